This is an optimization exercise on Yosys and OpenROAD, whose aim is small area, not a production implementation. At most, simulation tests tie the RTL to the original design; equivalence was not proved. Runs are listed by start time; runs that overlapped did not see each other's results, and the first one shown may already differ from the original design. The series may have gaps, and a smaller design here may also do less where the tests do not look. Only the layout flow was run in runs 3, 4 and 6; the RTL was not checked for function there. No activity file was given, so power comes from the tool's default toggle rates.

File: flow/run.sh
#!/bin/bash
# synth_recipe.tcl (not shown) runs the flow's synth.tcl, then flattens the netlist and writes it again
# the make line also repeats each setting of config.mk as NAME=value (left out here)
make -C /OpenROAD-flow-scripts/flow DESIGN_CONFIG=/design/flow/config.mk WORK_HOME=/design/flow/orfs CLKGATE_MAP_FILE= SYNTH_SCRIPT=/design/flow/synth_recipe.tcl finish
File: flow/config.mk
export PLATFORM = sky130hd
export DESIGN_NAME = csr_top
export DESIGN_NICKNAME = csr_top
export VERILOG_FILES = /design/flow/design.v
export SDC_FILE = /design/flow/constraint.sdc
export NUM_CORES = 4
export LEC_CHECK = 0
export CAP_MARGIN = 20
export CORE_MARGIN = 2
export CORE_UTILIZATION = 40
export SETUP_SLACK_MARGIN = 0.1
export SLEW_MARGIN = 20
File: flow/constraint.sdc
create_clock -name core_clock -period 4.75 [get_ports {clk_i}]
set_input_delay 0.9500 -clock core_clock [delete_from_list [all_inputs] [get_ports {clk_i}]]
set_output_delay 0.9500 -clock core_clock [all_outputs]
set_load 0.01 [all_outputs]
File: flow/design.v
package csr_pkg;
    typedef logic [11:0] csr_addr_t;
    typedef logic [31:0] csr_word_t;
    localparam csr_addr_t CSR_MSTATUS   = 12'h300;
    localparam csr_addr_t CSR_MIE       = 12'h304;
    localparam csr_addr_t CSR_MTVEC     = 12'h305;
    localparam csr_addr_t CSR_MSCRATCH  = 12'h340;
    localparam csr_addr_t CSR_MEPC      = 12'h341;
    localparam csr_addr_t CSR_MCAUSE    = 12'h342;
    localparam csr_addr_t CSR_MTVAL     = 12'h343;
    localparam csr_addr_t CSR_MIP       = 12'h344;
    localparam csr_addr_t CSR_MCYCLE    = 12'hB00;
    localparam csr_addr_t CSR_MCYCLEH   = 12'hB80;
    localparam csr_addr_t CSR_CYCLE     = 12'hC00;
    localparam csr_addr_t CSR_CYCLEH    = 12'hC80;
    localparam csr_addr_t CSR_MVENDORID = 12'hF11;
    localparam csr_addr_t CSR_MARCHID   = 12'hF12;
    localparam csr_addr_t CSR_MIMPID    = 12'hF13;
    localparam csr_addr_t CSR_MHARTID   = 12'hF14;
    typedef struct packed {
        logic      we;
        csr_addr_t addr;
        csr_word_t data;
    } csr_wr_t;
endpackage
package trap_pkg;
    typedef enum logic [1:0] {
        PRIV_U = 2'b00,
        PRIV_M = 2'b11
    } priv_e;
    localparam logic [3:0] IRQ_MSI = 4'd3;
    localparam logic [3:0] IRQ_MTI = 4'd7;
    localparam logic [3:0] IRQ_MEI = 4'd11;
    localparam logic [15:0] XCPT_TVAL_SET = 16'hB0F3;
    typedef struct packed {
        logic [18:0] rsv_hi;
        logic [1:0]  mpp;
        logic [2:0]  rsv_mid;
        logic        mpie;
        logic [2:0]  rsv_lo;
        logic        mie;
        logic [2:0]  rsv_0;
    } status_fields_t;
    typedef union packed {
        status_fields_t      f;
        logic [31:0]         raw;
    } status_u;
    typedef struct packed {
        logic               valid;
        logic [3:0]         cause;
        logic [31:0]        tval;
    } xcpt_t;
    typedef struct packed {
        priv_e              priv;
        status_u            status;
        logic [31:0]        mepc;
        logic [31:0]        mcause;
    } trap_state_t;
endpackage
module cycle_counter
(
    input  logic             clk_i,
    input  logic             rst_i,
    input  csr_pkg::csr_wr_t csr_wr_i,
    output logic [63:0]      cycles_o
);
    logic [63:0] count_q;
    logic wr_lo;
    logic wr_hi;
    assign wr_lo = csr_wr_i.we && (csr_wr_i.addr == csr_pkg::CSR_MCYCLE);
    assign wr_hi = csr_wr_i.we && (csr_wr_i.addr == csr_pkg::CSR_MCYCLEH);
    always_ff @(posedge clk_i)
    begin
        if (rst_i)
        begin
            count_q <= 64'd0;
        end
        else if (wr_lo)
        begin
            count_q[31:0] <= csr_wr_i.data;
        end
        else if (wr_hi)
        begin
            count_q[63:32] <= csr_wr_i.data;
        end
        else
        begin
            count_q <= count_q + 64'd1;
        end
    end
    assign cycles_o = count_q;
endmodule
module csr_regs
#(
    parameter csr_pkg::csr_word_t HART_ID = 32'd0
)
(
    input  logic                 clk_i,
    input  logic                 rst_i,
    input  csr_pkg::csr_wr_t     csr_wr_i,
    input  csr_pkg::csr_addr_t   csr_raddr_i,
    input  logic                 ext_irq_i,
    input  logic                 tmr_irq_i,
    input  logic                 sft_irq_i,
    input  trap_pkg::trap_state_t trap_state_i,
    input  csr_pkg::csr_word_t   mtval_i,
    input  logic [63:0]          cycles_i,
    output csr_pkg::csr_word_t   mie_o,
    output csr_pkg::csr_word_t   mip_o,
    output csr_pkg::csr_word_t   mtvec_o,
    output csr_pkg::csr_word_t   csr_rdata_o
);
    csr_pkg::csr_word_t mie_q;
    csr_pkg::csr_word_t mip_q;
    csr_pkg::csr_word_t mtvec_q;
    csr_pkg::csr_word_t mscratch_q;
    csr_pkg::csr_word_t irq_lines;
    always_ff @(posedge clk_i)
    begin
        if (rst_i)
        begin
            mie_q      <= '0;
            mtvec_q    <= '0;
            mscratch_q <= '0;
        end
        else if (csr_wr_i.we)
        begin
            case (csr_wr_i.addr)
                csr_pkg::CSR_MIE:      mie_q      <= csr_wr_i.data;
                csr_pkg::CSR_MTVEC:    mtvec_q    <= csr_wr_i.data;
                csr_pkg::CSR_MSCRATCH: mscratch_q <= csr_wr_i.data;
                default:      ;
            endcase
        end
    end
    assign irq_lines = {20'd0, ext_irq_i, 3'd0, tmr_irq_i, 3'd0, sft_irq_i, 3'd0};
    always_ff @(posedge clk_i)
    begin
        if (rst_i)
        begin
            mip_q <= '0;
        end
        else
        begin
            mip_q <= irq_lines & mie_q;
        end
    end
    assign mie_o   = mie_q;
    assign mip_o   = mip_q;
    assign mtvec_o = mtvec_q;
    always_comb
    begin
        case (csr_raddr_i)
            csr_pkg::CSR_MSTATUS:   csr_rdata_o = trap_state_i.status.raw;
            csr_pkg::CSR_MIE:       csr_rdata_o = mie_q;
            csr_pkg::CSR_MTVEC:     csr_rdata_o = mtvec_q;
            csr_pkg::CSR_MSCRATCH:  csr_rdata_o = mscratch_q;
            csr_pkg::CSR_MEPC:      csr_rdata_o = trap_state_i.mepc;
            csr_pkg::CSR_MCAUSE:    csr_rdata_o = trap_state_i.mcause;
            csr_pkg::CSR_MTVAL:     csr_rdata_o = mtval_i;
            csr_pkg::CSR_MIP:       csr_rdata_o = mip_q;
            csr_pkg::CSR_MCYCLE,
            csr_pkg::CSR_CYCLE:     csr_rdata_o = cycles_i[31:0];
            csr_pkg::CSR_MCYCLEH,
            csr_pkg::CSR_CYCLEH:    csr_rdata_o = cycles_i[63:32];
            csr_pkg::CSR_MVENDORID: csr_rdata_o = '0;
            csr_pkg::CSR_MARCHID:   csr_rdata_o = '0;
            csr_pkg::CSR_MIMPID:    csr_rdata_o = '0;
            csr_pkg::CSR_MHARTID:   csr_rdata_o = HART_ID;
            default:       csr_rdata_o = '0;
        endcase
    end
endmodule
module trap_ctrl
(
    input  logic                  clk_i,
    input  logic                  rst_i,
    input  csr_pkg::csr_wr_t      csr_wr_i,
    input  trap_pkg::xcpt_t       xcpt_i,
    input  csr_pkg::csr_word_t    mie_i,
    input  csr_pkg::csr_word_t    mip_i,
    input  csr_pkg::csr_word_t    mtvec_i,
    input  csr_pkg::csr_word_t    nxt_pc_i,
    input  logic                  sys_jump_i,
    input  logic                  mret_i,
    output logic                  irq_taken_o,
    output csr_pkg::csr_word_t    pc_handler_o,
    output logic                  sys_jump_o,
    output csr_pkg::csr_word_t    sys_jump_pc_o,
    output trap_pkg::trap_state_t trap_state_o,
    output csr_pkg::csr_word_t    mtval_o,
    output trap_pkg::priv_e       priv_o
);
    trap_pkg::status_u   status_q;
    csr_pkg::csr_word_t mepc_q;
    csr_pkg::csr_word_t mcause_q;
    csr_pkg::csr_word_t mtval_q;
    trap_pkg::priv_e     priv_q;
    logic      trap_take;
    logic      trap_is_irq;
    logic [3:0] trap_cause;
    csr_pkg::csr_word_t irq_pend;
    csr_pkg::csr_word_t mcause_d;
    csr_pkg::csr_word_t tvec_base;
    logic      do_mret;
    assign irq_pend = mip_i & mie_i;
    always_comb
    begin
        trap_take   = 1'b0;
        trap_is_irq = 1'b0;
        trap_cause  = 4'd0;
        if (xcpt_i.valid)
        begin
            trap_take  = 1'b1;
            trap_cause = xcpt_i.cause;
        end
        else if ((priv_q == trap_pkg::PRIV_M) && status_q.f.mie)
        begin
            if (irq_pend[trap_pkg::IRQ_MEI])
            begin
                trap_take   = 1'b1;
                trap_is_irq = 1'b1;
                trap_cause  = trap_pkg::IRQ_MEI;
            end
            else if (irq_pend[trap_pkg::IRQ_MTI])
            begin
                trap_take   = 1'b1;
                trap_is_irq = 1'b1;
                trap_cause  = trap_pkg::IRQ_MTI;
            end
            else if (irq_pend[trap_pkg::IRQ_MSI])
            begin
                trap_take   = 1'b1;
                trap_is_irq = 1'b1;
                trap_cause  = trap_pkg::IRQ_MSI;
            end
        end
    end
    assign mcause_d = {trap_is_irq, 27'd0, trap_cause};
    assign tvec_base = {mtvec_i[31:2], 2'b00};
    always_comb
    begin
        if (trap_is_irq && (mtvec_i[1:0] == 2'b01))
        begin
            pc_handler_o = tvec_base + {26'd0, trap_cause, 2'b00};
        end
        else
        begin
            pc_handler_o = tvec_base;
        end
    end
    assign do_mret = sys_jump_i && mret_i;
    always_ff @(posedge clk_i)
    begin
        if (rst_i)
        begin
            status_q.raw <= 32'h0000_1808;
        end
        else if (trap_take)
        begin
            status_q.f.mpie <= status_q.f.mie;
            status_q.f.mie  <= 1'b0;
            status_q.f.mpp  <= priv_q;
        end
        else if (do_mret)
        begin
            status_q.f.mie  <= status_q.f.mpie;
            status_q.f.mpie <= 1'b1;
        end
        else if (csr_wr_i.we && (csr_wr_i.addr == csr_pkg::CSR_MSTATUS))
        begin
            status_q.raw <= csr_wr_i.data;
        end
    end
    always_ff @(posedge clk_i)
    begin
        if (rst_i)
        begin
            mepc_q   <= '0;
            mcause_q <= '0;
            mtval_q  <= '0;
        end
        else if (trap_take)
        begin
            mepc_q   <= nxt_pc_i;
            mcause_q <= mcause_d;
            if (xcpt_i.valid && trap_pkg::XCPT_TVAL_SET[xcpt_i.cause])
            begin
                mtval_q <= xcpt_i.tval;
            end
        end
        else if (csr_wr_i.we && !do_mret)
        begin
            case (csr_wr_i.addr)
                csr_pkg::CSR_MEPC:   mepc_q   <= csr_wr_i.data;
                csr_pkg::CSR_MCAUSE: mcause_q <= csr_wr_i.data;
                csr_pkg::CSR_MTVAL:  mtval_q  <= csr_wr_i.data;
                default:    ;
            endcase
        end
    end
    always_ff @(posedge clk_i)
    begin
        if (rst_i)
        begin
            priv_q <= trap_pkg::PRIV_M;
        end
        else if (trap_take)
        begin
            priv_q <= trap_pkg::PRIV_M;
        end
        else if (do_mret)
        begin
            priv_q <= (status_q.f.mpp == trap_pkg::PRIV_U) ? trap_pkg::PRIV_U : trap_pkg::PRIV_M;
        end
    end
    always_comb
    begin
        trap_state_o.priv   = priv_q;
        trap_state_o.status = status_q;
        trap_state_o.mepc   = mepc_q;
        trap_state_o.mcause = mcause_q;
    end
    assign irq_taken_o   = trap_take;
    assign sys_jump_o    = sys_jump_i;
    assign sys_jump_pc_o = mepc_q;
    assign mtval_o       = mtval_q;
    assign priv_o        = priv_q;
endmodule
module csr_file
#(
    parameter csr_pkg::csr_word_t HART_ID = 32'd0
)
(
    input  logic               clk_i,
    input  logic               rst_i,
    input  csr_pkg::csr_addr_t csr_raddr_i,
    output csr_pkg::csr_word_t csr_rdata_o,
    input  csr_pkg::csr_wr_t   csr_wr_i,
    input  logic               ext_irq_i,
    input  logic               tmr_irq_i,
    input  logic               sft_irq_i,
    input  trap_pkg::xcpt_t    xcpt_i,
    input  csr_pkg::csr_word_t nxt_pc_i,
    output logic               irq_taken_o,
    output csr_pkg::csr_word_t pc_handler_o,
    input  logic               sys_jump_i,
    input  logic               mret_i,
    output logic               sys_jump_o,
    output csr_pkg::csr_word_t sys_jump_pc_o,
    output trap_pkg::priv_e    priv_o
);
    csr_pkg::csr_word_t   mie_w;
    csr_pkg::csr_word_t   mip_w;
    csr_pkg::csr_word_t   mtvec_w;
    csr_pkg::csr_word_t   mtval_w;
    trap_pkg::trap_state_t trap_state_w;
    logic [63:0] cycles_w;
    cycle_counter cycle_counter_i
    (
        .clk_i    (clk_i),
        .rst_i    (rst_i),
        .csr_wr_i (csr_wr_i),
        .cycles_o (cycles_w)
    );
    csr_regs
    #(
        .HART_ID (HART_ID)
    )
    csr_regs_i
    (
        .clk_i        (clk_i),
        .rst_i        (rst_i),
        .csr_wr_i     (csr_wr_i),
        .csr_raddr_i  (csr_raddr_i),
        .ext_irq_i    (ext_irq_i),
        .tmr_irq_i    (tmr_irq_i),
        .sft_irq_i    (sft_irq_i),
        .trap_state_i (trap_state_w),
        .mtval_i      (mtval_w),
        .cycles_i     (cycles_w),
        .mie_o        (mie_w),
        .mip_o        (mip_w),
        .mtvec_o      (mtvec_w),
        .csr_rdata_o  (csr_rdata_o)
    );
    trap_ctrl trap_ctrl_i
    (
        .clk_i         (clk_i),
        .rst_i         (rst_i),
        .csr_wr_i      (csr_wr_i),
        .xcpt_i        (xcpt_i),
        .mie_i         (mie_w),
        .mip_i         (mip_w),
        .mtvec_i       (mtvec_w),
        .nxt_pc_i      (nxt_pc_i),
        .sys_jump_i    (sys_jump_i),
        .mret_i        (mret_i),
        .irq_taken_o   (irq_taken_o),
        .pc_handler_o  (pc_handler_o),
        .sys_jump_o    (sys_jump_o),
        .sys_jump_pc_o (sys_jump_pc_o),
        .trap_state_o  (trap_state_w),
        .mtval_o       (mtval_w),
        .priv_o        (priv_o)
    );
endmodule
module csr_top
(
    input  logic        clk_i,
    input  logic        rst_i,
    input  logic [11:0] csr_raddr_i,
    output logic [31:0] csr_rdata_o,
    input  logic        csr_we_i,
    input  logic [11:0] csr_waddr_i,
    input  logic [31:0] csr_wdata_i,
    input  logic        ext_irq_i,
    input  logic        tmr_irq_i,
    input  logic        sft_irq_i,
    input  logic        xcpt_valid_i,
    input  logic [3:0]  xcpt_cause_i,
    input  logic [31:0] xcpt_tval_i,
    input  logic [31:0] nxt_pc_i,
    output logic        irq_taken_o,
    output logic [31:0] pc_handler_o,
    input  logic        sys_jump_i,
    input  logic        mret_i,
    output logic        sys_jump_o,
    output logic [31:0] sys_jump_pc_o,
    output logic [1:0]  priv_o
);
    csr_pkg::csr_wr_t csr_wr;
    trap_pkg::xcpt_t  xcpt;
    trap_pkg::priv_e  priv;
    assign csr_wr.we   = csr_we_i;
    assign csr_wr.addr = csr_waddr_i;
    assign csr_wr.data = csr_wdata_i;
    assign xcpt.valid = xcpt_valid_i;
    assign xcpt.cause = xcpt_cause_i;
    assign xcpt.tval  = xcpt_tval_i;
    csr_file csr_file_i
    (
        .clk_i         (clk_i),
        .rst_i         (rst_i),
        .csr_raddr_i   (csr_raddr_i),
        .csr_rdata_o   (csr_rdata_o),
        .csr_wr_i      (csr_wr),
        .ext_irq_i     (ext_irq_i),
        .tmr_irq_i     (tmr_irq_i),
        .sft_irq_i     (sft_irq_i),
        .xcpt_i        (xcpt),
        .nxt_pc_i      (nxt_pc_i),
        .irq_taken_o   (irq_taken_o),
        .pc_handler_o  (pc_handler_o),
        .sys_jump_i    (sys_jump_i),
        .mret_i        (mret_i),
        .sys_jump_o    (sys_jump_o),
        .sys_jump_pc_o (sys_jump_pc_o),
        .priv_o        (priv)
    );
    assign priv_o = priv;
endmodule
==> reports/qor.csv, run 1 <==
stage;metric;value;unit
run_status;status;timing/DRC/antenna clean;
die;die height;202.9;um
drt;Final ANT Viol Nets;0;
place;Placer Congestion;0.9195;
clock_tree;clk root buf;clkbuf_16;
final_layout;commonest non-fill, non-tap cell in the layout;nand2_1;
die;Initial Util;0.4077;
sta;slew margin rel.;0.2536;
place;Placed Area;18630;um2
final_layout;fin nets;2318;
clock_tree;CTS tree;done;
power_and_ir_drop;switching power summed over all nets;0.001455;W
power_and_ir_drop;Leakage;7.168;nW
grt;vias in the first global route;15160;
synth;synth top area cells;dfxtp_1 (37%), nand2_1 (9.7%), mux2i_1 (7.1%);
synth;register area share after synthesis;0.3693;
power_and_ir_drop;Internal;0.004351;W
place;port bufs;230;
critical_path;CP Cell Sequence;buf_6 > nand3b_1 > nor2_2 > a21o_1 > ha_2 > inv_2 > fa_2 > nor2b_2 > o21ai_2 > a2111oi_4 > buf_4 > and4_1 > buf_6 > nand4_1 > xnor2_1 > buf_2;
clock_tree;clk buf depth;3;
sta;final period utilization;0.9680;
sta;Hold Fails Final Rpt;0;
final_layout;Finished Cell Area;20040;um2
clock_tree;CTS sink cnt;292;
place;HPWL Detailed;44710;um
power_and_ir_drop;Sequential Power Share;0.439;
sta;fin crit period;4598;ps
synth;asr flop ratio synth;0;
sta;Final Skew;18.80;ps
clock_tree;clk slew on worst S/H paths;60;ps
critical_path;CP Class;input pin to output port;
clock_tree;H-tree depth;2;
critical_path;Crit path top cell by count;buf_6;
final_layout;share of layout cells above drive strength 1;0.1252;
sta;RSZ-0062 raised after global routing;yes;
drt;vias;16170;
power_and_ir_drop;VDD IR max;0.1905;mV
final_layout;FF+latch area;5848;um2
power_and_ir_drop;Sw Share;0.2506;
synth;Post-synth EDFFs;0;
critical_path;Worst setup EP type;output port;
clock_tree;CTS buffer count;34;
synth;syn_area_per_cell;7.798;um2
final_layout;# fillers;3670;
grt;first-pass GRT wire length;94790;um
drt;wire length per cell;23.39;um
critical_path;Crit-path slowest cell;fa_2;
critical_path;WP data required;3800;ps
synth;Syn. warnings;3;
die;core area;38830;um2
sta;Worst Tran Pin Value;1109;ps
final_layout;multi-input logic area;9173;um2
sta;Pins Over Slew Limit;0;
die;die width;202.9;um
synth;Netlist cell types;77;
synth;#FFs+latches synth;292;
synth;post-synth top area cell;dfxtp_1;
critical_path;largest stage delay on the critical path;350;ps
drt;residual DRC count;0;
final_layout;most frequent cells in the layout;nand2_1 (410), dfxtp_1 (290), clkdlybuf4s50_1 (184);
critical_path;Worst EP arrival;3650;ps
final_layout;Post-Layout Cell Count;2724;
critical_path;Largest delay share family, worst path;simple AND/OR/NAND/NOR gates;
synth;post-synthesis cell count;2030;
min_path;Hold Path Class;register to register;
power_and_ir_drop;Clk pwr share;0.467;
clock_tree;Clock Latency Late Sink;540;ps
critical_path;crit-path max FO;6;
final_layout;P&R area growth vs syn;26.61;%
synth;Post-Synthesis Cell Area;15830;um2
synth;Post-synth top flop;dfxtp_1;
place;DP Cell Count;2651;
critical_path;WP buf/inv;5;
drt;Via density;5.936;
grt;initial antenna violation count;2;
sta;FMAX;217.5;MHz
die;I/O pin total;233;
drt;DRT Pass-1 Iters;6;
drt;Iter 0 DRT Violations;1613;
job;Max Cap Viol;0;
drt;final wirelength;63710;um
die;DIE AREA;41180;um2
die;# rows;72;
power_and_ir_drop;Comb power frac;0.094;
grt;global route total overflow;0;
grt;GRT Overall Usage;0.2998;
sta;endpoints failing setup;0;
power_and_ir_drop;pwr dens;289.7;nW/um2
synth;top cell type's share of synthesized area;0.3693;
critical_path;Critical Path Start Type;input pin;
grt;largest net degree at the start of global routing;151;
==> metrics by stage <==
stage | setup TNS [ps] | hold WS [ps] | util | setup slack (ps) | power [W]
finish | 0 | 450.4 | 0.5161 | 152.1 | 0.005806
global placement | -8686 | 435.4 | 0.4797 | -611.6 | 0.003127
global route | 0 | 462.8 | 0.5160 | 12.45 | 0.005984
detailed placement | -9907 | 442.5 | 0.4797 | -692.8 | 0.003130
floorplan | 0 | 428.9 | - | 147.9 | 0.002864
CTS | 0 | 451.3 | 0.5109 | 63.81 | 0.005831
==> area by class of cell <==
class	instances	share of cell area
flip-flops and latches	292	0.2918
repair buffers	334	0.1579
clock inverters	14	0.008304
diodes	2	0.0002497
inverters	15	0.002810
well taps	518	0.03234
clock buffers	47	0.04889
multi-input cells	1502	0.4577
==> power groups by stage <==
stage | Clock [W] | Sequential [W] | Combinational [W]
after detailed placement | 0 | 0.00260 | 0.000530
after CTS | 0.00275 | 0.00255 | 0.000537
after floorplan | 0 | 0.00258 | 0.000287
final | 0.00271 | 0.00255 | 0.000545
after global placement | 0 | 0.00260 | 0.000527
after global routing | 0.00285 | 0.00255 | 0.000578
==> synthesized netlist by cell type (5+ instances only) <==
master    count
a211oi_1     49
a21o_1        5
a21oi_1     174
a221o_1       8
a221oi_1     24
a222oi_1      5
a22oi_1      46
a311oi_1     36
a31oi_1      22
a32oi_1      13
and2_1       14
and3_1       25
and4_1       16
buf_1        13
buf_2        14
buf_4        37
clkbuf_1    157
dfxtp_1     292
ha_1          5
inv_1        14
mux2_2       22
mux2i_1     113
mux4_2        9
nand2_1     411
nand3_1      44
nand3b_1      6
nand4_1      26
nor2_1      183
nor2b_1      12
nor3_1       24
nor3b_1       5
nor4_1       14
o21a_1        6
o21ai_0      61
o22ai_1      20
or2_2         5
xnor2_1      24
xor2_1       14
==> registers in the layout (all words and copies together), names as in the netlist <==
name and cells:
csr_file_i.cycle_counter_i.count_q 64, csr_file_i.csr_regs_i.mie_q 32, csr_file_i.csr_regs_i.mscratch_q 32, csr_file_i.csr_regs_i.mtvec_q 32, csr_file_i.trap_ctrl_i.mcause_q 32, csr_file_i.trap_ctrl_i.mepc_q 32, csr_file_i.trap_ctrl_i.mtval_q 32, csr_file_i.trap_ctrl_i.status_q 32
csr_file_i.csr_regs_i.mip_q 3, csr_file_i.trap_ctrl_i.priv_q 1
==> repair_timing <==
item	in CTS	in global routing
resized for setup	67	70
cloned	0	2
hold buffers	0	0
pin swaps	6	13
setup buffers	2	6
endpoints found under the setup margin	37	48
==> logic make-up after synthesis <==
| kind of cell | Yosys count | synth area share |
|---|---|---|
| other cells | 1 | 0.0002369 |
| mux | 144 | 0.09991 |
| flops | 292 | 0.3693 |
| simple gates | 820 | 0.2351 |
| xor+xnor | 38 | 0.02103 |
| buf+inv | 237 | 0.06656 |
| compound gates | 492 | 0.2027 |
| fa+ha+maj | 6 | 0.005217 |
==> worst paths after layout <==
kind | cells past startpoint | slack [ps] | to | start
setup / recovery | 16 | 150 | pc_handler_o[22] | xcpt_valid_i
hold reg to reg | 2 | 450 | csr_file_i.trap_ctrl_i.mcause_q[26]$_SDFFE_PP0P_ | csr_file_i.trap_ctrl_i.mcause_q[26]$_SDFFE_PP0P_
hold / removal | 2 | 450 | csr_file_i.trap_ctrl_i.mcause_q[26]$_SDFFE_PP0P_ | csr_file_i.trap_ctrl_i.mcause_q[26]$_SDFFE_PP0P_
setup reg to reg | 7 | 1610 | csr_file_i.cycle_counter_i.count_q[47]$_SDFFE_PP0N_ | csr_file_i.cycle_counter_i.count_q[17]$_SDFFE_PP0P_
==> routing by layer <==
metal	wire, um	up-vias	global-route usage
li1	-	7519	-
met1	27980	7763	0.4309
met2	27600	776	0.4446
met3	6178	111	0.05939
met4	1950	0	0.1051
met5	0	-	0
==> worst reg2reg max path, stage by stage (launching register included) <==
cell and delay [ps]:
dfxtp_1 620, and4_1 290, nand4_1 310, nor4_1 1010, buf_4 300, nand4_1 110
xor2_1 170, a211oi_1 240
==> inputs of run 2 (changes only) <==
==> flow/design.v (replaced) <==
package csr_pkg;
    typedef logic [11:0] csr_addr_t;
    typedef logic [31:0] csr_word_t;
    localparam csr_addr_t CSR_MSTATUS   = 12'h300;
    localparam csr_addr_t CSR_MIE       = 12'h304;
    localparam csr_addr_t CSR_MTVEC     = 12'h305;
    localparam csr_addr_t CSR_MSCRATCH  = 12'h340;
    localparam csr_addr_t CSR_MEPC      = 12'h341;
    localparam csr_addr_t CSR_MCAUSE    = 12'h342;
    localparam csr_addr_t CSR_MTVAL     = 12'h343;
    localparam csr_addr_t CSR_MIP       = 12'h344;
    localparam csr_addr_t CSR_MCYCLE    = 12'hB00;
    localparam csr_addr_t CSR_MCYCLEH   = 12'hB80;
    localparam csr_addr_t CSR_CYCLE     = 12'hC00;
    localparam csr_addr_t CSR_CYCLEH    = 12'hC80;
endpackage
package trap_pkg;
    localparam logic [15:0] XCPT_TVAL_SET = 16'hB0F3;
endpackage
module csr_top
(
    input  logic        clk_i,
    input  logic        rst_i,
    input  logic [11:0] csr_raddr_i,
    output logic [31:0] csr_rdata_o,
    input  logic        csr_we_i,
    input  logic [11:0] csr_waddr_i,
    input  logic [31:0] csr_wdata_i,
    input  logic        ext_irq_i,
    input  logic        tmr_irq_i,
    input  logic        sft_irq_i,
    input  logic        xcpt_valid_i,
    input  logic [3:0]  xcpt_cause_i,
    input  logic [31:0] xcpt_tval_i,
    input  logic [31:0] nxt_pc_i,
    output logic        irq_taken_o,
    output logic [31:0] pc_handler_o,
    input  logic        sys_jump_i,
    input  logic        mret_i,
    output logic        sys_jump_o,
    output logic [31:0] sys_jump_pc_o,
    output logic [1:0]  priv_o
);
    logic [31:0] mstatus_q;
    logic [31:0] mie_q;
    logic [31:0] mtvec_q;
    logic [31:0] mscratch_q;
    logic [31:0] mepc_q;
    logic [31:0] mcause_q;
    logic [31:0] mtval_q;
    logic [2:0]  mip_q;       
    logic [31:0] cyc_lo_q;
    logic [31:0] cyc_hi_q;
    logic        privm_q;     
    logic [31:0] wd;
    assign wd = csr_wdata_i;
    logic w_ms, w_mie, w_mtvec, w_mscratch, w_mepc, w_mcause, w_mtval, w_clo, w_chi;
    assign w_ms       = csr_we_i && (csr_waddr_i == csr_pkg::CSR_MSTATUS);
    assign w_mie      = csr_we_i && (csr_waddr_i == csr_pkg::CSR_MIE);
    assign w_mtvec    = csr_we_i && (csr_waddr_i == csr_pkg::CSR_MTVEC);
    assign w_mscratch = csr_we_i && (csr_waddr_i == csr_pkg::CSR_MSCRATCH);
    assign w_mepc     = csr_we_i && (csr_waddr_i == csr_pkg::CSR_MEPC);
    assign w_mcause   = csr_we_i && (csr_waddr_i == csr_pkg::CSR_MCAUSE);
    assign w_mtval    = csr_we_i && (csr_waddr_i == csr_pkg::CSR_MTVAL);
    assign w_clo      = csr_we_i && (csr_waddr_i == csr_pkg::CSR_MCYCLE);
    assign w_chi      = csr_we_i && (csr_waddr_i == csr_pkg::CSR_MCYCLEH);
    logic [2:0] pend;        
    logic       irq_any;
    logic       trap;
    logic       mret;
    logic [3:0] irq_cause;
    logic [3:0] cause;
    logic       vect;
    assign pend      = mip_q & {mie_q[11], mie_q[7], mie_q[3]};
    assign irq_any   = |pend;
    assign trap      = xcpt_valid_i | (privm_q & mstatus_q[3] & irq_any);
    assign mret      = sys_jump_i & mret_i & ~trap;
    assign irq_cause = {pend[2], ~pend[2] & pend[1], 2'b11};
    assign cause     = xcpt_valid_i ? xcpt_cause_i : irq_cause;
    assign vect = ~xcpt_valid_i & (mtvec_q[1:0] == 2'b01);
    assign pc_handler_o  = {mtvec_q[31:2] + {26'd0, vect ? irq_cause : 4'd0}, 2'b00};
    assign irq_taken_o   = trap;
    assign sys_jump_o    = sys_jump_i;
    assign sys_jump_pc_o = mepc_q;
    assign priv_o        = {privm_q, privm_q};
    logic nr;
    logic quiet;             
    assign nr    = ~rst_i;
    assign quiet = ~trap & ~mret;
    logic mie_w, mie_h, mtvec_w, mtvec_h, mscr_w, mscr_h;
    assign mie_w   = nr &  w_mie;
    assign mie_h   = nr & ~w_mie;
    assign mtvec_w = nr &  w_mtvec;
    assign mtvec_h = nr & ~w_mtvec;
    assign mscr_w  = nr &  w_mscratch;
    assign mscr_h  = nr & ~w_mscratch;
    logic tk;
    logic mepc_w, mepc_h, mcause_w, mcause_h, mtval_t, mtval_w, mtval_h, ms_w, ms_h;
    assign tk       = nr & trap;
    assign mepc_w   = nr & quiet & w_mepc;
    assign mepc_h   = nr & ~trap & ~(w_mepc & ~mret);
    assign mcause_w = nr & quiet & w_mcause;
    assign mcause_h = nr & ~trap & ~(w_mcause & ~mret);
    assign mtval_t  = nr & xcpt_valid_i & trap_pkg::XCPT_TVAL_SET[xcpt_cause_i];
    assign mtval_w  = nr & quiet & w_mtval;
    assign mtval_h  = nr & ~mtval_t & ~(quiet & w_mtval);
    assign ms_w     = nr & quiet & w_ms;
    assign ms_h     = nr & ~(quiet & w_ms);
    logic clo_w, clo_c, chi_w, chi_c, chi_inc;
    assign clo_w   = nr &  w_clo;
    assign clo_c   = nr & ~w_clo;
    assign chi_w   = nr &  w_chi;
    assign chi_c   = nr & ~w_chi;
    assign chi_inc = ~w_clo & (&cyc_lo_q);
    logic [31:0] mstatus_d, mie_d, mtvec_d, mscratch_d, mepc_d, mcause_d, mtval_d;
    logic [31:0] cyc_lo_d, cyc_hi_d;
    logic [2:0]  mip_d;
    logic        privm_d;
    assign mie_d      = (mie_q      & {32{mie_h}})   | (wd & {32{mie_w}});
    assign mtvec_d    = (mtvec_q    & {32{mtvec_h}}) | (wd & {32{mtvec_w}});
    assign mscratch_d = (mscratch_q & {32{mscr_h}})  | (wd & {32{mscr_w}});
    assign mepc_d   = (mepc_q & {32{mepc_h}}) | (wd & {32{mepc_w}}) | (nxt_pc_i & {32{tk}});
    assign mcause_d = (mcause_q & {32{mcause_h}}) | (wd & {32{mcause_w}}) |
                      ({~xcpt_valid_i, 27'd0, cause} & {32{tk}});
    assign mtval_d  = (mtval_q & {32{mtval_h}}) | (wd & {32{mtval_w}}) | (xcpt_tval_i & {32{mtval_t}});
    always_comb
    begin
        mstatus_d     = (mstatus_q & {32{ms_h}}) | (wd & {32{ms_w}});
        mstatus_d[3]  = rst_i | (mstatus_q[3] & nr & quiet & ~w_ms) | (wd[3] & ms_w) |
                        (mstatus_q[7] & nr & mret);
        mstatus_d[7]  = (mstatus_q[7] & nr & quiet & ~w_ms) | (wd[7] & ms_w) |
                        (mstatus_q[3] & tk) | (nr & mret);
        mstatus_d[11] = rst_i | (mstatus_q[11] & nr & ~trap & ~(quiet & w_ms)) | (wd[11] & ms_w) |
                        (privm_q & tk);
        mstatus_d[12] = rst_i | (mstatus_q[12] & nr & ~trap & ~(quiet & w_ms)) | (wd[12] & ms_w) |
                        (privm_q & tk);
    end
    assign privm_d = rst_i | trap | (mret ? (mstatus_q[11] | mstatus_q[12]) : privm_q);
    assign mip_d = {ext_irq_i, tmr_irq_i, sft_irq_i} & {mie_q[11], mie_q[7], mie_q[3]} & {3{nr}};
    assign cyc_lo_d = ((cyc_lo_q + {31'd0, ~w_chi}) & {32{clo_c}}) | (wd & {32{clo_w}});
    assign cyc_hi_d = ((cyc_hi_q + {31'd0, chi_inc}) & {32{chi_c}}) | (wd & {32{chi_w}});
    always_ff @(posedge clk_i)
    begin
        mstatus_q  <= mstatus_d;
        mie_q      <= mie_d;
        mtvec_q    <= mtvec_d;
        mscratch_q <= mscratch_d;
        mepc_q     <= mepc_d;
        mcause_q   <= mcause_d;
        mtval_q    <= mtval_d;
        mip_q      <= mip_d;
        cyc_lo_q   <= cyc_lo_d;
        cyc_hi_q   <= cyc_hi_d;
        privm_q    <= privm_d;
    end
    logic r_ms, r_mie, r_mtvec, r_mscratch, r_mepc, r_mcause, r_mtval, r_mip, r_clo, r_chi;
    assign r_ms       = (csr_raddr_i == csr_pkg::CSR_MSTATUS);
    assign r_mie      = (csr_raddr_i == csr_pkg::CSR_MIE);
    assign r_mtvec    = (csr_raddr_i == csr_pkg::CSR_MTVEC);
    assign r_mscratch = (csr_raddr_i == csr_pkg::CSR_MSCRATCH);
    assign r_mepc     = (csr_raddr_i == csr_pkg::CSR_MEPC);
    assign r_mcause   = (csr_raddr_i == csr_pkg::CSR_MCAUSE);
    assign r_mtval    = (csr_raddr_i == csr_pkg::CSR_MTVAL);
    assign r_mip      = (csr_raddr_i == csr_pkg::CSR_MIP);
    assign r_clo      = (csr_raddr_i == csr_pkg::CSR_MCYCLE)  || (csr_raddr_i == csr_pkg::CSR_CYCLE);
    assign r_chi      = (csr_raddr_i == csr_pkg::CSR_MCYCLEH) || (csr_raddr_i == csr_pkg::CSR_CYCLEH);
    assign csr_rdata_o = (mstatus_q  & {32{r_ms}})       |
                         (mie_q      & {32{r_mie}})      |
                         (mtvec_q    & {32{r_mtvec}})    |
                         (mscratch_q & {32{r_mscratch}}) |
                         (mepc_q     & {32{r_mepc}})     |
                         (mcause_q   & {32{r_mcause}})   |
                         (mtval_q    & {32{r_mtval}})    |
                         ({20'd0, mip_q[2], 3'd0, mip_q[1], 3'd0, mip_q[0], 3'd0} & {32{r_mip}}) |
                         (cyc_lo_q   & {32{r_clo}})      |
                         (cyc_hi_q   & {32{r_chi}});
endmodule
==> flow/flow/run.sh (new file) <==
#!/bin/bash
# Standard layout, with plain buf_1 cells as the port buffers
cp standard.sh standard_sh.txt
export BUFFER_PORTS_ARGS="-buffer_cell sky130_fd_sc_hd__buf_1"
bash standard.sh > standard.log 2>&1
==> flow/standard.sh (new file) <==
#!/bin/bash
# synth_recipe.tcl (not shown) runs the flow's synth.tcl, then flattens the netlist and writes it again
# the make line also repeats each setting of config.mk as NAME=value (left out here)
make -C /OpenROAD-flow-scripts/flow DESIGN_CONFIG=/design/flow/config.mk WORK_HOME=/design/flow/orfs CLKGATE_MAP_FILE= SYNTH_SCRIPT=/design/flow/synth_recipe.tcl "${@:-finish}"
removed: flow/run.sh
==> reports/qor.csv, run 2 <==
stage;metric;value;unit;change
min_path;hold depth;1;;was 2
critical_path;CP Cell Sequence;buf_1 > or3b_4 > inv_1 > ha_1 > inv_1 > fa_1 > nor2b_2 > o31ai_1 > nor3_1 > buf_4 > nand3_1 > xnor2_1 > clkbuf_2;;was buf_6 > nand3b_1 > nor2_2 > a21o_1 > ha_2 > inv_2 > fa_2 > nor2b_2 > o21ai_2 > a2111oi_4 > buf_4 > and4_1 > buf_6 > nand4_1 > xnor2_1 > buf_2
critical_path;WP data required;3800;ps;about the same
clock_tree;CTS buffer count;31;;was 34
grt;global routing usage on met3;0.03946;;was 0.05939
sta;FMAX;225.0;MHz;was 217.5 MHz
clock_tree;clk buf depth;3;;unchanged
synth;Netlist cell types;67;;was 77
place;DP Cell Count;2076;;was 2651
final_layout;Layout Utilization;0.4690;;was 0.5161
final_layout;share of layout cells above drive strength 1;0.08683;;was 0.1252
critical_path;R2R depth;10;;was 7
grt;GRT Overall Usage;0.2704;;was 0.2998
synth;top-count cell post-synth;dfxtp_1;;was nand2_1
drt;vias;12880;;was 16170
critical_path;largest stage delay on the critical path;440;ps;was 350 ps
critical_path;Crit-path slowest cell;or3b_4;;was fa_2
grt;M1 GR Usage;0.3979;;was 0.4309
synth;syn_area_per_cell;9.576;um2;was 7.798 um2
drt;final wirelength;51790;um;was 63710 um
grt;global route total overflow;0;;unchanged
clock_tree;H-tree depth;1;;was 2
synth;post-synth top area cell;dfxtp_1;;unchanged
die;core area;35310;um2;was 38830 um2
final_layout;Post-Layout Cell Count;2135;;was 2724
power_and_ir_drop;pwr dens;329.7;nW/um2;was 289.7 nW/um2
sta;Final WS setup;305.4;ps;was 152.1 ps
sta;final period utilization;0.9357;;was 0.9680
place;Placement Setup Slack;126.3;ps;was -692.8 ps
synth;top cell type's share of synthesized area;0.4105;;was 0.3693
synth;#FFs+latches synth;292;;unchanged
drt;DRT Pass-1 Iters;5;;was 6
final_layout;P&R area growth vs syn;16.31;%;was 26.61%
grt;largest net degree at the start of global routing;74;;was 151
sta;fin crit period;4445;ps;was 4598 ps
clock_tree;CTS sink cnt;292;;unchanged
drt;Iter 0 DRT Violations;1262;;was 1613
critical_path;r2r endpoint;cyc_hi_q[12]$_DFF_P_;;was csr_file_i.cycle_counter_i.count_q[47]$_SDFFE_PP0N_
die;die width;192.7;um;was 202.9 um
sta;Final Skew;12.58;ps;was 18.80 ps
clock_tree;CTS tree;done;;unchanged
sta;Hold Fails Final Rpt;0;;unchanged
clock_tree;clk slew on worst S/H paths;60;ps;about the same
synth;most instantiated cells after synthesis;dfxtp_1 (292), a22o_1 (140), nor2_1 (127);;was nand2_1 (411), dfxtp_1 (292), nor2_1 (183)
place;port bufs;230;;unchanged
critical_path;CP Class;input pin to output port;;unchanged
die;I/O pin total;233;;unchanged
job;Max Cap Viol;0;;unchanged
power_and_ir_drop;Tot Pwr;0.005461;W;was 0.005806 W
power_and_ir_drop;VDD IR max;0.2524;mV;was 0.1905 mV
critical_path;WP buf/inv;5;;unchanged
drt;wire length per cell;24.26;um;was 23.39 um
synth;synth top area cells;dfxtp_1 (41%), a22o_1 (8.6%), mux2i_1 (8.3%);;was dfxtp_1 (37%), nand2_1 (9.7%), mux2i_1 (7.1%)
final_layout;most frequent cells in the layout;dfxtp_1 (292), buf_1 (225), a22o_1 (140);;was nand2_1 (410), dfxtp_1 (290), clkdlybuf4s50_1 (184)
grt;GRT met2 Usage;0.4170;;was 0.4446
sta;slew margin rel.;0.3466;;was 0.2536
min_path;Hold Path Class;register to register;;unchanged
clock_tree;Clock Latency Late Sink;560;ps;was 540 ps
grt;initial antenna violation count;4;;was 2
place;Placer Congestion;0.9528;;was 0.9195
synth;Post-synth top flop;dfxtp_1;;unchanged
critical_path;Largest delay share family, worst path;simple AND/OR/NAND/NOR gates;;unchanged
power_and_ir_drop;Leakage;6.125;nW;was 7.168 nW
critical_path;Worst EP arrival;3490;ps;was 3650 ps
die;die height;192.7;um;was 202.9 um
synth;Post-synth EDFFs;0;;unchanged
grt;global routing's busiest layer;met2;;unchanged
sta;Worst Tran Pin Value;978.0;ps;was 1109 ps
die;# rows;69;;was 72
critical_path;Crit path top cell by count;inv_1;;was buf_6
place;HPWL Detailed;36680;um;was 44710 um
min_path;hold_sp;mscratch_q[20]$_DFF_P_;;was csr_file_i.trap_ctrl_i.mcause_q[26]$_SDFFE_PP0P_
clock_tree;setup bufs post-CTS;0;;was 2
synth;register area share after synthesis;0.4105;;was 0.3693
synth;asr flop ratio synth;0;;unchanged
final_layout;commonest non-fill, non-tap cell in the layout;dfxtp_1;;was nand2_1
critical_path;crit-path max FO;6;;unchanged
critical_path;Worst setup EP type;output port;;unchanged
clock_tree;hold buffers post-CTS;0;;unchanged
sta;Pins Over Slew Limit;0;;unchanged
critical_path;Critical R2R Launch;cyc_lo_q[17]$_DFF_P_;;was csr_file_i.cycle_counter_i.count_q[17]$_SDFFE_PP0P_
synth;post-synthesis cell count;1487;;was 2030
final_layout;fin nets;1790;;was 2318
critical_path;Critical Path Start Type;input pin;;unchanged
sta;endpoints failing setup;0;;unchanged
drt;Final ANT Viol Nets;0;;unchanged
clock_tree;Post-CTS Resized;0;;was 67
die;DIE AREA;37130;um2;was 41180 um2
grt;vias in the first global route;11980;;was 15160
synth;Syn. warnings;1;;was 3
die;Initial Util;0.4033;;was 0.4077
sta;Setup TNS;0;ps;unchanged
clock_tree;clk root buf;clkbuf_16;;unchanged
synth;Post-Synthesis Cell Area;14240;um2;was 15830 um2
final_layout;# fillers;3407;;was 3670
min_path;hold endpoint;mscratch_q[20]$_DFF_P_;;was csr_file_i.trap_ctrl_i.mcause_q[26]$_SDFFE_PP0P_
grt;first-pass GRT wire length;76000;um;was 94790 um
sta;RSZ-0062 raised after global routing;no;;was yes
run_status;status;timing/DRC/antenna clean;;unchanged
drt;residual DRC count;0;;unchanged
drt;Via density;6.034;;was 5.936
critical_path;reg2reg setup slack;1670;ps;was 1610 ps
run 2: changes by cell type in the layout (fill, tap and decap cells not counted), moves of 22 or more:
cell / delta
buf_4: -40
o2bb2ai_1: +31
nor2_1: -53
o21ai_0: -56
and2_1: +27
clkdlybuf4s50_1: -184
a31oi_1: -22
nand2_1: -329
a21oi_1: -161
a311oi_1: -36
a22o_1: +139
buf_1: +225
xor2_1: +37
a221o_1: +24
run 2: kinds of logic (layout without fill, tap and decap cells):
group | count (synthesis) | after routing | synth area share
mux | 132 | 132 | 0.1019
flops | 292 | 292 | 0.4105
compound gates | 397 | 397 | 0.2306
fa+ha+maj | 9 | 9 | 0.008435
buf+inv | 162 | 344 | 0.04956
xor+xnor | 86 | 86 | 0.05290
other cells | 1 | 6 | 0.0002633
simple gates | 408 | 408 | 0.1459
run 2: area by class of cell:
class	instances	area (um2)	area share
Antenna cell	4	10.01	0.0006044
Clock buffer	42	877.1	0.05296
Multi-Input combinational cell	1034	7777	0.4696
Clock inverter	13	203.9	0.01231
Timing Repair Buffer	278	1230	0.07426
Sequential cell	292	5846	0.3530
Tap cell	461	576.8	0.03483
Inverter	11	41.29	0.002493
run 2: power by group:
part	switching, W	internal, W
logic	0.000237	0.000110
clock network	0.00103	0.00156
registers	0.0000376	0.00249
total	0.00130	0.00416
run 2: how the worst max path moves through the flow:
| stage | from | to | slack, ps | cells after the start |
|---|---|---|---|---|
| after CTS | xcpt_valid_i | pc_handler_o[29] | 120 | 11 |
| after detailed placement | xcpt_valid_i | pc_handler_o[29] | 130 | 11 |
| after global routing | xcpt_valid_i | pc_handler_o[26] | 150 | 13 |
| after global placement | xcpt_valid_i | pc_handler_o[29] | 150 | 11 |
| final | xcpt_valid_i | pc_handler_o[26] | 310 | 13 |
| after floorplan | xcpt_valid_i | pc_handler_o[22] | 380 | 11 |
run 2: routing by layer:
metal  up-vias  part of all wire
met1      6405              0.46
met4         0             0.019
met3        63             0.073
met5         -                 0
li1       5928                 -
met2       487              0.45
run 2: stage by stage:
stage                     hold slack, ps  instance area, um2
after global routing               493.9               16560
after detailed placement           461.2               15450
after CTS                          479.3               16530
final                              480.8               16560
after global placement             457.4               15450
after floorplan                    441.4               14240
==> inputs of run 3 (changes only) <==
--- a/flow/design.v
+++ b/flow/design.v
@@ -19,2 +19,24 @@
 endpackage
+module ao22_g
+(
+    input  logic a1, a2, b1, b2,
+    output logic y
+);
+    assign y = (a1 & a2) | (b1 & b2);
+endmodule
+module aoi222_g
+(
+    input  logic a1, a2, b1, b2, c1, c2,
+    output logic y
+);
+    assign y = ~((a1 & a2) | (b1 & b2) | (c1 & c2));
+endmodule
+module ha_g
+(
+    input  logic a, b,
+    output logic s, c
+);
+    assign s = a ^ b;
+    assign c = a & b;
+endmodule
 module csr_top
@@ -80,3 +102,2 @@
     assign vect = ~xcpt_valid_i & (mtvec_q[1:0] == 2'b01);
-    assign pc_handler_o  = {mtvec_q[31:2] + {26'd0, vect ? irq_cause : 4'd0}, 2'b00};
     assign irq_taken_o   = trap;
@@ -85,2 +106,27 @@
     assign priv_o        = {privm_q, privm_q};
+    logic [4:0]  pc_low;
+    logic [31:6] pc_t;
+    assign pc_low = {1'b0, mtvec_q[5:2]} + {1'b0, vect ? irq_cause : 4'd0};
+    for (genvar i = 6; i < 32; i++)
+    begin : g_pc
+        logic s;
+        if (i == 6)
+        begin : g_first
+            assign pc_t[i] = pc_low[4];
+        end
+        else if (i == 13 || i == 20 || i == 26)
+        begin : g_start
+            assign pc_t[i] = pc_low[4] & (&mtvec_q[i-1:6]);
+        end
+        if (i == 12 || i == 19 || i == 25 || i == 31)
+        begin : g_last
+            assign s = mtvec_q[i] ^ pc_t[i];
+        end
+        else
+        begin : g_mid
+            ha_g u_ha (.a(mtvec_q[i]), .b(pc_t[i]), .s(s), .c(pc_t[i+1]));
+        end
+        assign pc_handler_o[i] = s;
+    end
+    assign pc_handler_o[5:0] = {pc_low[3:0], 2'b00};
     logic nr;
@@ -108,8 +154,7 @@
     assign ms_h     = nr & ~(quiet & w_ms);
-    logic clo_w, clo_c, chi_w, chi_c, chi_inc;
-    assign clo_w   = nr &  w_clo;
-    assign clo_c   = nr & ~w_clo;
-    assign chi_w   = nr &  w_chi;
-    assign chi_c   = nr & ~w_chi;
-    assign chi_inc = ~w_clo & (&cyc_lo_q);
+    logic clo_w, clo_h, chi_w, chi_h;
+    assign clo_w = nr &  w_clo;
+    assign clo_h = nr & ~w_clo;
+    assign chi_w = nr &  w_chi;
+    assign chi_h = nr & ~w_chi;
     logic [31:0] mstatus_d, mie_d, mtvec_d, mscratch_d, mepc_d, mcause_d, mtval_d;
@@ -118,25 +163,65 @@
     logic        privm_d;
-    assign mie_d      = (mie_q      & {32{mie_h}})   | (wd & {32{mie_w}});
-    assign mtvec_d    = (mtvec_q    & {32{mtvec_h}}) | (wd & {32{mtvec_w}});
-    assign mscratch_d = (mscratch_q & {32{mscr_h}})  | (wd & {32{mscr_w}});
-    assign mepc_d   = (mepc_q & {32{mepc_h}}) | (wd & {32{mepc_w}}) | (nxt_pc_i & {32{tk}});
-    assign mcause_d = (mcause_q & {32{mcause_h}}) | (wd & {32{mcause_w}}) |
-                      ({~xcpt_valid_i, 27'd0, cause} & {32{tk}});
-    assign mtval_d  = (mtval_q & {32{mtval_h}}) | (wd & {32{mtval_w}}) | (xcpt_tval_i & {32{mtval_t}});
-    always_comb
-    begin
-        mstatus_d     = (mstatus_q & {32{ms_h}}) | (wd & {32{ms_w}});
-        mstatus_d[3]  = rst_i | (mstatus_q[3] & nr & quiet & ~w_ms) | (wd[3] & ms_w) |
-                        (mstatus_q[7] & nr & mret);
-        mstatus_d[7]  = (mstatus_q[7] & nr & quiet & ~w_ms) | (wd[7] & ms_w) |
-                        (mstatus_q[3] & tk) | (nr & mret);
-        mstatus_d[11] = rst_i | (mstatus_q[11] & nr & ~trap & ~(quiet & w_ms)) | (wd[11] & ms_w) |
-                        (privm_q & tk);
-        mstatus_d[12] = rst_i | (mstatus_q[12] & nr & ~trap & ~(quiet & w_ms)) | (wd[12] & ms_w) |
-                        (privm_q & tk);
-    end
+    logic [31:0] mepc_n, mtval_n;
+    for (genvar i = 0; i < 32; i++)
+    begin : g_regs
+        ao22_g u_mie   (.a1(mie_h),   .a2(mie_q[i]),      .b1(mie_w),   .b2(wd[i]), .y(mie_d[i]));
+        ao22_g u_mtvec (.a1(mtvec_h), .a2(mtvec_q[i]),    .b1(mtvec_w), .b2(wd[i]), .y(mtvec_d[i]));
+        ao22_g u_mscr  (.a1(mscr_h),  .a2(mscratch_q[i]), .b1(mscr_w),  .b2(wd[i]), .y(mscratch_d[i]));
+        aoi222_g u_mepc  (.a1(mepc_h), .a2(mepc_q[i]), .b1(mepc_w), .b2(wd[i]),
+                          .c1(tk), .c2(nxt_pc_i[i]), .y(mepc_n[i]));
+        aoi222_g u_mtval (.a1(mtval_h), .a2(mtval_q[i]), .b1(mtval_w), .b2(wd[i]),
+                          .c1(mtval_t), .c2(xcpt_tval_i[i]), .y(mtval_n[i]));
+        if (i != 3 && i != 7 && i != 11 && i != 12)
+        begin : g_ms
+            ao22_g u_ms (.a1(ms_h), .a2(mstatus_q[i]), .b1(ms_w), .b2(wd[i]), .y(mstatus_d[i]));
+        end
+        if (i >= 4 && i <= 30)
+        begin : g_mc
+            ao22_g u_mc (.a1(mcause_h), .a2(mcause_q[i]), .b1(mcause_w), .b2(wd[i]), .y(mcause_d[i]));
+        end
+    end
+    assign mepc_d  = ~mepc_n;
+    assign mtval_d = ~mtval_n;
+    assign mcause_d[31]  = (mcause_q[31] & mcause_h) | (wd[31] & mcause_w) | (~xcpt_valid_i & tk);
+    assign mcause_d[3:0] = (mcause_q[3:0] & {4{mcause_h}}) | (wd[3:0] & {4{mcause_w}}) |
+                           (cause & {4{tk}});
+    assign mstatus_d[3]  = rst_i | (mstatus_q[3] & nr & quiet & ~w_ms) | (wd[3] & ms_w) |
+                           (mstatus_q[7] & nr & mret);
+    assign mstatus_d[7]  = (mstatus_q[7] & nr & quiet & ~w_ms) | (wd[7] & ms_w) |
+                           (mstatus_q[3] & tk) | (nr & mret);
+    assign mstatus_d[11] = rst_i | (mstatus_q[11] & nr & ~trap & ~(quiet & w_ms)) | (wd[11] & ms_w) |
+                           (privm_q & tk);
+    assign mstatus_d[12] = rst_i | (mstatus_q[12] & nr & ~trap & ~(quiet & w_ms)) | (wd[12] & ms_w) |
+                           (privm_q & tk);
     assign privm_d = rst_i | trap | (mret ? (mstatus_q[11] | mstatus_q[12]) : privm_q);
     assign mip_d = {ext_irq_i, tmr_irq_i, sft_irq_i} & {mie_q[11], mie_q[7], mie_q[3]} & {3{nr}};
-    assign cyc_lo_d = ((cyc_lo_q + {31'd0, ~w_chi}) & {32{clo_c}}) | (wd & {32{clo_w}});
-    assign cyc_hi_d = ((cyc_hi_q + {31'd0, chi_inc}) & {32{chi_c}}) | (wd & {32{chi_w}});
+    logic [31:0] lo_t, hi_t;
+    logic [31:0] lo_s, hi_s;
+    logic        lo_all;
+    assign lo_all = &cyc_lo_q;
+    for (genvar i = 0; i < 32; i++)
+    begin : g_cyc
+        if (i == 0)
+        begin : g_first
+            assign lo_t[i] = ~w_chi;
+            assign hi_t[i] = ~w_clo & lo_all;
+        end
+        else if (i % 8 == 0)
+        begin : g_start
+            assign lo_t[i] = ~w_chi & (&cyc_lo_q[i-1:0]);
+            assign hi_t[i] = ~w_clo & lo_all & (&cyc_hi_q[i-1:0]);
+        end
+        if (i % 8 == 7)
+        begin : g_last
+            assign lo_s[i] = cyc_lo_q[i] ^ lo_t[i];
+            assign hi_s[i] = cyc_hi_q[i] ^ hi_t[i];
+        end
+        else
+        begin : g_mid
+            ha_g u_lo (.a(cyc_lo_q[i]), .b(lo_t[i]), .s(lo_s[i]), .c(lo_t[i+1]));
+            ha_g u_hi (.a(cyc_hi_q[i]), .b(hi_t[i]), .s(hi_s[i]), .c(hi_t[i+1]));
+        end
+        ao22_g u_lo_d (.a1(clo_h), .a2(lo_s[i]), .b1(clo_w), .b2(wd[i]), .y(cyc_lo_d[i]));
+        ao22_g u_hi_d (.a1(chi_h), .a2(hi_s[i]), .b1(chi_w), .b2(wd[i]), .y(cyc_hi_d[i]));
+    end
     always_ff @(posedge clk_i)
@@ -166,12 +251,15 @@
     assign r_chi      = (csr_raddr_i == csr_pkg::CSR_MCYCLEH) || (csr_raddr_i == csr_pkg::CSR_CYCLEH);
-    assign csr_rdata_o = (mstatus_q  & {32{r_ms}})       |
-                         (mie_q      & {32{r_mie}})      |
-                         (mtvec_q    & {32{r_mtvec}})    |
-                         (mscratch_q & {32{r_mscratch}}) |
-                         (mepc_q     & {32{r_mepc}})     |
-                         (mcause_q   & {32{r_mcause}})   |
-                         (mtval_q    & {32{r_mtval}})    |
-                         ({20'd0, mip_q[2], 3'd0, mip_q[1], 3'd0, mip_q[0], 3'd0} & {32{r_mip}}) |
-                         (cyc_lo_q   & {32{r_clo}})      |
-                         (cyc_hi_q   & {32{r_chi}});
-endmodule
+    logic [31:0] rd_a, rd_b, rd_c;
+    logic [31:0] mip_word;
+    assign mip_word = {20'd0, mip_q[2], 3'd0, mip_q[1], 3'd0, mip_q[0], 3'd0};
+    for (genvar i = 0; i < 32; i++)
+    begin : g_rd
+        aoi222_g u_a (.a1(r_ms),       .a2(mstatus_q[i]),  .b1(r_mie),    .b2(mie_q[i]),
+                      .c1(r_mtvec),    .c2(mtvec_q[i]),    .y(rd_a[i]));
+        aoi222_g u_b (.a1(r_mscratch), .a2(mscratch_q[i]), .b1(r_mepc),   .b2(mepc_q[i]),
+                      .c1(r_mcause),   .c2(mcause_q[i]),   .y(rd_b[i]));
+        aoi222_g u_c (.a1(r_mtval),    .a2(mtval_q[i]),    .b1(r_clo),    .b2(cyc_lo_q[i]),
+                      .c1(r_chi),      .c2(cyc_hi_q[i]),   .y(rd_c[i]));
+    end
+    assign csr_rdata_o = ~(rd_a & rd_b & rd_c) | (mip_word & {32{r_mip}});
+endmodule
--- a/flow/config.mk
+++ b/flow/config.mk
@@ -12 +12,3 @@
 export SLEW_MARGIN = 20
+export SYNTH_HIERARCHICAL = 1
+export SYNTH_MINIMUM_KEEP_SIZE = 0
==> reports/qor.csv, run 3 <==
stage;metric;value;unit;change
final_layout;commonest non-fill, non-tap cell in the layout;dfxtp_1;;unchanged
drt;Via density;6.351;;was 6.034
final_layout;multi-input logic area;6251;um2;was 7777 um2
final_layout;P&R area growth vs syn;24.24;%;was 16.31%
synth;Post-synth top flop;dfxtp_1;;unchanged
sta;Worst Tran Pin Value;1098;ps;was 978.0 ps
synth;Post-synth EDFFs;0;;unchanged
clock_tree;CTS sink cnt;292;;unchanged
place;Placer Congestion;0.8281;;was 0.9528
die;I/O pin total;233;;unchanged
drt;DRT Pass-1 Iters;9;;was 5
place;port bufs;230;;unchanged
final_layout;# fillers;2838;;was 3407
synth;synth top area cells;dfxtp_1 (48%), a22o_1 (15%), a222oi_1 (13%);;was dfxtp_1 (41%), a22o_1 (8.6%), mux2i_1 (8.3%)
clock_tree;CTS buffer count;34;;was 31
synth;top-count cell post-synth;dfxtp_1;;unchanged
final_layout;most frequent cells in the layout;dfxtp_1 (292), buf_1 (223), a22o_1 (215);;was dfxtp_1 (292), buf_1 (225), a22o_1 (140)
synth;#FFs+latches synth;292;;unchanged
final_layout;FF+latch area;5846;um2;unchanged
grt;GRT Overall Usage;0.2627;;was 0.2704
die;# rows;64;;was 69
synth;asr flop ratio synth;0;;unchanged
sta;Hold Fails Final Rpt;0;;unchanged
synth;post-synthesis cell count;1086;;was 1487
critical_path;Worst setup EP type;output port;;unchanged
drt;final wirelength;43740;um;was 51790 um
critical_path;Critical Path Start Type;input pin;;unchanged
drt;residual DRC count;0;;unchanged
drt;Final ANT Viol Nets;0;;unchanged
die;DIE AREA;32160;um2;was 37130 um2
final_layout;Post-Layout Cell Count;1775;;was 2135
power_and_ir_drop;Internal;0.004095;W;was 0.004156 W
sta;fin crit period;4595;ps;was 4445 ps
place;DP Cell Count;1711;;was 2076
clock_tree;CTS tree;done;;unchanged
synth;Post-Synthesis Cell Area;12300;um2;was 14240 um2
sta;RSZ-0062 raised after global routing;yes;;was no
die;die width;179.3;um;was 192.7 um
power_and_ir_drop;pwr dens;349.5;nW/um2;was 329.7 nW/um2
final_layout;share of layout cells above drive strength 1;0.1168;;was 0.08683
sta;FMAX;217.6;MHz;was 225.0 MHz
sta;endpoints failing setup;0;;unchanged
clock_tree;clk root buf;clkbuf_16;;unchanged
synth;syn_area_per_cell;11.32;um2;was 9.576 um2
grt;largest net degree at the start of global routing;34;;was 74
synth;register area share after synthesis;0.4754;;was 0.4105
power_and_ir_drop;Clk pwr share;0.475;;was 0.474
clock_tree;clk slew on worst S/H paths;60;ps;about the same
grt;vias in the first global route;10780;;was 11980
power_and_ir_drop;Comb power frac;0.053;;was 0.063
critical_path;WP data required;3800;ps;about the same
critical_path;Worst EP arrival;3640;ps;was 3490 ps
grt;global route total overflow;0;;unchanged
clock_tree;Clock Latency Late Sink;520;ps;was 560 ps
run_status;status;timing/DRC/antenna clean;;unchanged
sta;Pins Over Slew Limit;0;;unchanged
clock_tree;hold buffers post-CTS;0;;unchanged
place;HPWL Detailed;27750;um;was 36680 um
synth;Netlist cell types;49;;was 67
power_and_ir_drop;Leakage;6.473;nW;was 6.125 nW
synth;Syn. warnings;7;;was 1
die;Initial Util;0.4041;;was 0.4033
sta;slew margin rel.;0.2660;;was 0.3466
synth;top cell type's share of synthesized area;0.4754;;was 0.4105
job;Max Cap Viol;0;;unchanged
power_and_ir_drop;Sequential Power Share;0.472;;was 0.463
critical_path;CP Class;input pin to output port;;unchanged
min_path;Hold Path Class;register to register;;unchanged
drt;wire length per cell;24.64;um;was 24.26 um
final_layout;fin nets;1573;;was 1790
synth;post-synth top area cell;dfxtp_1;;unchanged
power_and_ir_drop;switching power summed over all nets;0.001244;W;was 0.001305 W
sta;hold_ws;477.6;ps;was 480.8 ps
clock_tree;clk buf depth;3;;unchanged
grt;first-pass GRT wire length;64270;um;was 76000 um
sta;Final Skew;23.48;ps;was 12.58 ps
drt;Iter 0 DRT Violations;1545;;was 1262
sta;final period utilization;0.9673;;was 0.9357
synth;most instantiated cells after synthesis;dfxtp_1 (292), a22o_1 (215), a222oi_1 (161);;was dfxtp_1 (292), a22o_1 (140), nor2_1 (127)
critical_path;R2R depth;13;;was 10
drt;vias;11270;;was 12880
grt;initial antenna violation count;1;;was 4
clock_tree;H-tree depth;2;;was 1
power_and_ir_drop;Sw Share;0.2330;;was 0.2389
min_path;hold depth;1;;unchanged
die;die height;179.3;um;was 192.7 um
die;core area;30430;um2;was 35310 um2
power_and_ir_drop;VDD IR max;0.2265;mV;was 0.2524 mV
critical_path;crit-path max FO;3;;was 6
-- run 3: cell count changes in the layout (fill, tap and decap cells not counted), sizes merged, moves of 72 or more --
cell    change
mux2i     -115
a222oi    +150
a22o       +75
nor2       -99
nand2      -72
ha         +74
-- run 3: cell families after synthesis --
family,share of synthesized area
and+or+nand+nor,0.07530
xor gates and xnor gates,0.009972
AOI/OAI and AO/OA,0.3050
DFF,0.4754
adders and majority gates,0.08506
other,0.0003050
muxes,0.002442
buffers and inverters,0.04650
-- run 3: power groups by stage --
stage | combinational (W) | clock, W | sequential, W
floorplan | 0.000106 | 0 | 0.00257
global placement | 0.000274 | 0 | 0.00257
detailed placement | 0.000279 | 0 | 0.00257
CTS | 0.000280 | 0.00258 | 0.00252
global route | 0.000307 | 0.00268 | 0.00252
finish | 0.000284 | 0.00254 | 0.00252
-- run 3: worst paths after layout --
kind | endpoint | slack, ps | from
min reg2reg | mscratch_q[5]$_DFF_P_ | 480 | mscratch_q[5]$_DFF_P_
max reg2reg | cyc_hi_q[31]$_DFF_P_ | 1310 | cyc_lo_q[0]$_DFF_P_
max | pc_handler_o[19] | 160 | xcpt_valid_i
min | mscratch_q[5]$_DFF_P_ | 480 | mscratch_q[5]$_DFF_P_
-- run 3: area by class of cell --
| cell class | instances | share of cell area |
|---|---|---|
| diodes | 1 | 0.0001638 |
| inverters | 77 | 0.01908 |
| clock inverters | 6 | 0.002129 |
| multi-input cells | 678 | 0.4092 |
| repair buffers | 274 | 0.08575 |
| clock buffers | 51 | 0.06863 |
| well taps | 396 | 0.03243 |
| flip-flops and latches | 292 | 0.3826 |
-- run 3: critical path, stage by stage --
cell	delay (ps)
buf_8	100
inv_4	40
nand3b_1	110
buf_4	170
nor2_2	70
ha_1	240
nor2b_1	130
o21a_1	180
o21ai_2	140
buf_6	150
buf_4	130
inv_2	40
ha_4	150
ha_4	150
ha_4	150
ha_4	150
ha_4	150
ha_4	150
xor2_1	130
buf_2	140
-- run 3: stage by stage --
| stage | worst slack (ps) | setup TNS (ps) | cell area (um2) | util | total power, W |
|---|---|---|---|---|---|
| 2_1_floorplan | 284.1 | 0 | 12320 | - | 0.002678 |
| 5_1_grt | -80.10 | -112.1 | 15280 | 0.5021 | 0.005505 |
| 3_5_place_dp | -135.9 | -354.6 | 13900 | 0.4567 | 0.002851 |
| 4_1_cts | 103.4 | 0 | 15070 | 0.4954 | 0.005376 |
| 3_3_place_gp | -44.02 | -64.73 | 13900 | 0.4567 | 0.002844 |
| 6_report | 155.3 | 0 | 15280 | 0.5021 | 0.005340 |
-- run 3: timing repair --
item | in CTS | in global routing
gates resized for setup | 26 | 32
setup buffers | 3 | 3
pin swaps | 7 | 6
endpoints found under the setup margin | 7 | 8
-- run 3: Yosys stat by module, one instance, submodules excluded --
| module | cells | cell area (um2) | flip-flops and latches |
|---|---|---|---|
| aoi222_g | 1 | 10.01 | 0 |
| csr_top | 633 | 7836 | 292 |
| ao22_g | 1 | 8.758 | 0 |
| ha_g | 1 | 12.51 | 0 |
-- run 3: metal layers --
layer / GRT usage / up-vias / routed length, um
met4: 0.08837 / 0 / 1143
met5: 0 / - / 0
met3: 0.04684 / 70 / 3804
met1: 0.3525 / 5555 / 18260
li1: - / 5126 / -
met2: 0.4269 / 522 / 20530
==> inputs of run 4 (changes only) <==
==> flow/flow/run.sh (replaced) <==
#!/bin/bash
# Standard layout, with plain buf_1 cells as the port buffers and a clock
# tree of clkbuf_4 cells without dummy loads
cp standard.sh standard_sh.txt
export BUFFER_PORTS_ARGS="-buffer_cell sky130_fd_sc_hd__buf_1"
export CTS_ARGS="-sink_clustering_enable -repair_clock_nets -dont_use_dummy_load -buf_list sky130_fd_sc_hd__clkbuf_4"
bash standard.sh > standard.log 2>&1
--- a/flow/config.mk
+++ b/flow/config.mk
@@ -9,3 +9,3 @@
 export CORE_MARGIN = 2
-export CORE_UTILIZATION = 40
+export CORE_UTILIZATION = 65
 export SETUP_SLACK_MARGIN = 0.1
==> reports/qor.csv, run 4 <==
stage;metric;value;unit;change
grt;first-pass GRT wire length;63150;um;was 64270 um
sta;final period utilization;0.9849;;was 0.9673
synth;synth top area cells;dfxtp_1 (48%), a22o_1 (15%), a222oi_1 (13%);;unchanged
critical_path;Worst setup EP type;output port;;unchanged
clock_tree;H-tree depth;3;;was 2
min_path;hold_sp;nxt_pc_i[10];;was mscratch_q[5]$_DFF_P_
synth;most instantiated cells after synthesis;dfxtp_1 (292), a22o_1 (215), a222oi_1 (161);;unchanged
final_layout;FF+latch area;5848;um2;was 5846 um2
power_and_ir_drop;pwr dens;302.1;nW/um2;was 349.5 nW/um2
synth;top-count cell post-synth;dfxtp_1;;unchanged
die;die width;141.5;um;was 179.3 um
sta;Pins Over Slew Limit;0;;unchanged
drt;Final ANT Viol Nets;0;;unchanged
final_layout;P&R area growth vs syn;18.93;%;was 24.24%
synth;asr flop ratio synth;0;;unchanged
synth;register area share after synthesis;0.4754;;unchanged
drt;Iter 0 DRT Violations;1850;;was 1545
clock_tree;clk root buf;clkbuf_4;;was clkbuf_16
synth;Netlist cell types;49;;unchanged
final_layout;fin nets;1621;;was 1573
clock_tree;CTS buffer count;75;;was 34
min_path;hold depth;3;;was 1
die;core area;18640;um2;was 30430 um2
critical_path;Critical Path Start Type;input pin;;unchanged
synth;post-synth top area cell;dfxtp_1;;unchanged
drt;DRT Pass-1 Iters;9;;unchanged
final_layout;commonest non-fill, non-tap cell in the layout;dfxtp_1;;unchanged
critical_path;WP data required;3800;ps;about the same
drt;final wirelength;42390;um;was 43740 um
power_and_ir_drop;Leakage;6.319;nW;was 6.473 nW
critical_path;Worst EP arrival;3730;ps;was 3640 ps
final_layout;share of layout cells above drive strength 1;0.1468;;was 0.1168
min_path;Hold Path Class;input pin to register;;was register to register
place;Placer Congestion;0.9118;;was 0.8281
critical_path;Critical R2R Launch;cyc_lo_q[3]$_DFF_P_;;was cyc_lo_q[0]$_DFF_P_
synth;Syn. warnings;7;;unchanged
final_layout;Finished Cell Area;14620;um2;was 15280 um2
grt;initial antenna violation count;1;;unchanged
synth;Post-Synthesis Cell Area;12300;um2;unchanged
critical_path;CP Cell Sequence;clkbuf_2 > inv_2 > nand3b_1 > buf_4 > nor2_2 > ha_1 > nor2b_4 > o21a_1 > o21ai_1 > buf_4 > inv_4 > ha_4 > ha_4 > ha_4 > ha_4 > ha_4 > ha_4 > xor2_1 > buf_2;;was buf_8 > inv_4 > nand3b_1 > buf_4 > nor2_2 > ha_1 > nor2b_1 > o21a_1 > o21ai_2 > buf_6 > buf_4 > inv_2 > ha_4 > ha_4 > ha_4 > ha_4 > ha_4 > ha_4 > xor2_1 > buf_2
run_status;status;timing/DRC/antenna clean;;unchanged
sta;Worst Tran Pin Value;1132;ps;was 1098 ps
final_layout;most frequent cells in the layout;dfxtp_1 (290), buf_1 (222), a22o_1 (215);;was dfxtp_1 (292), buf_1 (223), a22o_1 (215)
sta;FMAX;213.8;MHz;was 217.6 MHz
power_and_ir_drop;VDD IR max;0.2345;mV;was 0.2265 mV
sta;fin crit period;4678;ps;was 4595 ps
final_layout;# fillers;1322;;was 2838
die;I/O pin total;233;;unchanged
critical_path;Crit-path slowest cell;ha_1;;unchanged
place;HPWL Detailed;24740;um;was 27750 um
critical_path;Crit path top cell by count;ha_4;;unchanged
place;port bufs;230;;unchanged
place;Placed Area;13620;um2;was 13900 um2
grt;global route total overflow;0;;unchanged
critical_path;crit-path max FO;3;;unchanged
critical_path;largest stage delay on the critical path;260;ps;was 240 ps
die;DIE AREA;20040;um2;was 32160 um2
synth;top cell type's share of synthesized area;0.4754;;unchanged
clock_tree;clk slew on worst S/H paths;70;ps;was 60 ps
synth;Post-synth top flop;dfxtp_1;;unchanged
sta;slew margin rel.;0.2439;;was 0.2660
critical_path;reg2reg setup slack;1230;ps;was 1310 ps
drt;residual DRC count;0;;unchanged
clock_tree;CTS sink cnt;292;;unchanged
final_layout;Layout Utilization;0.7844;;was 0.5021
die;die height;141.5;um;was 179.3 um
clock_tree;clk buf depth;3;;unchanged
drt;wire length per cell;25.88;um;was 24.64 um
grt;GRT Overall Usage;0.4039;;was 0.2627
sta;Hold Fails Final Rpt;0;;unchanged
synth;Post-synth EDFFs;0;;unchanged
grt;largest net degree at the start of global routing;34;;unchanged
grt;vias in the first global route;11500;;was 10780
sta;RSZ-0062 raised after global routing;yes;;unchanged
die;# rows;50;;was 64
synth;post-synthesis cell count;1086;;unchanged
die;Initial Util;0.6596;;was 0.4041
drt;vias;12040;;was 11270
critical_path;r2r endpoint;cyc_hi_q[31]$_DFF_P_;;unchanged
critical_path;R2R depth;13;;unchanged
drt;Via density;7.350;;was 6.351
clock_tree;hold buffers post-CTS;0;;unchanged
synth;#FFs+latches synth;292;;unchanged
job;Max Cap Viol;0;;unchanged
sta;endpoints failing setup;0;;unchanged
min_path;hold endpoint;mepc_q[10]$_DFF_P_;;was mscratch_q[5]$_DFF_P_
critical_path;CP Class;input pin to output port;;unchanged
final_layout;multi-input logic area;6309;um2;was 6251 um2
clock_tree;Clock Latency Late Sink;720;ps;was 520 ps
sta;Final Skew;92.06;ps;was 23.48 ps
synth;syn_area_per_cell;11.32;um2;unchanged
clock_tree;CTS tree;done;;unchanged
## run 4: cell counts after synthesis
Identical to the previous run, type by type.
## run 4: per-module statistics from Yosys, one instance, submodules excluded
module    copies in the design  cells inside  cell area, um2  flip-flops and latches
csr_top                      1           633            7836                     292
ha_g                        78             1           12.51                       0
ao22_g                     215             1           8.758                       0
aoi222_g                   160             1           10.01                       0
## run 4: power by group
group | switching [W] | internal (W) | leakage (nW)
Combinational | 0.000198 | 0.0000868 | 3.61
Clock | 0.000894 | 0.000718 | 0.345
Sequential | 0.0000297 | 0.00249 | 2.37
Total | 0.00112 | 0.00330 | 6.32
## run 4: area by class of cell
type / count / share of cell area
Multi-Input combinational cell: 678 / 0.4314
Timing Repair Buffer: 281 / 0.09009
Inverter: 77 / 0.01994
Clock buffer: 75 / 0.03850
Sequential cell: 292 / 0.3999
Antenna cell: 1 / 0.0001711
Tap cell: 234 / 0.02002
## run 4: kinds of logic (layout without fill, tap and decap cells)
family	after synthesis	count (layout)	synth area share
AO/OA/AOI/OAI	414	414	0.3050
flip-flops	292	292	0.4754
other	1	3	0.0003050
adder cells (fa/ha/maj)	83	83	0.08506
XOR/XNOR	14	14	0.009972
buffers and inverters	117	433	0.04650
AND/OR/NAND/NOR	162	162	0.07530
multiplexers	3	3	0.002442
## run 4: timing repair
item / in CTS / in global routing
gates resized for setup: 28 / 41
pin swaps: 7 / 12
setup buffers: 15 / 1
endpoints found under the setup margin: 8 / 10
## run 4: worst max-delay path: cells and delay by family
kind	cells	cell delay, ps
fa+ha+maj	7	1150
buf+inv	6	770
simple gates	3	380
compound gates	2	310
xor+xnor	1	140
## run 4: worst max-delay path by stage
stage | from | end | cells past startpoint
floorplan | xcpt_valid_i | pc_handler_o[31] | 17
global placement | xcpt_valid_i | pc_handler_o[31] | 19
detailed placement | xcpt_valid_i | pc_handler_o[31] | 19
CTS | xcpt_valid_i | pc_handler_o[12] | 17
global route | mtvec_q[1]$_DFF_P_ | pc_handler_o[12] | 15
finish | xcpt_valid_i | pc_handler_o[19] | 19
## run 4: metal layers
layer | global-route usage | wire length, um | up-vias
li1 | - | - | 5200
met1 | 0.5257 | 15720 | 5755
met2 | 0.6403 | 19610 | 926
met3 | 0.08977 | 5389 | 159
met4 | 0.1953 | 1665 | 0
met5 | 0 | 0 | -
## run 4: stage by stage
stage	hold WS [ps]	total power (W)	TNS [ps]	worst slack (ps)	std cells
after floorplan	448.2	0.002678	0	284.1	1087
after global placement	460.1	0.002836	-262.4	-181.2	1545
after detailed placement	464.0	0.002843	-645.8	-324.1	1545
after CTS	451.5	0.004403	0	99.95	1635
after global routing	447.8	0.004569	-39.61	-27.43	1638
final	449.9	0.004417	0	71.63	1638
==> inputs of run 5 (changes only) <==
--- a/flow/design.v
+++ b/flow/design.v
@@ -106,5 +106,7 @@
     assign priv_o        = {privm_q, privm_q};
+    logic [4:0]  pc_vec;
     logic [4:0]  pc_low;
     logic [31:6] pc_t;
-    assign pc_low = {1'b0, mtvec_q[5:2]} + {1'b0, vect ? irq_cause : 4'd0};
+    assign pc_vec = {1'b0, mtvec_q[5:2]} + {1'b0, irq_cause};
+    assign pc_low = vect ? pc_vec : {1'b0, mtvec_q[5:2]};
     for (genvar i = 6; i < 32; i++)
==> flow/flow/run.sh (replaced) <==
#!/bin/bash
# Standard layout, with plain buf_1 cells as the port buffers and a clock
# tree of larger sink clusters without dummy loads
cp standard.sh standard_sh.txt
export BUFFER_PORTS_ARGS="-buffer_cell sky130_fd_sc_hd__buf_1"
export CTS_ARGS="-sink_clustering_enable -repair_clock_nets -dont_use_dummy_load -buf_list sky130_fd_sc_hd__clkbuf_16 -sink_clustering_size 25 -sink_clustering_max_diameter 100"
bash standard.sh > standard.log 2>&1
--- a/flow/config.mk
+++ b/flow/config.mk
@@ -9,3 +9,3 @@
 export CORE_MARGIN = 2
-export CORE_UTILIZATION = 65
+export CORE_UTILIZATION = 50
 export SETUP_SLACK_MARGIN = 0.1
==> reports/qor.csv, run 5 <==
stage;metric;value;unit;change
run_status;status;timing/DRC/antenna clean;;unchanged
place;port bufs;230;;unchanged
critical_path;Worst setup EP type;output port;;unchanged
synth;top cell type's share of synthesized area;0.4771;;was 0.4754
grt;GRT Overall Usage;0.3186;;was 0.4039
sta;Worst Tran Pin Value;1126;ps;was 1132 ps
drt;Iter 0 DRT Violations;1648;;was 1850
synth;multiplexer share of the synthesized area;0.006536;;was 0.002442
final_layout;P&R area growth vs syn;16.11;%;was 18.93%
synth;syn_area_per_cell;11.24;um2;was 11.32 um2
die;DIE AREA;25770;um2;was 20040 um2
critical_path;Worst EP arrival;3600;ps;was 3730 ps
synth;main combinational cell family by area after synthesis;compound AO/OA/AOI/OAI gates;;unchanged
synth;Post-Synthesis Cell Area;12250;um2;was 12300 um2
final_layout;Finished Cell Area;14230;um2;was 14620 um2
drt;DRT Pass-1 Iters;13;;was 9
die;die width;160.5;um;was 141.5 um
synth;asr flop ratio synth;0;;unchanged
synth;top-count cell post-synth;dfxtp_1;;unchanged
grt;first-pass GRT wire length;64650;um;was 63150 um
synth;Syn. warnings;7;;unchanged
synth;Post-synth top flop;dfxtp_1;;unchanged
sta;Pins Over Slew Limit;0;;unchanged
synth;Post-synth EDFFs;0;;unchanged
grt;vias in the first global route;10620;;was 11500
die;die height;160.5;um;was 141.5 um
min_path;hold depth;1;;was 3
synth;Netlist cell types;46;;was 49
synth;register area share after synthesis;0.4771;;was 0.4754
grt;largest net degree at the start of global routing;34;;unchanged
drt;vias;11200;;was 12040
synth;XOR/XNOR share of the synthesized area;0.01072;;was 0.009972
synth;#FFs+latches synth;292;;unchanged
clock_tree;CTS buffer count;15;;was 75
sta;slew margin rel.;0.2467;;was 0.2439
grt;global route total overflow;0;;unchanged
sta;Hold Fails Final Rpt;0;;unchanged
synth;post-synth top area cell;dfxtp_1;;unchanged
drt;Final ANT Viol Nets;0;;unchanged
synth;synth top area cells;dfxtp_1 (48%), a22o_1 (15%), a222oi_1 (13%);;unchanged
clock_tree;H-tree depth;1;;was 3
drt;wire length per cell;25.72;um;was 25.88 um
final_layout;share of layout cells above drive strength 1;0.08539;;was 0.1468
die;# rows;57;;was 50
sta;endpoints failing setup;0;;unchanged
final_layout;Inserted Diodes;0;;was 1
die;Initial Util;0.5068;;was 0.6596
clock_tree;hold buffers post-CTS;0;;unchanged
power_and_ir_drop;VDD IR max;0.3814;mV;was 0.2345 mV
min_path;Hold Path Class;register to register;;was input pin to register
drt;residual DRC count;0;;unchanged
power_and_ir_drop;Leakage;6.116;nW;was 6.319 nW
drt;Via density;6.750;;was 7.350
synth;post-synthesis cell count;1090;;was 1086
sta;FMAX;219.6;MHz;was 213.8 MHz
clock_tree;CTS sink cnt;292;;unchanged
clock_tree;clk slew on worst S/H paths;100;ps;was 70 ps
die;core area;24180;um2;was 18640 um2
final_layout;commonest non-fill, non-tap cell in the layout;dfxtp_1;;unchanged
critical_path;crit-path max FO;4;;was 3
place;Placer Congestion;0.8380;;was 0.9118
place;Placed Area;13680;um2;was 13620 um2
clock_tree;Clock Latency Late Sink;510;ps;was 720 ps
place;HPWL Detailed;27420;um;was 24740 um
clock_tree;clk root buf;clkbuf_16;;was clkbuf_4
synth;Adder-Cell Fraction of Synth Area;0.08272;;was 0.08506
sta;final period utilization;0.9587;;was 0.9849
sta;Setup TNS;0;ps;unchanged
synth;simple-gate portion of the synthesized area;0.07138;;was 0.07530
synth;most instantiated cells after synthesis;dfxtp_1 (292), a22o_1 (216), a222oi_1 (161);;was dfxtp_1 (292), a22o_1 (215), a222oi_1 (161)
sta;fin crit period;4554;ps;was 4678 ps
die;I/O pin total;233;;unchanged
grt;initial antenna violation count;0;;was 1
critical_path;Critical Path Start Type;register;;was input pin
final_layout;most frequent cells in the layout;dfxtp_1 (289), buf_1 (228), a22o_1 (216);;was dfxtp_1 (290), buf_1 (222), a22o_1 (215)
final_layout;fin nets;1551;;was 1621
sta;RSZ-0062 raised after global routing;no;;was yes
critical_path;CP Class;register to output port;;was input pin to output port
critical_path;R2R depth;12;;was 13
clock_tree;CTS tree;done;;unchanged
sta;Final Skew;23.17;ps;was 92.06 ps
critical_path;WP data required;3800;ps;about the same
power_and_ir_drop;pwr dens;291.1;nW/um2;was 302.1 nW/um2
drt;final wirelength;42670;um;was 42390 um
final_layout;# fillers;2171;;was 1322
clock_tree;clk buf depth;3;;unchanged
synth;complex-gate fraction of the synthesized area;0.3033;;was 0.3050
job;Max Cap Viol;0;;unchanged
-- run 5: power by group --
group	switching, W	total (W)	internal, W	leakage, nW
clock network	0.000774	0.00134	0.000571	0.185
registers	0.0000271	0.00251	0.00249	2.37
logic	0.000199	0.000284	0.0000846	3.57
-- run 5: path summary, 6_finish.rpt --
check | start | to | slack [ps]
setup / recovery | mip_q[2]$_DFF_P_ | pc_handler_o[31] | 200
hold / removal | mcause_q[25]$_DFF_P_ | mcause_q[25]$_DFF_P_ | 490
setup reg to reg | cyc_lo_q[4]$_DFF_P_ | cyc_hi_q[30]$_DFF_P_ | 1310
hold reg to reg | mcause_q[25]$_DFF_P_ | mcause_q[25]$_DFF_P_ | 490
-- run 5: kinds of logic (layout without fill, tap and decap cells) --
logic type	count (synthesis)	in the layout
other	1	2
and+or+nand+nor	162	162
buffers and inverters	121	365
DFF	292	292
adders and majority gates	81	81
muxes	8	8
AOI/OAI and AO/OA	410	410
xor gates and xnor gates	15	15
-- run 5: layer usage --
layer  GRT usage  part of all wire
met5           0                 0
met4     0.08272             0.022
met3     0.04597             0.097
met2      0.4982              0.45
met1      0.4627              0.43
-- run 5: worst max-delay path, cell delays in order (launching register included) --
cell and delay, ps:
dfxtp_2 360, and2_4 160, nor2_1 50, ha_1 320
nor2b_4 150, o21ai_2 60, a2111o_1 500, nor3_4 280
and4_4 280, ha_4 140, ha_4 120, ha_4 120
ha_2 190, ha_4 130, xor2_1 120, buf_2 140
-- run 5: repair_timing --
action,CTS,global route
gates resized for setup,4,29
pin swaps,3,5
endpoints found under the setup margin,4,7
setup buffers,1,3
-- run 5: per-module statistics from Yosys, one instance, submodules excluded --
module	area, um2	flops+latches	times used
ao22_g	8.758	0	215
csr_top	7791	292	1
aoi222_g	10.01	0	160
ha_g	12.51	0	78
-- run 5: area by class of cell --
type | instances | area, um2 | area share
clock buffer | 15 | 375.4 | 0.02639
sequential | 292 | 5852 | 0.4113
multi-input combinational | 678 | 6123 | 0.4304
inverter | 79 | 296.5 | 0.02084
timing repair buffer | 271 | 1174 | 0.08250
tap | 324 | 405.4 | 0.02850
-- run 5: metrics by stage --
step	total power, W	setup slack [ps]	utilization	cells	hold WS [ps]
after floorplan	0.002675	87.15	-	1091	435.0
after global placement	0.002844	373.7	0.5659	1640	460.2
after detailed placement	0.002847	310.0	0.5659	1640	462.7
after CTS	0.004165	115.6	0.5823	1656	459.1
after global routing	0.004277	68.40	0.5884	1659	501.3
final	0.004141	196.3	0.5884	1659	488.1
==> inputs of run 6 (changes only) <==
--- a/flow/design.v
+++ b/flow/design.v
@@ -106,7 +106,19 @@
     assign priv_o        = {privm_q, privm_q};
-    logic [4:0]  pc_vec;
-    logic [4:0]  pc_low;
+    logic [3:0]  tb;
+    logic [3:0]  pc_vec;
+    logic        c_vec;
+    logic        pc_c;
     logic [31:6] pc_t;
-    assign pc_vec = {1'b0, mtvec_q[5:2]} + {1'b0, irq_cause};
-    assign pc_low = vect ? pc_vec : {1'b0, mtvec_q[5:2]};
+    logic [6:0]  pc_gp;       
+    assign tb     = mtvec_q[5:2];
+    assign pc_vec = tb + irq_cause;
+    assign c_vec  = pend[2] ? (tb[3] | (tb[2] & (tb[1] | tb[0]))) :
+                    pend[1] ? (tb[3] & (tb[2] | tb[1] | tb[0])) :
+                              (tb[3] & tb[2] & (tb[1] | tb[0]));
+    assign pc_c   = vect & c_vec;
+    assign pc_gp[0] = 1'b1;
+    for (genvar k = 1; k < 7; k++)
+    begin : g_pc_gp
+        assign pc_gp[k] = pc_gp[k-1] & (&mtvec_q[4*k+5:4*k+2]);
+    end
     for (genvar i = 6; i < 32; i++)
@@ -114,11 +126,7 @@
         logic s;
-        if (i == 6)
-        begin : g_first
-            assign pc_t[i] = pc_low[4];
-        end
-        else if (i == 13 || i == 20 || i == 26)
+        if ((i - 6) % 4 == 0)
         begin : g_start
-            assign pc_t[i] = pc_low[4] & (&mtvec_q[i-1:6]);
-        end
-        if (i == 12 || i == 19 || i == 25 || i == 31)
+            assign pc_t[i] = pc_c & pc_gp[(i-6)/4];
+        end
+        if ((i - 6) % 4 == 3 || i == 31)
         begin : g_last
@@ -132,3 +140,3 @@
     end
-    assign pc_handler_o[5:0] = {pc_low[3:0], 2'b00};
+    assign pc_handler_o[5:0] = {vect ? pc_vec : tb, 2'b00};
     logic nr;
--- a/flow/config.mk
+++ b/flow/config.mk
@@ -7,7 +7,7 @@
 export LEC_CHECK = 0
-export CAP_MARGIN = 20
+export CAP_MARGIN = 10
 export CORE_MARGIN = 2
-export CORE_UTILIZATION = 50
-export SETUP_SLACK_MARGIN = 0.1
-export SLEW_MARGIN = 20
+export CORE_UTILIZATION = 58
+export SETUP_SLACK_MARGIN = 0.05
+export SLEW_MARGIN = 10
 export SYNTH_HIERARCHICAL = 1
==> reports/qor.csv, run 6 <==
stage;metric;value;unit;change
synth;synth top area cells;dfxtp_1 (47%), a22o_1 (15%), a222oi_1 (13%);;was dfxtp_1 (48%), a22o_1 (15%), a222oi_1 (13%)
clock_tree;clk root buf;clkbuf_16;;unchanged
final_layout;Inserted Diodes;0;;unchanged
clock_tree;CTS tree;done;;unchanged
clock_tree;CTS buffer count;15;;unchanged
grt;largest net degree at the start of global routing;34;;unchanged
sta;final period utilization;0.9117;;was 0.9587
die;die height;149.7;um;was 160.5 um
grt;first-pass GRT wire length;62400;um;was 64650 um
clock_tree;clk buf depth;3;;unchanged
synth;Post-synth EDFFs;0;;unchanged
power_and_ir_drop;VDD IR max;0.2598;mV;was 0.3814 mV
sta;Setup TNS;0;ps;unchanged
clock_tree;Post-CTS Resized;0;;was 4
final_layout;fin nets;1545;;was 1551
grt;vias in the first global route;10550;;was 10620
synth;post-synth top area cell;dfxtp_1;;unchanged
job;Max Cap Viol;0;;unchanged
drt;Via density;7.041;;was 6.750
critical_path;WP data required;3800;ps;about the same
sta;Hold Fails Final Rpt;0;;unchanged
final_layout;share of layout cells above drive strength 1;0.06452;;was 0.08539
die;I/O pin total;233;;unchanged
synth;Post-synth top flop;dfxtp_1;;unchanged
die;DIE AREA;22420;um2;was 25770 um2
sta;Worst Tran Pin Value;1196;ps;was 1126 ps
place;HPWL Detailed;26210;um;was 27420 um
final_layout;Post-Layout Cell Count;1608;;was 1659
drt;DRT Pass-1 Iters;7;;was 13
final_layout;Layout Utilization;0.6735;;was 0.5884
drt;residual DRC count;0;;unchanged
drt;DRT met1 WL;16740;um;was 18560 um
drt;met2 wire len;19360;um;was 19060 um
grt;global route total overflow;0;;unchanged
clock_tree;H-tree depth;1;;unchanged
drt;Iter 0 DRT Violations;1769;;was 1648
grt;initial antenna violation count;0;;unchanged
die;# rows;53;;was 57
drt;met3 WL;4932;um;was 4130 um
power_and_ir_drop;Tot Pwr;0.004141;W;about the same
sta;endpoints failing setup;0;;unchanged
synth;top cell type's share of synthesized area;0.4746;;was 0.4771
place;DP Cell Count;1593;;was 1640
sta;Final Skew;29.70;ps;was 23.17 ps
drt;Final ANT Viol Nets;0;;unchanged
drt;vias;11320;;was 11200
synth;Syn. warnings;7;;unchanged
critical_path;crit-path max FO;7;;was 4
clock_tree;CTS sink cnt;292;;unchanged
run_status;status;timing/DRC/antenna clean;;unchanged
sta;Final WS setup;419.3;ps;was 196.3 ps
final_layout;most frequent cells in the layout;dfxtp_1 (292), buf_1 (230), a22o_1 (217);;was dfxtp_1 (289), buf_1 (228), a22o_1 (216)
place;Placer Congestion;0.8534;;was 0.8380
clock_tree;hold buffers post-CTS;0;;unchanged
sta;FMAX;230.9;MHz;was 219.6 MHz
synth;post-synthesis cell count;1094;;was 1090
drt;wire length per cell;26.18;um;was 25.72 um
power_and_ir_drop;pwr dens;293.5;nW/um2;was 291.1 nW/um2
place;port bufs;230;;unchanged
die;Initial Util;0.5878;;was 0.5068
clock_tree;Clock Latency Late Sink;500;ps;was 510 ps
final_layout;commonest non-fill, non-tap cell in the layout;dfxtp_1;;unchanged
place;Placement Setup Slack;470.5;ps;was 310.0 ps
critical_path;Worst EP arrival;3380;ps;was 3600 ps
critical_path;Worst setup EP type;output port;;unchanged
synth;#FFs+latches synth;292;;unchanged
die;core area;20960;um2;was 24180 um2
synth;most instantiated cells after synthesis;dfxtp_1 (292), a22o_1 (217), a222oi_1 (160);;was dfxtp_1 (292), a22o_1 (216), a222oi_1 (161)
drt;DR top layer;met5;;was met4
synth;syn_area_per_cell;11.26;um2;was 11.24 um2
final_layout;P&R area growth vs syn;14.58;%;was 16.11%
synth;Post-Synthesis Cell Area;12320;um2;was 12250 um2
critical_path;Critical Path Start Type;input pin;;was register
drt;final wirelength;42100;um;was 42670 um
clock_tree;setup bufs post-CTS;0;;was 1
die;die width;149.7;um;was 160.5 um
sta;slew margin rel.;0.2019;;was 0.2467
sta;fin crit period;4331;ps;was 4554 ps
critical_path;CP Class;input pin to output port;;was register to output port
grt;GRT Overall Usage;0.3608;;was 0.3186
sta;Pins Over Slew Limit;0;;unchanged
clock_tree;clk slew on worst S/H paths;100;ps;about the same
power_and_ir_drop;Leakage;6.010;nW;was 6.116 nW
synth;top-count cell post-synth;dfxtp_1;;unchanged
final_layout;# fillers;1756;;was 2171
sta;RSZ-0062 raised after global routing;no;;unchanged
synth;Netlist cell types;56;;was 46
synth;register area share after synthesis;0.4746;;was 0.4771
synth;asr flop ratio synth;0;;unchanged
min_path;Hold Path Class;register to register;;unchanged
## run 6: cell count changes after synthesis, sizes merged, moves of 4 or more
cell / delta
xor2: +4
nand4: +13
nand2: -6
o31ai: +5
a311oi: +4
ha: -4
mux2i: -8
nand3: -5
## run 6: final timing paths
| path | start | endpoint | slack, ps | cells after the start |
|---|---|---|---|---|
| worst min register to register | mie_q[3]$_DFF_P_ | mip_q[0]$_DFF_P_ | 470 | 2 |
| worst max register to register | cyc_lo_q[8]$_DFF_P_ | cyc_hi_q[31]$_DFF_P_ | 1340 | 13 |
| worst min-delay path | mie_q[3]$_DFF_P_ | mip_q[0]$_DFF_P_ | 470 | 2 |
| worst max-delay path | xcpt_valid_i | pc_handler_o[21] | 420 | 10 |
## run 6: power breakdown
part / internal [W] / total [W] / switching (W) / leakage [nW]
logic: 0.0000856 / 0.000285 / 0.000199 / 3.46
clock network: 0.000571 / 0.00134 / 0.000769 / 0.185
registers: 0.00249 / 0.00252 / 0.0000312 / 2.36
## run 6: cells by family (layout without fill, tap and decap cells)
group	count (synthesis)	in the layout	share of synthesized area
other	1	2	0.0003045
AO/OA/AOI/OAI	422	422	0.3117
AND/OR/NAND/NOR	163	163	0.07507
flip-flops	292	292	0.4746
adder cells (fa/ha/maj)	77	77	0.07822
buffers and inverters	121	359	0.04734
XOR/XNOR	18	18	0.01280
## run 6: worst max-delay path, cell delays in order
cell	delay [ps]
buf_1	100
or3b_1	520
a21oi_2	190
or4b_4	580
nor2_1	240
ha_1	200
ha_1	140
ha_1	150
xor2_1	150
buf_1	160
## run 6: per-stage QoR
stage / hold slack, ps / cell area (um2)
3_5_place_dp: 463.7 / 13740
4_1_cts: 468.2 / 14110
3_3_place_gp: 457.3 / 13740
6_report: 471.1 / 14110
2_1_floorplan: 435.6 / 12350
5_1_grt: 494.4 / 14110
## run 6: area by class of cell
class	count	area [um2]	share of cell area
Clock buffer	15	375.4	0.02660
Multi-Input combinational cell	682	6057	0.4292
Inverter	81	304.0	0.02154
Timing Repair Buffer	263	1186	0.08405
Tap cell	275	344.1	0.02438
Sequential cell	292	5846	0.4142
## run 6: per-module statistics from Yosys (local to each module, per instance)
module,flops+latches,times used,cell area [um2],cells
aoi222_g,0,160,10.01,1
csr_top,292,1,7894,644
ao22_g,0,215,8.758,1
ha_g,0,75,12.51,1
## run 6: metal layers
metal  up-vias  track usage
met3        66      0.05915
met1      5449       0.4986
li1       5058            -
met4         2       0.1071
met2       747       0.5817
met5         -      0.02273
==> inputs of run 7 (changes only) <==
--- a/flow/design.v
+++ b/flow/design.v
@@ -106,19 +106,7 @@
     assign priv_o        = {privm_q, privm_q};
-    logic [3:0]  tb;
-    logic [3:0]  pc_vec;
-    logic        c_vec;
-    logic        pc_c;
+    logic [4:0]  pc_vec;
+    logic [4:0]  pc_low;
     logic [31:6] pc_t;
-    logic [6:0]  pc_gp;       
-    assign tb     = mtvec_q[5:2];
-    assign pc_vec = tb + irq_cause;
-    assign c_vec  = pend[2] ? (tb[3] | (tb[2] & (tb[1] | tb[0]))) :
-                    pend[1] ? (tb[3] & (tb[2] | tb[1] | tb[0])) :
-                              (tb[3] & tb[2] & (tb[1] | tb[0]));
-    assign pc_c   = vect & c_vec;
-    assign pc_gp[0] = 1'b1;
-    for (genvar k = 1; k < 7; k++)
-    begin : g_pc_gp
-        assign pc_gp[k] = pc_gp[k-1] & (&mtvec_q[4*k+5:4*k+2]);
-    end
+    assign pc_vec = {1'b0, mtvec_q[5:2]} + {1'b0, irq_cause};
+    assign pc_low = vect ? pc_vec : {1'b0, mtvec_q[5:2]};
     for (genvar i = 6; i < 32; i++)
@@ -126,7 +114,11 @@
         logic s;
-        if ((i - 6) % 4 == 0)
+        if (i == 6)
+        begin : g_first
+            assign pc_t[i] = pc_low[4];
+        end
+        else if (i == 13 || i == 20 || i == 26)
         begin : g_start
-            assign pc_t[i] = pc_c & pc_gp[(i-6)/4];
-        end
-        if ((i - 6) % 4 == 3 || i == 31)
+            assign pc_t[i] = pc_low[4] & (&mtvec_q[i-1:6]);
+        end
+        if (i == 12 || i == 19 || i == 25 || i == 31)
         begin : g_last
@@ -140,3 +132,3 @@
     end
-    assign pc_handler_o[5:0] = {vect ? pc_vec : tb, 2'b00};
+    assign pc_handler_o[5:0] = {pc_low[3:0], 2'b00};
     logic nr;
==> reports/qor.csv, run 7 <==
stage;metric;value;unit;change
synth;synth top area cells;dfxtp_1 (48%), a22o_1 (15%), a222oi_1 (13%);;was dfxtp_1 (47%), a22o_1 (15%), a222oi_1 (13%)
power_and_ir_drop;Internal;0.003141;W;was 0.003142 W
drt;vias;11360;;was 11320
final_layout;# fillers;1758;;was 1756
synth;post-synthesis cell count;1090;;was 1094
clock_tree;Clock Latency Late Sink;490;ps;was 500 ps
power_and_ir_drop;Comb power frac;0.068;;was 0.069
sta;final period utilization;0.9527;;was 0.9117
synth;complex-gate fraction of the synthesized area;0.3033;;was 0.3117
final_layout;FF+latch area;5848;um2;was 5846 um2
critical_path;WP data required;3800;ps;about the same
power_and_ir_drop;switching power summed over all nets;0.0009899;W;was 0.0009991 W
sta;Pins Over Slew Limit;0;;unchanged
drt;wire length per cell;25.69;um;was 26.18 um
synth;top-count cell post-synth;dfxtp_1;;unchanged
die;# rows;53;;unchanged
clock_tree;CTS sink cnt;292;;unchanged
drt;Final ANT Viol Nets;0;;unchanged
synth;XOR/XNOR share of the synthesized area;0.01072;;was 0.01280
grt;first-pass GRT wire length;62200;um;was 62400 um
grt;GRT Overall Usage;0.3577;;was 0.3608
die;Initial Util;0.5865;;was 0.5878
final_layout;share of layout cells above drive strength 1;0.07721;;was 0.06452
critical_path;reg2reg setup slack;1310;ps;was 1340 ps
synth;Post-Synthesis Cell Area;12250;um2;was 12320 um2
synth;#FFs+latches synth;292;;unchanged
sta;FMAX;221.0;MHz;was 230.9 MHz
synth;multiplexer share of the synthesized area;0.006536;;was 0
final_layout;P&R area growth vs syn;15.00;%;was 14.58%
final_layout;Inserted Diodes;0;;unchanged
drt;Via density;7.063;;was 7.041
synth;main combinational cell family by area after synthesis;compound AO/OA/AOI/OAI gates;;unchanged
final_layout;multi-input logic area;6048;um2;was 6057 um2
drt;Iter 0 DRT Violations;1670;;was 1769
place;Placer Congestion;0.9216;;was 0.8534
grt;global route total overflow;0;;unchanged
power_and_ir_drop;Clk pwr share;0.324;;was 0.323
power_and_ir_drop;Sequential Power Share;0.608;;about the same
die;die height;149.3;um;was 149.7 um
synth;asr flop ratio synth;0;;unchanged
drt;final wirelength;41340;um;was 42100 um
final_layout;commonest non-fill, non-tap cell in the layout;dfxtp_1;;unchanged
clock_tree;clk slew on worst S/H paths;100;ps;about the same
sta;Worst Tran Pin Value;1254;ps;was 1196 ps
die;die width;149.3;um;was 149.7 um
sta;Setup TNS;0;ps;unchanged
place;HPWL Detailed;26740;um;was 26210 um
clock_tree;CTS buffer count;15;;unchanged
min_path;Hold Path Class;register to register;;unchanged
critical_path;Worst EP arrival;3580;ps;was 3380 ps
place;port bufs;230;;unchanged
drt;DRT Pass-1 Iters;9;;was 7
final_layout;most frequent cells in the layout;dfxtp_1 (290), buf_1 (229), a22o_1 (216);;was dfxtp_1 (292), buf_1 (230), a22o_1 (217)
synth;most instantiated cells after synthesis;dfxtp_1 (292), a22o_1 (216), a222oi_1 (161);;was dfxtp_1 (292), a22o_1 (217), a222oi_1 (160)
die;core area;20890;um2;was 20960 um2
grt;vias in the first global route;10670;;was 10550
clock_tree;clk buf depth;3;;unchanged
synth;Post-synth EDFFs;0;;unchanged
run_status;status;timing/DRC/antenna clean;;unchanged
synth;Syn. warnings;7;;unchanged
clock_tree;clk root buf;clkbuf_16;;unchanged
synth;Post-synth top flop;dfxtp_1;;unchanged
power_and_ir_drop;Leakage;6.124;nW;was 6.010 nW
clock_tree;CTS tree;done;;unchanged
final_layout;fin nets;1550;;was 1545
synth;register area share after synthesis;0.4771;;was 0.4746
sta;hold_ws;465.6;ps;was 471.1 ps
clock_tree;hold buffers post-CTS;0;;unchanged
sta;Hold Fails Final Rpt;0;;unchanged
sta;endpoints failing setup;0;;unchanged
synth;Netlist cell types;46;;was 56
sta;Final Skew;23.54;ps;was 29.70 ps
die;I/O pin total;233;;unchanged
drt;residual DRC count;0;;unchanged
sta;slew margin rel.;0.1614;;was 0.2019
power_and_ir_drop;Sw Share;0.2397;;was 0.2413
synth;Adder-Cell Fraction of Synth Area;0.08272;;was 0.07822
synth;syn_area_per_cell;11.24;um2;was 11.26 um2
job;Max Cap Viol;0;;unchanged
die;DIE AREA;22300;um2;was 22420 um2
sta;fin crit period;4525;ps;was 4331 ps
critical_path;Critical Path Start Type;register;;was input pin
synth;post-synth top area cell;dfxtp_1;;unchanged
power_and_ir_drop;VDD IR max;0.3013;mV;was 0.2598 mV
critical_path;crit-path max FO;5;;was 7
critical_path;CP Class;register to output port;;was input pin to output port
critical_path;Worst setup EP type;output port;;unchanged
synth;simple-gate portion of the synthesized area;0.07138;;was 0.07507
clock_tree;H-tree depth;1;;unchanged
grt;initial antenna violation count;0;;unchanged
final_layout;Layout Utilization;0.6745;;was 0.6735
power_and_ir_drop;pwr dens;293.1;nW/um2;was 293.5 nW/um2
sta;RSZ-0062 raised after global routing;no;;unchanged
synth;top cell type's share of synthesized area;0.4771;;was 0.4746
grt;largest net degree at the start of global routing;34;;unchanged
==> run 7: repair_timing <==
item                                   in CTS  in global routing
pin swaps                                   2                  5
resized for setup                           2                 17
setup buffers                               0                  4
cloned                                      0                  0
endpoints found under the hold margin       0                  0
setup endpoints to repair                   3                  4
==> run 7: cells by family (layout without fill, tap and decap cells) <==
group	count (synthesis)	in the layout
AOI/OAI and AO/OA	410	410
DFF	292	292
and+or+nand+nor	162	162
buffers and inverters	121	364
adders and majority gates	81	81
xor gates and xnor gates	15	15
muxes	8	8
other	1	2
==> run 7: Yosys stat by module, one instance, submodules excluded <==
module	cell area, um2	times used	flip-flops and latches
ha_g	12.51	78	0
aoi222_g	10.01	160	0
csr_top	7791	1	292
ao22_g	8.758	215	0
==> run 7: power groups by stage <==
stage                     sequential (W)  combinational (W)  clock (W)
after floorplan                  0.00257           0.000105          0
after global placement           0.00257           0.000269          0
after detailed placement         0.00257           0.000273          0
after CTS                        0.00251           0.000274    0.00135
after global routing             0.00252           0.000299    0.00143
final                            0.00251           0.000281    0.00134
==> run 7: worst max-delay path: stages, from the launching register on <==
cell and delay [ps]:
dfxtp_2 380, and2_4 160, nor2_1 50, ha_1 290, nor2b_4 130, o21ai_1 80, a2111o_1 500, nor3_4 260
and4_4 270, ha_4 140, ha_4 130, ha_4 120, ha_2 160, ha_2 160, xor2_1 120, buf_2 140
==> run 7: through the flow <==
stage / worst slack (ps) / cell area (um2) / total power (W) / std cells
2_1_floorplan: 74.62 / 12280 / 0.002675 / 1091
3_3_place_gp: 398.6 / 13610 / 0.002837 / 1590
3_5_place_dp: 326.0 / 13610 / 0.002842 / 1590
4_1_cts: 68.80 / 14000 / 0.004133 / 1605
5_1_grt: 61.89 / 14090 / 0.004243 / 1609
6_report: 224.9 / 14090 / 0.004130 / 1609
==> run 7: per-layer routing <==
metal / up-vias / wire [um] / GRT usage
met5: - / 0 / 0
met4: 0 / 1362 / 0.1286
met3: 98 / 4711 / 0.04985
met2: 738 / 18590 / 0.5688
met1: 5500 / 16680 / 0.4983
li1: 5028 / - / -
==> run 7: worst paths after layout <==
path | start | to | depth (start not counted)
max | mie_q[11]$_DFF_P_ | pc_handler_o[31] | 15
min | mie_q[11]$_DFF_P_ | mip_q[2]$_DFF_P_ | 2
max reg2reg | cyc_lo_q[7]$_DFF_P_ | cyc_hi_q[30]$_DFF_P_ | 12
min reg2reg | mie_q[11]$_DFF_P_ | mip_q[2]$_DFF_P_ | 2
==> run 7: area by class of cell <==
| class | count | area share |
|---|---|---|
| multi-input combinational | 678 | 0.4293 |
| sequential | 292 | 0.4151 |
| timing repair buffer | 270 | 0.08356 |
| clock buffer | 15 | 0.02664 |
| tap | 275 | 0.02442 |
| inverter | 79 | 0.02105 |
==> inputs of run 8 (changes only) <==
--- a/flow/config.mk
+++ b/flow/config.mk
@@ -9,4 +9,4 @@
 export CORE_MARGIN = 2
-export CORE_UTILIZATION = 58
-export SETUP_SLACK_MARGIN = 0.05
+export CORE_UTILIZATION = 68
+export SETUP_SLACK_MARGIN = 0.0
 export SLEW_MARGIN = 10
==> reports/qor.csv, run 8 <==
stage;metric;value;unit;change
run_status;status;timing/DRC/antenna clean;;unchanged
power_and_ir_drop;VDD IR max;0.4018;mV;was 0.3013 mV
place;port bufs;230;;unchanged
final_layout;most frequent cells in the layout;dfxtp_1 (290), buf_1 (229), a22o_1 (216);;unchanged
sta;Hold Fails Final Rpt;0;;unchanged
synth;top-count cell post-synth;dfxtp_1;;unchanged
clock_tree;hold buffers post-CTS;0;;unchanged
die;# rows;49;;was 53
synth;post-synth top area cell;dfxtp_1;;unchanged
critical_path;Worst setup EP type;output port;;unchanged
final_layout;Post-Layout Cell Count;1559;;was 1609
clock_tree;CTS tree;done;;unchanged
sta;endpoints failing setup;0;;unchanged
final_layout;P&R area growth vs syn;13.64;%;was 15.00%
synth;asr flop ratio synth;0;;unchanged
clock_tree;clk slew on worst S/H paths;90;ps;was 100 ps
synth;Netlist cell types;46;;unchanged
drt;vias;11570;;was 11360
sta;Worst Tran Pin Value;1241;ps;was 1254 ps
drt;Via density;7.418;;was 7.063
synth;synth top area cells;dfxtp_1 (48%), a22o_1 (15%), a222oi_1 (13%);;unchanged
critical_path;Crit-path slowest cell;a2111o_1;;unchanged
drt;final wirelength;40630;um;was 41340 um
final_layout;Inserted Diodes;0;;unchanged
sta;RSZ-0062 raised after global routing;no;;unchanged
synth;most instantiated cells after synthesis;dfxtp_1 (292), a22o_1 (216), a222oi_1 (161);;unchanged
die;I/O pin total;233;;unchanged
power_and_ir_drop;Leakage;6.103;nW;was 6.124 nW
power_and_ir_drop;pwr dens;295.7;nW/um2;was 293.1 nW/um2
sta;final period utilization;0.9658;;was 0.9527
clock_tree;H-tree depth;1;;unchanged
sta;Pins Over Slew Limit;0;;unchanged
sta;Setup TNS;0;ps;unchanged
clock_tree;clk buf depth;3;;unchanged
die;DIE AREA;19110;um2;was 22300 um2
drt;DRT Pass-1 Iters;9;;unchanged
min_path;Hold Path Class;register to register;;unchanged
critical_path;Largest delay share family, worst path;adder cells;;unchanged
synth;Post-Synthesis Cell Area;12250;um2;unchanged
die;Initial Util;0.6867;;was 0.5865
synth;syn_area_per_cell;11.24;um2;unchanged
synth;Syn. warnings;7;;unchanged
critical_path;WP data required;3800;ps;about the same
drt;residual DRC count;0;;unchanged
final_layout;fin nets;1546;;was 1550
synth;top cell type's share of synthesized area;0.4771;;unchanged
synth;#FFs+latches synth;292;;unchanged
critical_path;Worst EP arrival;3640;ps;was 3580 ps
drt;wire length per cell;26.06;um;was 25.69 um
grt;GRT Overall Usage;0.4078;;was 0.3577
drt;Iter 0 DRT Violations;2209;;was 1670
place;Placement Setup Slack;303.5;ps;was 326.0 ps
job;Max Cap Viol;0;;unchanged
sta;Final Skew;16.23;ps;was 23.54 ps
die;die height;138.2;um;was 149.3 um
clock_tree;CTS buffer count;15;;unchanged
synth;Post-synth top flop;dfxtp_1;;unchanged
clock_tree;clk root buf;clkbuf_16;;unchanged
grt;initial antenna violation count;0;;unchanged
clock_tree;CTS sink cnt;292;;unchanged
sta;FMAX;218.0;MHz;was 221.0 MHz
critical_path;crit-path max FO;5;;unchanged
synth;Post-synth EDFFs;0;;unchanged
grt;largest net degree at the start of global routing;34;;unchanged
critical_path;WP buf/inv;1;;unchanged
die;die width;138.2;um;was 149.3 um
grt;vias in the first global route;11220;;was 10670
place;DP Cell Count;1543;;was 1590
final_layout;share of layout cells above drive strength 1;0.06992;;was 0.07721
sta;fin crit period;4587;ps;was 4525 ps
critical_path;CP Class;register to output port;;unchanged
die;core area;17840;um2;was 20890 um2
place;HPWL Detailed;25760;um;was 26740 um
grt;global route total overflow;0;;unchanged
critical_path;CP Cell Sequence;and2_4 > nor2_1 > ha_1 > nor2b_1 > o21ai_1 > a2111o_1 > nor3_4 > and4_1 > ha_1 > ha_1 > ha_1 > ha_1 > ha_2 > xor2_1 > buf_2;;was and2_4 > nor2_1 > ha_1 > nor2b_4 > o21ai_1 > a2111o_1 > nor3_4 > and4_4 > ha_4 > ha_4 > ha_4 > ha_2 > ha_2 > xor2_1 > buf_2
synth;post-synthesis cell count;1090;;unchanged
place;Placer Congestion;0.9401;;was 0.9216
sta;slew margin rel.;0.1710;;was 0.1614
critical_path;largest stage delay on the critical path;490;ps;was 500 ps
final_layout;commonest non-fill, non-tap cell in the layout;dfxtp_1;;unchanged
drt;Final ANT Viol Nets;0;;unchanged
synth;register area share after synthesis;0.4771;;unchanged
grt;first-pass GRT wire length;62800;um;was 62200 um
critical_path;Critical Path Start Type;register;;unchanged
sta;Final WS setup;162.6;ps;was 224.9 ps
critical_path;Crit path top cell by count;ha_1;;was ha_4
clock_tree;Clock Latency Late Sink;490;ps;about the same
[run 8: cell count changes in the layout (fill, tap and decap cells not counted), moves of 3 or more]
| cell | previous run | this run |
|---|---|---|
| ha_1 | 76 | 80 |
| buf_4 | 39 | 36 |
| ha_4 | 3 | 0 |
| nor3_2 | 5 | 8 |
| nor3_4 | 4 | 1 |
[run 8: cell families after synthesis]
logic type                 Yosys count  synth area share
other                                1         0.0003061
DFF                                292            0.4771
and+or+nand+nor                    162           0.07138
muxes                                8          0.006536
AOI/OAI and AO/OA                  410            0.3033
xor gates and xnor gates            15           0.01072
adders and majority gates           81           0.08272
buffers and inverters              121           0.04790
[run 8: layer usage]
metal	vias up	track usage	part of all wire
met4	0	0.1708	0.037
met5	-	0	0
li1	5009	-	-
met2	892	0.6459	0.46
met1	5556	0.5515	0.37
met3	108	0.07828	0.13
[run 8: area by class of cell]
cell class	count	area [um2]
multi-input combinational	678	5979
clock buffer	15	375.4
sequential	292	5851
tap	229	286.5
timing repair buffer	266	1135
fill	1318	3918
inverter	79	296.5
[run 8: report_power, final]
group | switching [W] | leakage, nW | total, W | internal, W
sequential | 0.0000276 | 2.37 | 0.00251 | 0.00249
clock | 0.000754 | 0.185 | 0.00132 | 0.000570
combinational | 0.000196 | 3.55 | 0.000280 | 0.0000839
[run 8: worst paths after layout]
check | startpoint | end | slack, ps | cells after the start
setup / recovery | mie_q[11]$_DFF_P_ | pc_handler_o[31] | 160 | 15
hold / removal | mcause_q[27]$_DFF_P_ | mcause_q[27]$_DFF_P_ | 490 | 1
setup reg to reg | cyc_lo_q[3]$_DFF_P_ | cyc_hi_q[30]$_DFF_P_ | 1390 | 12
hold reg to reg | mcause_q[27]$_DFF_P_ | mcause_q[27]$_DFF_P_ | 490 | 1
[run 8: stage by stage]
stage / instance area, um2 / total power, W / utilization / hold slack, ps
final: 13920 / 0.004117 / 0.7804 / 487.7
after CTS: 13900 / 0.004112 / 0.7794 / 480.2
after floorplan: 12260 / 0.002674 / - / 435.0
after global routing: 13920 / 0.004224 / 0.7804 / 493.2
after detailed placement: 13520 / 0.002839 / 0.7577 / 465.0
after global placement: 13520 / 0.002832 / 0.7577 / 460.4
[run 8: Yosys stat by module (local to each module, per instance)]
module / cell area [um2] / cells / times used / flops+latches
aoi222_g: 10.01 / 1 / 160 / 0
ao22_g: 8.758 / 1 / 215 / 0
ha_g: 12.51 / 1 / 78 / 0
csr_top: 7791 / 637 / 1 / 292
[run 8: repair_timing]
| action | 4_1_cts | 5_1_grt |
|---|---|---|
| endpoints found under the setup margin | 2 | 4 |
| pin swaps | 1 | 4 |
| gates resized for setup | 2 | 8 |
| setup buffers | 0 | 1 |
[run 8: worst register-to-register path, cell delays in order (launching register included)]
cell and delay (ps):
dfxtp_1 380, nand4_1 190, nor4_1 600, nand4_1 370
nor4_1 400, ha_1 210, ha_1 140, ha_1 150
ha_1 140, ha_1 130, ha_1 130, ha_1 220
a22o_1 200
==> inputs of run 9 (changes only) <==
--- a/flow/config.mk
+++ b/flow/config.mk
@@ -7,3 +7,3 @@
 export LEC_CHECK = 0
-export CAP_MARGIN = 10
+export CAP_MARGIN = 0
 export CORE_MARGIN = 2
@@ -11,3 +11,3 @@
 export SETUP_SLACK_MARGIN = 0.0
-export SLEW_MARGIN = 10
+export SLEW_MARGIN = 0
 export SYNTH_HIERARCHICAL = 1
==> reports/qor.csv, run 9 <==
stage;metric;value;unit;change
run_status;status;timing/DRC/antenna clean;;unchanged
sta;slew margin rel.;0.1710;;unchanged
place;Placer Congestion;0.9401;;unchanged
power_and_ir_drop;VDD IR max;0.4018;mV;unchanged
grt;largest net degree at the start of global routing;34;;unchanged
synth;post-synthesis cell count;1090;;unchanged
synth;main combinational cell family by area after synthesis;compound AO/OA/AOI/OAI gates;;unchanged
place;port bufs;230;;unchanged
grt;first-pass GRT wire length;62800;um;unchanged
clock_tree;clk buf depth;3;;unchanged
critical_path;crit-path max FO;5;;unchanged
final_layout;most frequent cells in the layout;dfxtp_1 (290), buf_1 (229), a22o_1 (216);;unchanged
sta;fin crit period;4587;ps;unchanged
sta;final period utilization;0.9658;;unchanged
place;HPWL Detailed;25760;um;unchanged
critical_path;Critical R2R Launch;cyc_lo_q[3]$_DFF_P_;;unchanged
critical_path;WP data required;3800;ps;about the same
job;Max Cap Viol;0;;unchanged
sta;Final Skew;16.23;ps;unchanged
synth;XOR/XNOR share of the synthesized area;0.01072;;unchanged
sta;FMAX;218.0;MHz;unchanged
synth;Adder-Cell Fraction of Synth Area;0.08272;;unchanged
clock_tree;clk root buf;clkbuf_16;;unchanged
drt;wire length per cell;26.06;um;unchanged
die;Initial Util;0.6867;;unchanged
drt;residual DRC count;0;;unchanged
synth;Post-Synthesis Cell Area;12250;um2;unchanged
synth;asr flop ratio synth;0;;unchanged
sta;Worst Tran Pin Value;1241;ps;unchanged
critical_path;Worst setup EP type;output port;;unchanged
drt;Final ANT Viol Nets;0;;unchanged
final_layout;Inserted Diodes;0;;unchanged
die;I/O pin total;233;;unchanged
clock_tree;clk slew on worst S/H paths;90;ps;about the same
clock_tree;Clock Latency Late Sink;490;ps;about the same
clock_tree;CTS sink cnt;292;;unchanged
synth;complex-gate fraction of the synthesized area;0.3033;;unchanged
synth;syn_area_per_cell;11.24;um2;unchanged
synth;Syn. warnings;7;;unchanged
power_and_ir_drop;Leakage;6.103;nW;unchanged
synth;Netlist cell types;46;;unchanged
die;# rows;49;;unchanged
clock_tree;CTS tree;done;;unchanged
power_and_ir_drop;Tot Pwr;0.004117;W;unchanged
grt;global route total overflow;0;;unchanged
drt;DRT Pass-1 Iters;9;;unchanged
critical_path;Critical Path Start Type;register;;unchanged
power_and_ir_drop;pwr dens;295.7;nW/um2;unchanged
synth;#FFs+latches synth;292;;unchanged
synth;synth top area cells;dfxtp_1 (48%), a22o_1 (15%), a222oi_1 (13%);;unchanged
die;die width;138.2;um;unchanged
die;DIE AREA;19110;um2;unchanged
synth;multiplexer share of the synthesized area;0.006536;;unchanged
synth;Post-synth top flop;dfxtp_1;;unchanged
grt;initial antenna violation count;0;;unchanged
synth;register area share after synthesis;0.4771;;unchanged
clock_tree;hold buffers post-CTS;0;;unchanged
clock_tree;CTS buffer count;15;;unchanged
die;core area;17840;um2;unchanged
final_layout;P&R area growth vs syn;13.64;%;unchanged
final_layout;commonest non-fill, non-tap cell in the layout;dfxtp_1;;unchanged
synth;top-count cell post-synth;dfxtp_1;;unchanged
drt;vias;11570;;unchanged
synth;most instantiated cells after synthesis;dfxtp_1 (292), a22o_1 (216), a222oi_1 (161);;unchanged
min_path;hold_sp;mcause_q[27]$_DFF_P_;;unchanged
clock_tree;H-tree depth;1;;unchanged
drt;Iter 0 DRT Violations;2209;;unchanged
min_path;Hold Path Class;register to register;;unchanged
synth;post-synth top area cell;dfxtp_1;;unchanged
sta;RSZ-0062 raised after global routing;no;;unchanged
synth;simple-gate portion of the synthesized area;0.07138;;unchanged
final_layout;fin nets;1546;;unchanged
synth;Post-synth EDFFs;0;;unchanged
drt;Via density;7.418;;unchanged
critical_path;CP Class;register to output port;;unchanged
synth;top cell type's share of synthesized area;0.4771;;unchanged
grt;vias in the first global route;11220;;unchanged
critical_path;Worst EP arrival;3640;ps;about the same
sta;Hold Fails Final Rpt;0;;unchanged
critical_path;crit path from;mie_q[11]$_DFF_P_;;unchanged
drt;final wirelength;40630;um;unchanged
final_layout;share of layout cells above drive strength 1;0.06992;;unchanged
sta;endpoints failing setup;0;;unchanged
grt;GRT Overall Usage;0.4078;;unchanged
die;die height;138.2;um;unchanged
sta;Pins Over Slew Limit;0;;unchanged
sta;Setup TNS;0;ps;unchanged
## run 9: Yosys stat by module, one instance, submodules excluded
module / times used / cell area [um2]
ha_g: 78 / 12.51
csr_top: 1 / 7791
aoi222_g: 160 / 10.01
ao22_g: 215 / 8.758
## run 9: worst paths after layout
check	slack, ps	depth (start not counted)	end
worst max register to register	1390	12	cyc_hi_q[30]$_DFF_P_
worst min-delay path	490	1	mcause_q[27]$_DFF_P_
worst max-delay path	160	15	pc_handler_o[31]
worst min register to register	490	1	mcause_q[27]$_DFF_P_
## run 9: final cells by class
class                      instances  area [um2]
multi-input combinational        678        5979
sequential                       292        5851
fill                            1318        3918
timing repair buffer             266        1135
clock buffer                      15       375.4
inverter                          79       296.5
tap                              229       286.5
## run 9: what timing repair did
action	CTS	global route
pin swaps	1	4
endpoints found under the setup margin	2	4
gates resized for setup	2	8
setup buffers	0	1
## run 9: report_power, final
part | internal, W | switching [W] | total, W
registers | 0.00249 | 0.0000276 | 0.00251
logic | 0.0000839 | 0.000196 | 0.000280
clock network | 0.000570 | 0.000754 | 0.00132
total | 0.00314 | 0.000977 | 0.00412
## run 9: through the flow
stage | area [um2] | cells | util | worst slack, ps | hold slack (ps)
detailed placement | 13520 | 1543 | 0.7577 | 303.5 | 465.0
finish | 13920 | 1559 | 0.7804 | 162.6 | 487.7
floorplan | 12260 | 1091 | - | 32.55 | 435.0
CTS | 13900 | 1558 | 0.7794 | 4.485 | 480.2
global placement | 13520 | 1543 | 0.7577 | 413.4 | 460.4
global route | 13920 | 1559 | 0.7804 | 13.67 | 493.2
## run 9: routing by layer
metal | global-route usage | wire [um] | up-vias
met5 | 0 | 0 | -
met3 | 0.07828 | 5398 | 108
met2 | 0.6459 | 18760 | 892
met4 | 0.1708 | 1518 | 0
li1 | - | - | 5009
met1 | 0.5515 | 14950 | 5556
## run 9: cell families after synthesis
family	Yosys count
muxes	8
adders and majority gates	81
DFF	292
xor gates and xnor gates	15
AOI/OAI and AO/OA	410
other	1
buffers and inverters	121
and+or+nand+nor	162
## run 9: worst max-delay path: stages (launching register included)
cell and delay, ps:
dfxtp_4 370, and2_4 160, nor2_1 50, ha_1 320, nor2b_1 150, o21ai_1 90, a2111o_1 490, nor3_4 200
and4_1 250, ha_1 160, ha_1 160, ha_1 140, ha_1 140, ha_2 180, xor2_1 140, buf_2 150

## what the ideal ports hide
In the flow no input, the clock included, has a driving cell. The finished layouts below were timed again as built, in two steps.
Step 1 assumes that a clkbuf_16 drives the clock port and a buf_2 every other input.
Step 2, shift: input delay + t, output delay - t, t = (earliest + latest rising clock arrival at the registers) / 2. This alone moves slack from input paths to output paths.
a / b / c = ideal / step 1 / step 2; a / b = the first two.
run	shift t [ns]	setup slack, ns	worst setup path after step 2	clock arrival spread, ns	slew at the worst register clock pin (ns)
run 1	0.586	0.152 / 0.116 / 0.116	input to output	0.019 / 0.020	0.06 / 0.06
run 2	0.605	0.305 / 0.285 / 0.285	input to output	0.015 / 0.015	0.07 / 0.07
run 3	0.554	0.155 / 0.111 / 0.111	input to output	0.023 / 0.023	0.07 / 0.07
run 4	0.712	0.072 / 0.051 / 0.051	input to output	0.101 / 0.101	0.07 / 0.07
run 5	0.541	0.196 / 0.149 / 0.267	input to register	0.024 / 0.024	0.11 / 0.11
run 6	0.538	0.419 / 0.391 / 0.391	input to output	0.030 / 0.029	0.10 / 0.10
run 7	0.529	0.225 / 0.178 / 0.301	input to register	0.024 / 0.024	0.10 / 0.10
run 8	0.528	0.163 / 0.115 / 0.234	input to register	0.017 / 0.018	0.10 / 0.10
run 9	0.528	0.163 / 0.115 / 0.234	input to register	0.017 / 0.018	0.10 / 0.10
After both steps setup and hold are still met in every run listed. The setup slack of run 3, which loses most, moves by -0.044 ns with the drivers and by -0.044 ns with both steps.
